This is an optimization exercise on Yosys and OpenROAD, whose aim is small area, not a production implementation. RTL that was checked went through simulation tests only; none was proved equivalent to the original. Runs are listed by start time; runs that overlapped did not see each other's results, and the first one shown may already differ from the original design. The series may have gaps, and a smaller design here may also do less where the tests do not look. Only the layout flow was run in runs 1 and 2; the RTL was not checked for function there. Power figures rest on the tool's default switching activity, not on a simulated workload.

===== flow/config.mk =====
export PLATFORM = sky130hd
export DESIGN_NAME = synth_top
export DESIGN_NICKNAME = synth_top
export VERILOG_FILES = /design/flow/design.v
export SDC_FILE = /design/flow/constraint.sdc
export NUM_CORES = 4
export LEC_CHECK = 0
export CAP_MARGIN = 20
export CORE_MARGIN = 2
export CORE_UTILIZATION = 40
export SLEW_MARGIN = 20
export SYNTH_HIERARCHICAL = 1
export SYNTH_MINIMUM_KEEP_SIZE = 0

===== flow/constraint.sdc =====
create_clock -name core_clock -period 10.0 [get_ports {clk_calc}]
set_input_delay 2.0000 -clock core_clock [delete_from_list [all_inputs] [get_ports {clk_calc}]]
set_output_delay 2.0000 -clock core_clock [all_outputs]
set_load 0.01 [all_outputs]

===== flow/design.v =====
package synth_pkg;
  typedef logic signed [24-1:0] sample_t;
  typedef logic [22-0:0] period_t;
  typedef logic [27-23:0] bank_idx_t;
endpackage
`timescale 1ns/10ps
module note_scheduler (
  input  logic                    clk_calc,
  input  logic                    arst_n,
  input  logic                    cmd_valid,
  input  logic [32-1:0] cmd_data,
  input  logic [3:0]              bank_playing,
  output logic [3:0]              period_we,
  output logic                    on2,
  output logic                    off2,
  output logic [1:0]              idx2,
  output logic                    done_valid,
  output logic [1:0]              done_bank
);
  logic       hit;
  logic       nz;
  logic       on1, off1;
  logic [1:0] idx1;
  logic       d3;
  logic [1:0] idx3;
  assign hit = cmd_valid && (cmd_data[27:23+2] == '0);
  assign nz  = (cmd_data[22:0] != '0);
  always_comb begin
    for (int i = 0; i < 4; i++)
      period_we[i] = hit && (cmd_data[23+1:23] == 2'(i));
  end
  always_ff @(posedge clk_calc or negedge arst_n) begin
    if (!arst_n) begin
      on1        <= 1'b0;
      off1       <= 1'b0;
      on2        <= 1'b0;
      off2       <= 1'b0;
      d3         <= 1'b0;
      done_valid <= 1'b0;
    end else begin
      on1        <= hit && nz;
      off1       <= hit && !nz;
      on2        <= on1;
      off2       <= off1;
      d3         <= off2 && bank_playing[idx2];
      done_valid <= d3;
    end
  end
  always_ff @(posedge clk_calc) begin
    idx1      <= cmd_data[23+1:23];
    idx2      <= idx1;
    idx3      <= idx2;
    done_bank <= idx3;
  end
endmodule
`timescale 1ns/10ps
module note_bank (
  input  logic                clk_calc,
  input  logic                arst_n,
  input  logic                period_we,
  input  synth_pkg::period_t  period_in,
  input  logic                note_on,
  input  logic                note_off,
  output logic                playing,
  output logic                pol
);
  synth_pkg::period_t period_q;
  synth_pkg::period_t cnt;
  logic               half_end;
  assign half_end = (cnt == 23'd1);
  always_ff @(posedge clk_calc) begin
    if (period_we) period_q <= period_in;
  end
  always_ff @(posedge clk_calc or negedge arst_n) begin
    if (!arst_n) begin
      playing <= 1'b0;
    end else if (note_on) begin
      playing <= 1'b1;
    end else if (note_off) begin
      playing <= 1'b0;
    end
  end
  always_ff @(posedge clk_calc) begin
    if (note_on || half_end) begin
      cnt <= period_q;
    end else begin
      cnt <= cnt - 23'd1;
    end
    if (note_on) begin
      pol <= 1'b1;
    end else if (half_end) begin
      pol <= !pol;
    end
  end
endmodule
`timescale 1ns/10ps
module voice_mixer (
  input  logic                clk_calc,
  input  logic                arst_n,
  input  logic [3:0]          playing,
  input  logic [3:0]          pol,
  output synth_pkg::sample_t  audio
);
  logic signed [3:0] mix_sum;
  logic signed [3:0] mix_q;
  always_comb begin
    mix_sum = '0;
    for (int i = 0; i < 4; i++) begin
      if (playing[i]) mix_sum = mix_sum + (pol[i] ? 4'sd1 : -4'sd1);
    end
  end
  always_ff @(posedge clk_calc or negedge arst_n) begin
    if (!arst_n) begin
      mix_q <= '0;
    end else begin
      mix_q <= mix_sum;
    end
  end
  assign audio = {mix_q, 20'd0};
endmodule
`timescale 1ns/10ps
module lite_ao3n (
  input  logic a0, s0, a1, s1, a2, s2,
  output logic y
);
  assign y = !((a0 && s0) || (a1 && s1) || (a2 && s2));
endmodule
module lite_nand11 (
  input  logic [10:0] a,
  output logic        y
);
  assign y = !(&a);
endmodule
module lite_regfile (
  input  logic                   clk_calc,
  input  logic                   arst_n,
  input  logic [4-1:0] lite_wstrb,
  input  logic                   lite_rden,
  input  logic [31:0]            lite_addr,
  input  logic [31:0]            lite_wr_data,
  output logic [31:0]            lite_rd_data
);
  logic [6-2:0] word_idx;
  logic [31:0]                           rd_sel;
  logic [31:0]                           wr_en [4];
  logic [31:0]                           mem [32];
  logic [31:0]                           rd_next;
  assign word_idx = lite_addr[6:2];
  always_comb begin
    for (int w = 0; w < 32; w++) begin
      rd_sel[w] = lite_rden && (word_idx == 5'(w));
      for (int k = 0; k < 4; k++)
        wr_en[k][w] = lite_wstrb[k] && (word_idx == 5'(w));
    end
  end
  for (genvar w = 0; w < 32; w++) begin : g_word
    for (genvar k = 0; k < 4; k++) begin : g_lane
      always_ff @(posedge clk_calc) begin
        if (wr_en[k][w]) mem[w][k*8 +: 8] <= lite_wr_data[k*8 +: 8];
      end
    end
  end
  for (genvar j = 0; j < 32; j++) begin : g_bit
    logic [32:0] d;
    logic [32:0] s;
    logic [10:0] t;
    for (genvar w = 0; w < 32; w++) begin : g_in
      assign d[w] = mem[w][j];
      assign s[w] = rd_sel[w];
    end
    assign d[32] = lite_rd_data[j];
    assign s[32] = !lite_rden;
    for (genvar g = 0; g < 11; g++) begin : g_ao
      lite_ao3n u_ao (
        .a0 (d[3*g]),   .s0 (s[3*g]),
        .a1 (d[3*g+1]), .s1 (s[3*g+1]),
        .a2 (d[3*g+2]), .s2 (s[3*g+2]),
        .y  (t[g])
      );
    end
    lite_nand11 u_or (.a(t), .y(rd_next[j]));
  end
  always_ff @(posedge clk_calc or negedge arst_n) begin
    if (!arst_n) begin
      lite_rd_data <= '0;
    end else begin
      lite_rd_data <= rd_next;
    end
  end
endmodule
`timescale 1ns/10ps
module synth_top (
  input  logic                    clk_calc,
  input  logic                    arst_n,
  input  logic                    cmd_valid,
  input  logic [32-1:0] cmd_data,
  output logic                    done_valid,
  output synth_pkg::bank_idx_t    done_bank,
  output synth_pkg::sample_t      audio,
  input  logic                    lite_wren,
  input  logic [4-1:0]  lite_wstrb,
  input  logic                    lite_rden,
  input  logic [31:0]             lite_addr,
  input  logic [31:0]             lite_wr_data,
  output logic [31:0]             lite_rd_data
);
  logic [3:0] period_we;
  logic       on2, off2;
  logic [1:0] idx2;
  logic [1:0] done_idx;
  logic [3:0] playing;
  logic [3:0] pol;
  note_scheduler u_note_scheduler (
    .clk_calc     (clk_calc),
    .arst_n       (arst_n),
    .cmd_valid    (cmd_valid),
    .cmd_data     (cmd_data),
    .bank_playing (playing),
    .period_we    (period_we),
    .on2          (on2),
    .off2         (off2),
    .idx2         (idx2),
    .done_valid   (done_valid),
    .done_bank    (done_idx)
  );
  assign done_bank = {3'd0, done_idx};
  for (genvar i = 0; i < 4; i++) begin : g_bank
    note_bank u_note_bank (
      .clk_calc  (clk_calc),
      .arst_n    (arst_n),
      .period_we (period_we[i]),
      .period_in (cmd_data[22:0]),
      .note_on   (on2 && (idx2 == 2'(i))),
      .note_off  (off2 && (idx2 == 2'(i))),
      .playing   (playing[i]),
      .pol       (pol[i])
    );
  end
  voice_mixer u_voice_mixer (
    .clk_calc (clk_calc),
    .arst_n   (arst_n),
    .playing  (playing),
    .pol      (pol),
    .audio    (audio)
  );
  lite_regfile u_lite_regfile (
    .clk_calc     (clk_calc),
    .arst_n       (arst_n),
    .lite_wstrb   (lite_wstrb),
    .lite_rden    (lite_rden),
    .lite_addr    (lite_addr),
    .lite_wr_data (lite_wr_data),
    .lite_rd_data (lite_rd_data)
  );
endmodule

===== flow/run.sh =====
#!/bin/bash
# synth_recipe.tcl (not shown) runs the flow's synth.tcl, then flattens the netlist and writes it again
# the make line also repeats each setting of config.mk as NAME=value (left out here)
make -C /OpenROAD-flow-scripts/flow DESIGN_CONFIG=/design/flow/config.mk WORK_HOME=/design/flow/orfs CLKGATE_MAP_FILE= SYNTH_SCRIPT=/design/flow/synth_recipe.tcl finish

==> key figures, run 1 <==
STA
  – Peak Freq: between 0.2 and 0.25 GHz
  – Tightest Pin Transition: about 1200 ps
  – Hold Slack: 328 ps
  – Final Max Slew Viols: 0
  – Slew headroom: 22.5%
  – Hold Violations, Final: 0
  – Setup violators final: 0
  – Fin crit period: around 4700 ps
  – RSZ-0062 raised after global routing: no
  – Final TNS setup: 0 ps
  – Worst Skew: 26.7 ps
  – Final period util: 47.2%

Hold path
  – Hold Path Origin: u_note_scheduler.idx3[1]
  – Type of the tightest min-delay check: flip-flop to flip-flop

Global route
  – Vias in the first global route: 26000
  – First-pass GRT wire length: 167000 µm
  – Antenna violations before repair: 9
  – Gr usage total: 19.1%
  – Congestion Overflow GR: 0
  – Pin count of the biggest net entering global routing: 47

Critical path
  – Startpoint type of the worst setup path: input port
  – CP arrival: around 5400 ps
  – CP startpoint: lite_addr[3]
  – Worst Path Required: roughly 11000 ps
  – CP Class: input port to flip-flop
  – Maximum fanout along the worst path: 17
  – Reg2Reg Launch Point: g_bank[0].u_note_bank.playing
  – Crit path capture type: flip-flop

Place
  – Post-DP HPWL: 73000 µm
  – GPL Wtd Cong: 0.812
  – Port Buf Inserts: 111
  – Placed cell areas: 49200 µm²

Logic synthesis
  – Post-synthesis cell type count: 56
  – Top-area cell type share of the netlist area: roughly 73%
  – Dominant synthesized flop cell: edfxtp_1
  – Sequential share of the synthesized area: between 70% and 80%
  – Top area cells in the synthesized netlist: edfxtp_1 73%, a222oi_1 7.6%, dfxtp_1 4.5%
  – Synthesized netlist cell count: around 2600
  – Area leader, netlist: edfxtp_1
  – Fraction of registers with async set/reset: 3.63%
  – Synth cell count leaders: 1116 x edfxtp_1, 352 x a222oi_1, 270 x nor2_1, 104 x dfxtp_1, 75 x a21oi_1
  – Syn. warnings: 12
  – EDFF count, synth: 1116
  – Syn avg cell area: 17.9 µm²
  – Post-Syn Area: about 46000 µm²
  – Top-count cell post-synth: edfxtp_1
  – Synth Register Bits: ~1300

Cells and area
  – Nets: 2937
  – Layout cell share with drive strength beyond 1: 11.8%
  – Final instance area: 53500 µm²
  – Layout Utilization: 46.7%
  – P&R area growth vs syn: 15.9%

Drt
  – 1st-iter DRT viols: 4310
  – WL/cell: 26.0 µm
  – DRT antenna net count: 0
  – Drt drc: 0
  – Total number of vias: around 26000
  – Vias/cell: 5.92
  – Drt pass-1 iters: 15
  – WL final: roughly 120000 µm

Clock network
  – Sink Count: 1266
  – Clk latency of the worst-skew pair: 740 ps
  – Post-CTS Hold Fix Bufs: 0
  – CTS H-Tree Depth: 4
  – Post-CTS Setup Bufs: 0
  – Clock buffer depth: 3
  – CTS Root Cell: clkbuf_16
  – Post-CTS Resized: 0
  – TritonCTS clock tree: done
  – TritonCTS buffer count: 131
  – Clock Pin Slew Worst Setup and Hold Paths: 60 ps

Floorplanning
  – Boundary Pins: 167
  – Chip height: around 340 µm
  – Row cnt: about 120
  – Die Footprint: about 120000 µm²
  – Initial Util: between 40% and 50%
  – Core area: roughly 110000 µm²
  – Die X: 344 µm

Pwr
  – Worst vdd ir: approximately 0.15 mV
  – PD cells: 215 nW/µm²
  – Leak Pwr: approximately 17 nW

Flow run
  – Max cap viols: 0

Outcome
  – Status: finished clean
## Yosys stat by module (local to each module, per instance)
module,cells inside,cell area [µm²]
note_bank,167,1950
lite_regfile,1326,33000
note_scheduler,31,454
voice_mixer,65,604
lite_nand11,4,23.8
lite_ao3n,1,10.0
synth_top,12,88.8
## stage by stage
step | instances | power, mW | setup WS, ps
finish | 4440 | 11.5 | 5280
global route | 4439 | 11.9 | 5290
CTS | 4433 | 11.6 | 5380
detailed placement | 4190 | 6.92 | 4610
global placement | 4189 | 6.88 | 4690
floorplan | 2603 | 6.60 | 5360
## cell usage in the layout, fill, tap and decap left out, types with 46 or more instances in the layout
master           instances
a21oi_1                 75
a222oi_1               352
buf_4                   61
clkbuf_16              132
clkdlybuf4s50_1         94
dfrtp_1                 46
dfxtp_1                104
edfxtp_1              1116
nand4_1                 73
nor2_1                 246
xnor2_1                 56
## state kept, by name, indices dropped and copies added (netlist names), 2 cells and up
signal and cells:
u_lite_regfile.mem 1024, u_lite_regfile.lite_rd_data 32, g_bank.u_note_bank.playing 4, u_note_scheduler.idx1 2, g_bank.u_note_bank.period_q 92, u_note_scheduler.idx3 2, g_bank.u_note_bank.cnt 92, u_note_scheduler.idx2 2
u_voice_mixer.mix_q 4, u_note_scheduler.done_bank 2, g_bank.u_note_bank.pol 4
## per-layer routing
layer	up-vias	part of all wire, %	global-route usage [%]	routed length, µm
met5	-	0.044	0	51
li1	11400	-	-	-
met2	1229	49	32.1	56800
met1	13400	39	24.6	44700
met4	8	2.8	6.54	3190
met3	190	9.2	4.34	10600
## critical path, cell delays in order
cell and delay [ps]:
clkdlybuf4s50_1 720, or4b_1 780, nor2_2 940, buf_4 400, a222oi_1 190, nand4_1 190, or3_1 140
## report_power, final
part           switching [mW]  internal [mW]  leakage [nW]
Clock                    1.99           2.70          2.02
Combinational           0.388          0.292          3.58
Sequential              0.162           5.96          11.5
## kinds of logic (layout without fill, tap and decap cells)
group	after synthesis	in the layout	synth area share (%)
AOI/OAI and AO/OA	468	468	9.12
adders and majority gates	15	15	0.439
and+or+nand+nor	615	615	7.36
muxes	16	16	0.396
buffers and inverters	121	445	1.57
DFF	1266	1266	79.6
other	2	24	0.0163
xor gates and xnor gates	79	79	1.53
## final timing paths
| check | to | slack, ps | cells after the start |
|---|---|---|---|
| max | u_lite_regfile.lite_rd_data[26] | 5280 | 7 |
| min | u_note_scheduler.done_bank[1] | 330 | 0 |
| max reg2reg | u_voice_mixer.mix_q[3] | 6730 | 12 |
| min reg2reg | u_note_scheduler.done_bank[1] | 330 | 0 |
| max in group asynchronous | u_lite_regfile.lite_rd_data[18] | 7940 | 2 |
| min in group asynchronous | u_note_scheduler.done_valid | 1470 | 2 |
## cell type report
| type | count | area (µm²) |
|---|---|---|
| fillers | 9557 | 61000 |
| flip-flops and latches | 1266 | 36700 |
| multi-input cells | 1216 | 8950 |
| clock buffers | 175 | 3500 |
| well taps | 1512 | 1890 |
| repair buffers | 179 | 1630 |
| clock inverters | 68 | 698 |
| inverters | 23 | 87.6 |
| diodes | 1 | 2.50 |
==> inputs of run 2 (changes only) <==
--- a/flow/design.v
+++ b/flow/design.v
@@ -104,9 +104,16 @@
   logic signed [3:0] mix_sum;
   logic signed [3:0] mix_q;
+  logic [2:0] n_pos;
+  logic [2:0] n_idle;
+  logic [3:0] c_sum;
   always_comb begin
-    mix_sum = '0;
+    n_pos  = '0;
+    n_idle = '0;
     for (int i = 0; i < 4; i++) begin
-      if (playing[i]) mix_sum = mix_sum + (pol[i] ? 4'sd1 : -4'sd1);
-    end
+      n_pos  = n_pos  + 3'(playing[i] && pol[i]);
+      n_idle = n_idle + 3'(!playing[i]);
+    end
+    c_sum   = {n_pos, 1'b0} + {1'b0, n_idle};
+    mix_sum = c_sum - 4'd4;
   end
   always_ff @(posedge clk_calc or negedge arst_n) begin
--- a/flow/config.mk
+++ b/flow/config.mk
@@ -9,4 +9,6 @@
 export CORE_MARGIN = 2
 export CORE_UTILIZATION = 40
+export CTS_CLUSTER_DIAMETER = 100
+export CTS_CLUSTER_SIZE = 25
 export SLEW_MARGIN = 20
 export SYNTH_HIERARCHICAL = 1
==> run 2 against run 1 <==
Compared with the run above: clock skew rose by 7.9 ps; routed wire length fell by 0.28%; non-clock buffer count fell by 9; clock power fell by 42%; first-iteration DRC count fell by 14%; critical path depth did not move; sequential power barely moved; synthesized area fell by 0.31%; combinational power rose by 4.3%; hold slack improved by 8.8 ps.
==> key figures, run 2 <==
Outcome
  – Status: finished clean

STA
  – Worst Skew: 34.6 ps (+7.91 ps)
  – RSZ-0062 raised after global routing: no
  – Tightest Pin Transition: 1130 ps (-28.3 ps)
  – Hold Violations, Final: 0 (unchanged)
  – Setup violators final: 0 (unchanged)
  – Final Max Slew Viols: 0 (unchanged)
  – Peak Freq: 0.208 GHz (-1.7%)
  – Final TNS setup: 0 ps (unchanged)
  – Final period util: 48.0% (+0.84 points)
  – Setup ws final: 5200 ps (-83.8 ps)
  – Fin crit period: 4800 ps (+83.8 ps)
  – Slew headroom: 24.4% (+1.9 points)

Cells and area
  – Most frequent cells in the layout: 1116 x edfxtp_1, 352 x a222oi_1, 245 x nor2_1
  – Final instance area: 50900 µm² (-4.9%)
  – Nets: 2840 (-3.3%)
  – Commonest non-fill, non-tap cell in the layout: edfxtp_1
  – Multi-input gate area: 8830 µm² (-1.3%)
  – Register Area: 36700 µm² (unchanged)
  – P&R area growth vs syn: 10.5%
  – Filler cells: 9834 (+2.9%)
  – Top reg by flops: u_lite_regfile.mem
  – Max FFs per register: 1024 (unchanged)
  – Layout cell share with drive strength beyond 1: 8.12% (-3.7 points)
  – Antenna fix cells: 0 (-1)
  – Leading registers by flop count: u_lite_regfile.mem: 1024 flops, g_bank.u_note_bank.cnt: 92 flops, g_bank.u_note_bank.period_q: 92 flops

Global route
  – Vias in the first global route: 25200 (-3.1%)
  – Pin count of the biggest net entering global routing: 47 (unchanged)
  – Congestion Overflow GR: 0 (unchanged)
  – Gr usage total: 19.1% (-0.091 points)
  – First-pass GRT wire length: 166000 µm (-0.29%)
  – Antenna violations before repair: 4 (-5)

Logic synthesis
  – Area leader, netlist: edfxtp_1
  – Syn avg cell area: 17.9 µm² (+0.28%)
  – EDFF count, synth: 1116 (unchanged)
  – Top-area cell type share of the netlist area: 72.8% (+0.22 points)
  – Top area cells in the synthesized netlist: edfxtp_1 73%, a222oi_1 7.7%, dfxtp_1 4.5%
  – Sequential share of the synthesized area: 79.8% (+0.24 points)
  – Syn. warnings: 12 (unchanged)
  – Synthesized netlist cell count: 2567 (-0.58%)
  – Fraction of registers with async set/reset: 3.63% (unchanged)
  – Post-Syn Area: 46000 µm² (-0.31%)
  – Top-count cell post-synth: edfxtp_1
  – Synth Register Bits: 1266 (unchanged)
  – Synth cell count leaders: 1116 x edfxtp_1, 352 x a222oi_1, 269 x nor2_1, 104 x dfxtp_1, 73 x nand4_1
  – Post-synthesis cell type count: 53 (-5.4%)
  – Dominant synthesized flop cell: edfxtp_1

Critical path
  – Kind of cell adding the most delay to the critical path: simple AND/OR/NAND/NOR gates
  – CP max-delay cell: nor2_2
  – Cell Chain, Critical Path: clkdlybuf4s50_1 -> or4b_1 -> nor2_2 -> buf_4 -> a222oi_1 -> nand4_1 -> or3_1
  – Crit path capture type: flip-flop
  – Worst Path Required: 10640 ps (-20 ps)
  – CP arrival: 5440 ps (+60 ps)
  – Startpoint type of the worst setup path: input port
  – Maximum fanout along the worst path: 17 (unchanged)
  – CP Class: input port to flip-flop
  – FF-to-FF setup slack: 7730 ps (+1000 ps)
  – Critical path's largest stage delay: 840 ps (-100 ps)
  – WP buf/inv: 2 (unchanged)

Clock network
  – Sink Count: 1266 (unchanged)
  – TritonCTS buffer count: 58 (-56%)
  – Post-CTS Hold Fix Bufs: 0 (unchanged)
  – TritonCTS clock tree: done
  – Post-CTS Setup Bufs: 0 (unchanged)
  – CTS Root Cell: clkbuf_16
  – Clk latency of the worst-skew pair: 710 ps (-30 ps)
  – CTS H-Tree Depth: 2 (-2)
  – Clock Pin Slew Worst Setup and Hold Paths: 100 ps (+40 ps)
  – Clock buffer depth: 3 (unchanged)
  – Post-CTS Resized: 0 (unchanged)

Place
  – Dpl ws: 4550 ps (-59.6 ps)
  – Post-DP HPWL: 73800 µm (+1.1%)
  – GPL Wtd Cong: 0.821 (+1.0%)
  – Port Buf Inserts: 111 (unchanged)
  – Placed cell areas: 49100 µm² (-0.35%)

Drt
  – Total number of vias: 25600 (-2.4%)
  – DRT antenna net count: 0 (unchanged)
  – 1st-iter DRT viols: 3715 (-14%)
  – WL/cell: 26.9 µm (+3.4%)
  – Met2 WL: 57700 µm (+1.6%)
  – WL final: 115000 µm (-0.28%)
  – DRT met1 WL: 45300 µm (+1.4%)
  – Drt pass-1 iters: 14 (-1)
  – Vias/cell: 5.99 (+1.2%)
  – Top sig layer: met5
  – Met3 wire len: 8830 µm (-17%)
  – Drt drc: 0 (unchanged)

Floorplanning
  – Chip height: 343 µm (-0.15%)
  – Initial Util: 40.3% (about the same)
  – Core area: 114000 µm² (-0.27%)
  – Boundary Pins: 167 (unchanged)
  – Row cnt: 124 (unchanged)
  – Die X: 343 µm (-0.15%)
  – Die Footprint: 118000 µm² (-0.30%)

Pwr
  – Worst vdd ir: 0.134 mV (-12%)
  – Leak Pwr: 15.8 nW (-7.7%)
  – PD cells: 188 nW/µm² (-13%)

Hold path
  – Type of the tightest min-delay check: flip-flop to flip-flop

Flow run
  – Max cap viols: 0 (unchanged)
==> run 2: worst register-to-register path, delay by kind of cell (launching register included) <==
family / cells / cell delay (ps)
AOI/OAI and AO/OA: 1 / 900
DFF: 1 / 490
muxes: 1 / 440
and+or+nand+nor: 1 / 340
==> run 2: path summary, 6_finish.rpt <==
path / from / endpoint / cells past startpoint
max: lite_addr[3] / u_lite_regfile.lite_rd_data[7] / 7
min: u_note_scheduler.idx3[1] / u_note_scheduler.done_bank[1] / 0
max reg2reg: u_note_scheduler.idx2[0] / g_bank[2].u_note_bank.cnt[0] / 3
min reg2reg: u_note_scheduler.idx3[1] / u_note_scheduler.done_bank[1] / 0
max in group asynchronous: arst_n / u_lite_regfile.lite_rd_data[29] / 2
min in group asynchronous: arst_n / u_note_scheduler.d3 / 2
==> run 2: cell type report <==
cell class	instances	area share (%)
Sequential cell	1266	72.2
Clock buffer	102	3.18
Inverter	26	0.194
Tap cell	1512	3.72
Timing Repair Buffer	170	3.05
Clock inverter	8	0.263
Multi-Input combinational cell	1198	17.4
==> run 2: metrics by stage <==
stage	hold WS (ps)	util, %	power (mW)	instances
after global routing	352	44.5	9.88	4282
after CTS	338	44.5	9.61	4278
after detailed placement	313	43.0	6.94	4168
final	337	44.5	9.54	4282
after floorplan	310	-	6.62	2588
after global placement	314	42.9	6.91	4165
==> run 2: routing by layer <==
metal	vias to the layer above	track usage, %
li1	11100	-
met1	13200	25.3
met2	1165	32.9
met3	161	2.59
met4	6	5.45
met5	-	0
==> run 2: kinds of logic after synthesis <==
group | share of synthesized area (%)
other | 0.0163
AO/OA/AOI/OAI | 9.10
flip-flops | 79.8
buffers and inverters | 1.60
XOR/XNOR | 1.39
adder cells (fa/ha/maj) | 0.457
multiplexers | 0.234
AND/OR/NAND/NOR | 7.41
==> run 2: power by group <==
part	internal (mW)	total [mW]	switching, mW
Sequential	5.95	6.10	0.156
Combinational	0.300	0.709	0.410
Clock	1.13	2.73	1.60
==> run 2: per-module statistics from Yosys (local to each module, per instance) <==
module	cells	cell area, µm²	flip-flops and latches	copies in the design
synth_top	12	88.8	0	1
lite_nand11	4	23.8	0	32
lite_regfile	1326	33000	1056	1
lite_ao3n	1	10.0	0	352
note_bank	167	1950	48	4
note_scheduler	31	454	14	1
voice_mixer	50	463	4	1
==> inputs of run 3 (changes only) <==
--- a/flow/design.v
+++ b/flow/design.v
@@ -55,9 +55,24 @@
 endmodule
 `timescale 1ns/10ps
+module note_xnor2 (input logic a, b, output logic y);
+  assign y = !(a ^ b);
+endmodule
+module note_mux2i (input logic s, a0, a1, output logic y);
+  assign y = !(s ? a1 : a0);
+endmodule
+module note_nor2 (input logic a, b, output logic y);
+  assign y = !(a || b);
+endmodule
+module note_nand2 (input logic a, b, output logic y);
+  assign y = !(a && b);
+endmodule
+module note_xor2 (input logic a, b, output logic y);
+  assign y = a ^ b;
+endmodule
 module note_bank (
   input  logic                clk_calc,
   input  logic                arst_n,
   input  logic                period_we,
-  input  synth_pkg::period_t  period_in,
+  input  synth_pkg::period_t  period_in,    
   input  logic                note_on,
   input  logic                note_off,
@@ -65,10 +80,30 @@
   output logic                pol
 );
+  localparam int W = 22 - 0 + 1;
+  localparam synth_pkg::period_t INV  = 23'h2aaaab;
+  localparam synth_pkg::period_t PINV = 23'h555554;
   synth_pkg::period_t period_q;
-  synth_pkg::period_t cnt;
+  synth_pkg::period_t cnt_s;
+  synth_pkg::period_t cnt_s_next;
+  logic [W:0]         brw;
   logic               half_end;
-  assign half_end = (cnt == 23'd1);
+  logic               reload;
+  assign half_end = (cnt_s == (23'd1 ^ INV));
+  assign reload   = note_on || half_end;
   always_ff @(posedge clk_calc) begin
     if (period_we) period_q <= period_in;
+  end
+  note_mux2i u_m0 (.s (reload), .a0 (cnt_s[0]), .a1 (period_q[0]), .y (cnt_s_next[0]));
+  assign brw[1] = cnt_s[0];
+  for (genvar i = 1; i < W; i++) begin : g_cnt
+    logic x;
+    if (i % 2 == 1) begin : g_inv
+      note_xnor2 u_x (.a (cnt_s[i]), .b (brw[i]), .y (x));
+      note_nand2 u_b (.a (brw[i]), .b (cnt_s[i]), .y (brw[i+1]));
+    end else begin : g_true
+      note_xor2  u_x (.a (cnt_s[i]), .b (brw[i]), .y (x));
+      note_nor2  u_b (.a (brw[i]), .b (cnt_s[i]), .y (brw[i+1]));
+    end
+    note_mux2i u_m (.s (reload), .a0 (x), .a1 (period_q[i]), .y (cnt_s_next[i]));
   end
   always_ff @(posedge clk_calc or negedge arst_n) begin
@@ -82,9 +117,5 @@
   end
   always_ff @(posedge clk_calc) begin
-    if (note_on || half_end) begin
-      cnt <= period_q;
-    end else begin
-      cnt <= cnt - 23'd1;
-    end
+    cnt_s <= cnt_s_next;
     if (note_on) begin
       pol <= 1'b1;
@@ -139,4 +170,10 @@
   assign y = !(&a);
 endmodule
+module lite_nor2 (
+  input  logic a, b,
+  output logic y
+);
+  assign y = !(a || b);
+endmodule
 module lite_regfile (
   input  logic                   clk_calc,
@@ -154,9 +191,20 @@
   logic [31:0]                           rd_next;
   assign word_idx = lite_addr[6:2];
+  logic [7:0] row_n;
+  logic [3:0] rd_col_n;
+  logic [3:0] wr_col_n [4];
   always_comb begin
-    for (int w = 0; w < 32; w++) begin
-      rd_sel[w] = lite_rden && (word_idx == 5'(w));
+    for (int r = 0; r < 8; r++)
+      row_n[r] = !(word_idx[4:2] == 3'(r));
+    for (int c = 0; c < 4; c++) begin
+      rd_col_n[c] = !(lite_rden && (word_idx[1:0] == 2'(c)));
       for (int k = 0; k < 4; k++)
-        wr_en[k][w] = lite_wstrb[k] && (word_idx == 5'(w));
+        wr_col_n[k][c] = !(lite_wstrb[k] && (word_idx[1:0] == 2'(c)));
+    end
+  end
+  for (genvar w = 0; w < 32; w++) begin : g_dec
+    lite_nor2 u_rd (.a(row_n[w/4]), .b(rd_col_n[w%4]), .y(rd_sel[w]));
+    for (genvar k = 0; k < 4; k++) begin : g_lane
+      lite_nor2 u_wr (.a(row_n[w/4]), .b(wr_col_n[k][w%4]), .y(wr_en[k][w]));
     end
   end
@@ -237,5 +285,5 @@
       .arst_n    (arst_n),
       .period_we (period_we[i]),
-      .period_in (cmd_data[22:0]),
+      .period_in   (cmd_data[22:0] ^ 23'h555554),
       .note_on   (on2 && (idx2 == 2'(i))),
       .note_off  (off2 && (idx2 == 2'(i))),
==> run 3 against run 2 <==
Compared with the run above: critical endpoint is now u_lite_regfile.lite_rd_data[16]; global-route usage down 0.77 points; largest cell class unchanged; via count down 5.2%; worst setup slack worse by 200 ps; critical path type unchanged.
==> key figures, run 3 <==
Outcome
  – Status: finished clean

Critical path
  – Worst Path Required: 10630 ps (about the same)
  – Kind of cell adding the most delay to the critical path: simple AND/OR/NAND/NOR gates
  – CP max-delay cell: clkdlybuf4s50_1
  – Startpoint type of the worst setup path: input port
  – Cell Chain, Critical Path: clkdlybuf4s50_1 -> nand3b_1 -> nor2_2 -> buf_4 -> a222oi_1 -> nand4_1 -> or3_1
  – CP Class: input port to flip-flop
  – CP arrival: 5640 ps (+200 ps)
  – Maximum fanout along the worst path: 20 (+3)
  – Crit path capture type: flip-flop
  – Critical path's largest stage delay: 1060 ps (+220 ps)
  – WP buf/inv: 2 (unchanged)

Pwr
  – Worst vdd ir: 0.148 mV (+11%)
  – PD cells: 190 nW/µm² (+1.4%)
  – Leak Pwr: 15.4 nW (-2.7%)

Cells and area
  – Commonest non-fill, non-tap cell in the layout: edfxtp_1
  – Max FFs per register: 1024 (unchanged)
  – Leading registers by flop count: u_lite_regfile.mem: 1024 flops, g_bank.u_note_bank.cnt_s: 92 flops, g_bank.u_note_bank.period_q: 92 flops
  – P&R area growth vs syn: 10.8%
  – Most frequent cells in the layout: 1116 x edfxtp_1, 352 x a222oi_1, 181 x nor2_1
  – Top reg by flops: u_lite_regfile.mem
  – Antenna fix cells: 0 (unchanged)
  – Non-Filler Instances: 4119 (-3.8%)
  – Layout cell share with drive strength beyond 1: 7.52% (-0.60 points)
  – Final instance area: 50100 µm² (-1.6%)
  – Nets: 2682 (-5.6%)
  – Filler cells: 9486 (-3.5%)

Global route
  – Congestion Overflow GR: 0 (unchanged)
  – First-pass GRT wire length: 158000 µm (-5.2%)
  – Pin count of the biggest net entering global routing: 47 (unchanged)
  – Gr usage total: 18.3% (-0.77 points)
  – Antenna violations before repair: 0 (-4)
  – Vias in the first global route: 24000 (-4.9%)

Floorplanning
  – Boundary Pins: 167 (unchanged)
  – Row cnt: 123 (-0.81%)
  – Core area: 112000 µm² (-1.8%)
  – Die X: 340 µm (-0.94%)
  – Chip height: 340 µm (-0.94%)
  – Die Footprint: 116000 µm² (-1.9%)
  – Initial Util: 40.3% (-0.055 points)

STA
  – Final TNS setup: 0 ps (unchanged)
  – Fin crit period: 5000 ps (+197 ps)
  – Final period util: 50.0% (+2.0 points)
  – Peak Freq: 0.200 GHz (-3.9%)
  – Setup violators final: 0 (unchanged)
  – Hold Violations, Final: 0 (unchanged)
  – RSZ-0062 raised after global routing: no
  – Worst Skew: 55.9 ps (+21.3 ps)
  – Slew headroom: 23.9% (-0.55 points)
  – Tightest Pin Transition: 1140 ps (+8.27 ps)
  – Final Max Slew Viols: 0 (unchanged)
  – Hold Slack: 336 ps (-1.16 ps)

Drt
  – 1st-iter DRT viols: 3949 (+6.3%)
  – WL/cell: 26.5 µm (-1.3%)
  – Drt drc: 0 (unchanged)
  – Total number of vias: 24300 (-5.2%)
  – Vias/cell: 5.90 (-1.5%)
  – Drt pass-1 iters: 17 (+3)
  – DRT antenna net count: 0 (unchanged)
  – WL final: 109000 µm (-5.1%)

Clock network
  – Post-CTS Setup Bufs: 0 (unchanged)
  – Clock buffer depth: 3 (unchanged)
  – CTS Root Cell: clkbuf_16
  – CTS H-Tree Depth: 2 (unchanged)
  – Post-CTS Resized: 0 (unchanged)
  – Post-CTS Hold Fix Bufs: 0 (unchanged)
  – TritonCTS buffer count: 58 (unchanged)
  – Clk latency of the worst-skew pair: 720 ps (about the same)
  – TritonCTS clock tree: done
  – Clock Pin Slew Worst Setup and Hold Paths: 90 ps (about the same)
  – Sink Count: 1266 (unchanged)

Flow run
  – Max cap viols: 0 (unchanged)

Logic synthesis
  – Post-Syn Area: 45200 µm² (-1.9%)
  – Synth cell count leaders: 1116 x edfxtp_1, 352 x a222oi_1, 213 x nor2_1, 104 x dfxtp_1, 96 x mux2i_1
  – Dominant synthesized flop cell: edfxtp_1
  – Fraction of registers with async set/reset: 3.63% (unchanged)
  – Top-area cell type share of the netlist area: 74.2% (+1.4 points)
  – Synth Register Bits: 1266 (unchanged)
  – Syn. warnings: 15 (+3)
  – Sequential share of the synthesized area: 81.3% (+1.5 points)
  – Syn avg cell area: 19.0 µm² (+5.9%)
  – EDFF count, synth: 1116 (unchanged)
  – Post-synthesis cell type count: 42 (-21%)
  – Top area cells in the synthesized netlist: edfxtp_1 74%, a222oi_1 7.8%, dfxtp_1 4.6%
  – Top-count cell post-synth: edfxtp_1
  – Area leader, netlist: edfxtp_1
  – Synthesized netlist cell count: 2379 (-7.3%)

Place
  – GPL Wtd Cong: 0.808 (-1.6%)
  – Placed cell areas: 48300 µm² (-1.5%)
  – Port Buf Inserts: 111 (unchanged)
  – Inst Count DP: 4008 (-3.8%)
  – Post-DP HPWL: 70900 µm (-3.9%)

Hold path
  – Type of the tightest min-delay check: flip-flop to flip-flop
run 3: final cells by class:
| class | count | area [µm²] | area share (%) |
|---|---|---|---|
| timing repair buffer | 169 | 1490 | 2.97 |
| sequential | 1266 | 36700 | 73.4 |
| inverter | 23 | 87.6 | 0.175 |
| clock inverter | 7 | 126 | 0.252 |
| multi-input combinational | 1052 | 8090 | 16.2 |
| tap | 1500 | 1880 | 3.75 |
| clock buffer | 102 | 1640 | 3.27 |
run 3: final timing paths:
path	start	end	slack (ps)	cells past startpoint
worst max-delay path	lite_addr[3]	u_lite_regfile.lite_rd_data[16]	5000	7
worst min-delay path	u_note_scheduler.idx1[0]	u_note_scheduler.idx2[0]	340	0
worst max register to register	g_bank[2].u_note_bank.cnt_s[0]	g_bank[2].u_note_bank.cnt_s[22]	6290	23
worst min register to register	u_note_scheduler.idx1[0]	u_note_scheduler.idx2[0]	340	0
max in group asynchronous	arst_n	u_lite_regfile.lite_rd_data[13]	7910	2
min in group asynchronous	arst_n	u_lite_regfile.lite_rd_data[25]	1480	2
run 3: report_power, final:
group | switching (mW) | internal (mW) | total [mW]
clock network | 1.58 | 1.14 | 2.72
registers | 0.158 | 5.97 | 6.12
logic | 0.369 | 0.304 | 0.674
run 3: cells by family (layout without fill, tap and decap cells):
logic type	count (synthesis)	in the layout	share of synthesized area [%]
compound gates	359	359	7.92
xor+xnor	89	89	1.73
fa+ha+maj	7	7	0.244
buf+inv	82	301	1.17
flops	1266	1266	81.3
mux	97	97	2.18
other cells	2	23	0.0166
simple gates	477	477	5.41
run 3: per-module statistics from Yosys (local to each module, per instance), excerpt:
module / cells inside / flip-flops and latches
lite_regfile: 1121 / 1056
voice_mixer: 48 / 4
synth_top: 23 / 0
lite_nand11: 4 / 0
note_mux2i: 1 / 0
note_nor2: 1 / 0
note_xor2: 1 / 0
lite_nor2: 1 / 0
note_xnor2: 1 / 0
note_nand2: 1 / 0
run 3: through the flow:
stage / utilization, % / power [mW] / worst slack (ps)
3_3_place_gp: 43.1 / 6.90 / 4340
6_report: 44.6 / 9.52 / 5000
5_1_grt: 44.6 / 9.85 / 4940
2_1_floorplan: - / 6.62 / 5370
4_1_cts: 44.7 / 9.61 / 5080
3_5_place_dp: 43.1 / 6.93 / 4340
run 3: layer usage:
layer	track usage, %	part of all wire, %	up-vias
met2	32.0	51	1109
li1	-	-	10500
met1	23.9	39	12600
met3	2.41	7.7	147
met5	0	0	-
met4	5.16	2.5	0
==> inputs of run 4 (changes only) <==
==> flow/flow/run.sh (new file) <==
#!/bin/bash
# The standard layout (standard.sh, the standard flow's own ORFS run, synthesis included),
# with two changes:
#  - the port buffers are buf_1 instead of the buffer ORFS picks by itself;
#  - clock tree synthesis clusters up to 25 sinks per leaf buffer and inserts
#    no dummy loads.
# make's full output goes to run_make.log here; ORFS keeps each step's log
# under orfs/logs/.
set -euo pipefail
export BUFFER_PORTS_ARGS="-buffer_cell sky130_fd_sc_hd__buf_1"
export CTS_ARGS="-sink_clustering_enable -repair_clock_nets -sink_clustering_size 25 -sink_clustering_max_diameter 100 -dont_use_dummy_load"
bash standard.sh synth > run_synth.log 2>&1
bash standard.sh finish > run_make.log 2>&1
==> flow/standard.sh (new file) <==
#!/bin/bash
# synth_recipe.tcl (not shown) runs the flow's synth.tcl, then flattens the netlist and writes it again
# the make line also repeats each setting of config.mk as NAME=value (left out here)
make -C /OpenROAD-flow-scripts/flow DESIGN_CONFIG=/design/flow/config.mk WORK_HOME=/design/flow/orfs CLKGATE_MAP_FILE= SYNTH_SCRIPT=/design/flow/synth_recipe.tcl "${@:-finish}"
removed: flow/run.sh
==> run 4 against run 3 <==
Compared with the run above: still clean on timing, DRC and antenna; combinational power is 7.7% lower; power is 2.4% lower; hold slack worse by 0.92 ps; via count is 0.45% lower; count of clock-buffer cells in the layout is 43 lower; critical path type unchanged; critical endpoint is now u_lite_regfile.lite_rd_data[20].
==> key figures, run 4 <==
Global route
  – Gr usage total: 18.3% (about the same)
  – Vias in the first global route: 24000 (-0.20%)
  – First-pass GRT wire length: 157000 µm (-0.16%)
  – Pin count of the biggest net entering global routing: 47 (unchanged)
  – Congestion Overflow GR: 0 (unchanged)
  – Antenna violations before repair: 2 (+2)

Logic synthesis
  – Synth cell count leaders: 1116 x edfxtp_1, 352 x a222oi_1, 213 x nor2_1, 104 x dfxtp_1, 96 x mux2i_1
  – Post-synthesis mux area share: 2.18% (unchanged)
  – Fraction of registers with async set/reset: 3.63% (unchanged)
  – Top area cells in the synthesized netlist: edfxtp_1 74%, a222oi_1 7.8%, dfxtp_1 4.6%
  – EDFF count, synth: 1116 (unchanged)
  – Adder-cell area share of the yosys netlist: 0.244% (unchanged)
  – Post-Syn Area: 45200 µm² (unchanged)
  – Top-count cell post-synth: edfxtp_1
  – Top-area cell type share of the netlist area: 74.2% (unchanged)
  – Syn avg cell area: 19.0 µm² (unchanged)
  – Largest family of logic cells by synthesized area: compound AO/OA/AOI/OAI gates
  – XOR/XNOR share of the synthesized area: 1.73% (unchanged)
  – Syn. warnings: 15 (unchanged)
  – Post-synthesis cell type count: 42 (unchanged)
  – Simple-gate portion of the synthesized area: 5.41% (unchanged)
  – Compound-Gate Fraction of Synth Area: 7.92% (unchanged)
  – Sequential share of the synthesized area: 81.3% (unchanged)
  – Dominant synthesized flop cell: edfxtp_1
  – Area leader, netlist: edfxtp_1
  – Synthesized netlist cell count: 2379 (unchanged)
  – Synth Register Bits: 1266 (unchanged)

Critical path
  – Maximum fanout along the worst path: 20 (unchanged)
  – Crit path capture type: flip-flop
  – CP Class: input port to flip-flop
  – CP arrival: 5470 ps (-170 ps)
  – Worst Path Required: 10600 ps (-30 ps)
  – Startpoint type of the worst setup path: input port
  – Worst r2r path cells: 23 (unchanged)

Drt
  – Drt drc: 0 (unchanged)
  – Drt pass-1 iters: 13 (-4)
  – DRT antenna net count: 0 (unchanged)
  – Vias/cell: 5.92 (+0.35%)
  – 1st-iter DRT viols: 4106 (+4.0%)
  – WL final: 109000 µm (about the same)
  – Total number of vias: 24200 (-0.45%)
  – WL/cell: 26.7 µm (+0.91%)

Cells and area
  – Layout cell share with drive strength beyond 1: 7.19% (-0.33 points)
  – Most frequent cells in the layout: 1116 x edfxtp_1, 352 x a222oi_1, 181 x nor2_1
  – Commonest non-fill, non-tap cell in the layout: edfxtp_1
  – Nets: 2700 (+0.67%)
  – Leading registers by flop count: u_lite_regfile.mem: 1024 flops, g_bank.u_note_bank.cnt_s: 92 flops, g_bank.u_note_bank.period_q: 92 flops
  – Filler cells: 9624 (+1.5%)
  – Antenna fix cells: 0 (unchanged)
  – Max FFs per register: 1024 (unchanged)
  – Top reg by flops: u_lite_regfile.mem
  – P&R area growth vs syn: 9.11%

Place
  – Port Buf Inserts: 111 (unchanged)
  – GPL Wtd Cong: 0.797 (-1.4%)
  – Post-DP HPWL: 70300 µm (-0.80%)
  – Dpl ws: 4510 ps (+173 ps)

STA
  – RSZ-0062 raised after global routing: no
  – Setup ws final: 5120 ps (+126 ps)
  – Final TNS setup: 0 ps (unchanged)
  – Tightest Pin Transition: 1130 ps (-12.1 ps)
  – Hold Slack: 335 ps (-0.918 ps)
  – Final Max Slew Viols: 0 (unchanged)
  – Worst Skew: 87.1 ps (+31.2 ps)
  – Hold Violations, Final: 0 (unchanged)
  – Peak Freq: 0.205 GHz (+2.6%)
  – Slew headroom: 24.6% (+0.71 points)
  – Final period util: 48.8% (-1.3 points)
  – Setup violators final: 0 (unchanged)
  – Fin crit period: 4880 ps (-126 ps)

Floorplanning
  – Row cnt: 123 (unchanged)
  – Core area: 112000 µm² (unchanged)
  – Chip height: 340 µm (unchanged)
  – Die X: 340 µm (unchanged)
  – Initial Util: 40.3% (unchanged)
  – Die Footprint: 116000 µm² (unchanged)
  – Boundary Pins: 167 (unchanged)

Pwr
  – PD cells: 188 nW/µm² (-0.92%)
  – Leak Pwr: 15.0 nW (-2.1%)
  – Worst vdd ir: 0.150 mV (+1.5%)

Outcome
  – Status: finished clean

Hold path
  – Type of the tightest min-delay check: flip-flop to flip-flop
  – Worst hold stages: 0 (unchanged)

Clock network
  – CTS Root Cell: clkbuf_16
  – CTS H-Tree Depth: 2 (unchanged)
  – TritonCTS clock tree: done
  – Post-CTS Setup Bufs: 0 (unchanged)
  – Post-CTS Resized: 0 (unchanged)
  – Clk latency of the worst-skew pair: 720 ps (about the same)
  – Sink Count: 1266 (unchanged)
  – Post-CTS Hold Fix Bufs: 0 (unchanged)
  – Clock Pin Slew Worst Setup and Hold Paths: 100 ps (about the same)
  – TritonCTS buffer count: 59 (+1.7%)
  – Clock buffer depth: 3 (unchanged)

Flow run
  – Max cap viols: 0 (unchanged)
## run 4: changes by cell type in the layout (fill, tap and decap cells not counted), moves of 18 or more
| cell | change |
|---|---|
| clkdlybuf4s50_1 | -90 |
| clkbuf_1 | -42 |
| buf_2 | -20 |
| buf_1 | +110 |
| buf_4 | +18 |
## run 4: modules after synthesis, one instance, submodules excluded
module | flops+latches | times used | cells inside | cell area (µm²)
lite_ao3n | 0 | 352 | 1 | 10.0
lite_nand11 | 0 | 32 | 4 | 23.8
lite_nor2 | 0 | 160 | 1 | 3.75
lite_regfile | 1056 | 1 | 1121 | 32000
note_bank | 48 | 4 | 63 | 1310
note_mux2i | 0 | 92 | 1 | 10.0
note_nand2 | 0 | 44 | 1 | 3.75
note_nor2 | 0 | 40 | 1 | 3.75
note_scheduler | 14 | 1 | 31 | 454
note_xnor2 | 0 | 44 | 1 | 8.76
note_xor2 | 0 | 44 | 1 | 8.76
synth_top | 0 | 1 | 23 | 130
voice_mixer | 4 | 1 | 48 | 455
## run 4: worst paths after layout
check	endpoint	start	slack (ps)
min in group asynchronous	u_lite_regfile.lite_rd_data[0]	arst_n	1450
max	u_lite_regfile.lite_rd_data[20]	lite_addr[3]	5120
min	u_note_scheduler.idx2[1]	u_note_scheduler.idx1[1]	330
max in group asynchronous	u_voice_mixer.mix_q[0]	arst_n	7890
min reg2reg	u_note_scheduler.idx2[1]	u_note_scheduler.idx1[1]	330
max reg2reg	g_bank[1].u_note_bank.cnt_s[22]	g_bank[1].u_note_bank.cnt_s[0]	6200
## run 4: critical path: stages
cell and delay, ps:
buf_1 780, nand3_1 670, nor2_2 1020, buf_4 450
a222oi_1 200, nand4_1 190, or3_1 140
## run 4: cell type report
cell class	instances	area, µm²	area share, %
Timing Repair Buffer	186	1000	2.04
Multi-Input combinational cell	1052	8100	16.4
Tap cell	1500	1880	3.81
Clock buffer	59	1480	3.00
Sequential cell	1266	36700	74.5
Inverter	23	87.6	0.178
## run 4: per-layer routing
| layer | GRT usage (%) | up-vias | routed length (µm) | share of wire (%) |
|---|---|---|---|---|
| li1 | - | 10400 | - | - |
| met1 | 24.1 | 12400 | 42000 | 38 |
| met2 | 31.9 | 1188 | 55400 | 51 |
| met3 | 2.44 | 117 | 9420 | 8.6 |
| met4 | 4.84 | 2 | 2490 | 2.3 |
| met5 | 0 | - | 13 | 0.012 |
## run 4: kinds of logic (layout without fill, tap and decap cells)
kind of cell,after synthesis,in the layout
flip-flops,1266,1266
AND/OR/NAND/NOR,477,477
AO/OA/AOI/OAI,359,359
multiplexers,97,97
XOR/XNOR,89,89
buffers and inverters,82,268
adder cells (fa/ha/maj),7,7
other,2,23
## run 4: report_power, final
part | total [mW] | leakage, nW | internal, mW | switching [mW]
logic | 0.622 | 2.82 | 0.253 | 0.369
clock network | 2.54 | 0.727 | 1.05 | 1.50
registers | 6.12 | 11.5 | 5.97 | 0.155
## run 4: per-stage QoR
step / power [mW] / cell area, µm² / util, % / instances
after global routing: 9.62 / 49300 / 43.9 / 4086
after global placement: 6.83 / 47800 / 42.6 / 4025
final: 9.29 / 49300 / 43.9 / 4086
after floorplan: 6.62 / 45300 / - / 2400
after detailed placement: 6.87 / 47800 / 42.6 / 4025
after CTS: 9.36 / 49200 / 43.9 / 4084
==> inputs of run 5 (changes only) <==
--- a/flow/design.v
+++ b/flow/design.v
@@ -70,8 +70,12 @@
   assign y = a ^ b;
 endmodule
+module note_upd (input logic q, hold, d, wen, output logic y);
+  assign y = (q && hold) || (d && wen);
+endmodule
 module note_bank (
   input  logic                clk_calc,
   input  logic                arst_n,
   input  logic                period_we,
+  input  logic                period_hold,    
   input  synth_pkg::period_t  period_in,    
   input  logic                note_on,
@@ -91,6 +95,13 @@
   assign half_end = (cnt_s == (23'd1 ^ INV));
   assign reload   = note_on || half_end;
+  synth_pkg::period_t period_nxt;
+  for (genvar i = 0; i < W; i++) begin : g_per
+    note_upd u_upd (
+      .q (period_q[i]), .hold (period_hold), .d (period_in[i]), .wen (period_we),
+      .y (period_nxt[i])
+    );
+  end
   always_ff @(posedge clk_calc) begin
-    if (period_we) period_q <= period_in;
+    period_q <= period_nxt;
   end
   note_mux2i u_m0 (.s (reload), .a0 (cnt_s[0]), .a1 (period_q[0]), .y (cnt_s_next[0]));
@@ -176,4 +187,16 @@
   assign y = !(a || b);
 endmodule
+module lite_nand2 (
+  input  logic a, b,
+  output logic y
+);
+  assign y = !(a && b);
+endmodule
+module lite_upd (
+  input  logic q, hold, d, wen,
+  output logic y
+);
+  assign y = (q && hold) || (d && wen);
+endmodule
 module lite_regfile (
   input  logic                   clk_calc,
@@ -191,14 +214,20 @@
   logic [31:0]                           rd_next;
   assign word_idx = lite_addr[6:2];
-  logic [7:0] row_n;
-  logic [3:0] rd_col_n;
-  logic [3:0] wr_col_n [4];
+  logic [7:0]  row, row_n;
+  logic [3:0]  rd_col_n;
+  logic [3:0]  wr_col [4];
+  logic [3:0]  wr_col_n [4];
+  logic [31:0] wr_hold [4];
   always_comb begin
-    for (int r = 0; r < 8; r++)
+    for (int r = 0; r < 8; r++) begin
+      row[r]   = (word_idx[4:2] == 3'(r));
       row_n[r] = !(word_idx[4:2] == 3'(r));
+    end
     for (int c = 0; c < 4; c++) begin
       rd_col_n[c] = !(lite_rden && (word_idx[1:0] == 2'(c)));
-      for (int k = 0; k < 4; k++)
+      for (int k = 0; k < 4; k++) begin
+        wr_col[k][c]   = lite_wstrb[k] && (word_idx[1:0] == 2'(c));
         wr_col_n[k][c] = !(lite_wstrb[k] && (word_idx[1:0] == 2'(c)));
+      end
     end
   end
@@ -206,12 +235,21 @@
     lite_nor2 u_rd (.a(row_n[w/4]), .b(rd_col_n[w%4]), .y(rd_sel[w]));
     for (genvar k = 0; k < 4; k++) begin : g_lane
-      lite_nor2 u_wr (.a(row_n[w/4]), .b(wr_col_n[k][w%4]), .y(wr_en[k][w]));
+      lite_nor2  u_wr (.a(row_n[w/4]), .b(wr_col_n[k][w%4]), .y(wr_en[k][w]));
+      lite_nand2 u_hd (.a(row[w/4]),   .b(wr_col[k][w%4]),   .y(wr_hold[k][w]));
     end
   end
   for (genvar w = 0; w < 32; w++) begin : g_word
-    for (genvar k = 0; k < 4; k++) begin : g_lane
-      always_ff @(posedge clk_calc) begin
-        if (wr_en[k][w]) mem[w][k*8 +: 8] <= lite_wr_data[k*8 +: 8];
-      end
+    logic [31:0] nxt;
+    for (genvar j = 0; j < 32; j++) begin : g_bit
+      lite_upd u_upd (
+        .q    (mem[w][j]),
+        .hold (wr_hold[j/8][w]),
+        .d    (lite_wr_data[j]),
+        .wen  (wr_en[j/8][w]),
+        .y    (nxt[j])
+      );
+    end
+    always_ff @(posedge clk_calc) begin
+      mem[w] <= nxt;
     end
   end
@@ -284,5 +322,6 @@
       .clk_calc  (clk_calc),
       .arst_n    (arst_n),
-      .period_we (period_we[i]),
+      .period_we   (period_we[i]),
+      .period_hold (!period_we[i]),
       .period_in   (cmd_data[22:0] ^ 23'h555554),
       .note_on   (on2 && (idx2 == 2'(i))),
==> flow/flow/run.sh (replaced) <==
#!/bin/bash
# The standard layout (standard.sh, the standard flow's own ORFS run, synthesis included),
# with two changes:
#  - the port buffers are buf_1 instead of the buffer ORFS picks by itself;
#  - clock tree synthesis uses clkbuf_8, clusters up to 16 sinks per leaf
#    buffer and inserts
#    no dummy loads.
# make's full output goes to run_make.log here; ORFS keeps each step's log
# under orfs/logs/.
set -euo pipefail
export BUFFER_PORTS_ARGS="-buffer_cell sky130_fd_sc_hd__buf_1"
export CTS_ARGS="-sink_clustering_enable -repair_clock_nets -sink_clustering_size 16 -sink_clustering_max_diameter 80 -dont_use_dummy_load -buf_list sky130_fd_sc_hd__clkbuf_8"
bash standard.sh synth > run_synth.log 2>&1
bash standard.sh finish > run_make.log 2>&1
==> run 5 against run 4 <==
Compared with the run above: count of clock-buffer cells in the layout grew 31; sequential cell count is the same; final cell count grew 31%; power grew 15%; largest cell class unchanged; highest routed layer unchanged.
==> key figures, run 5 <==
Outcome
  – Status: finished clean

Clock network
  – CTS Root Cell: clkbuf_8
  – TritonCTS buffer count: 90 (+53%)
  – Sink Count: 1266 (unchanged)
  – Clock buffer depth: 3 (unchanged)
  – Clk latency of the worst-skew pair: 790 ps (+70 ps)
  – Clock Pin Slew Worst Setup and Hold Paths: 90 ps (about the same)
  – Post-CTS Setup Bufs: 0 (unchanged)
  – TritonCTS clock tree: done
  – Post-CTS Resized: 0 (unchanged)
  – CTS H-Tree Depth: 3 (+1)
  – Post-CTS Hold Fix Bufs: 0 (unchanged)

Place
  – Port Buf Inserts: 111 (unchanged)
  – Placed cell areas: 47000 µm² (-1.7%)
  – GPL Wtd Cong: 0.856 (+7.5%)
  – Post-DP HPWL: 89800 µm (+28%)
  – Inst Count DP: 5257 (+31%)

Floorplanning
  – Row cnt: 122 (-0.81%)
  – Die Footprint: 114000 µm² (-1.4%)
  – Core area: 111000 µm² (-1.5%)
  – Die X: 338 µm (-0.72%)
  – Chip height: 338 µm (-0.72%)
  – Initial Util: 40.3% (about the same)
  – Boundary Pins: 167 (unchanged)

STA
  – Final TNS setup: 0 ps (unchanged)
  – RSZ-0062 raised after global routing: no
  – Fin crit period: 4550 ps (-326 ps)
  – Setup violators final: 0 (unchanged)
  – Final Max Slew Viols: 0 (unchanged)
  – Tightest Pin Transition: 1220 ps (+88.3 ps)
  – Final period util: 45.5% (-3.3 points)
  – Slew headroom: 18.7% (-5.9 points)
  – Peak Freq: 0.220 GHz (+7.2%)
  – Hold Violations, Final: 0 (unchanged)
  – Worst Skew: 100 ps (+12.9 ps)

Critical path
  – Critical path's largest stage delay: 810 ps (-210 ps)
  – Maximum fanout along the worst path: 17 (-15%)
  – Kind of cell adding the most delay to the critical path: simple AND/OR/NAND/NOR gates
  – Worst Path Required: 10670 ps (+70 ps)
  – Startpoint type of the worst setup path: input port
  – Most used cell along the critical path: buf_4
  – Reg2Reg Launch Point: g_bank[3].u_note_bank.cnt_s[0]
  – Reg-to-reg endpoint: g_bank[3].u_note_bank.cnt_s[22]
  – WP buf/inv: 4 (+2)
  – CP Class: input port to flip-flop
  – CP arrival: 5220 ps (-250 ps)
  – Cell Chain, Critical Path: buf_1 -> buf_4 -> nand3b_1 -> buf_4 -> nor2_2 -> buf_4 -> a222oi_1 -> nand4_1 -> or3_1
  – FF-to-FF setup slack: 6250 ps (+50 ps)
  – Crit path capture type: flip-flop
  – CP max-delay cell: nor2_2
  – Worst r2r path cells: 23 (unchanged)

Logic synthesis
  – Post-Syn Area: 44500 µm² (-1.5%)
  – EDFF count, synth: 0 (-100%)
  – Synth cell count leaders: 1220 x dfxtp_1, 1116 x a22o_1, 352 x a222oi_1, 213 x nor2_1, 172 x nand2_1
  – Syn avg cell area: 12.2 µm² (-36%)
  – Synth Register Bits: 1266 (unchanged)
  – Top area cells in the synthesized netlist: dfxtp_1 55%, a22o_1 22%, a222oi_1 7.9%
  – Post-synthesis cell type count: 42 (unchanged)
  – Dominant synthesized flop cell: dfxtp_1
  – Syn. warnings: 18 (+3)
  – Top-area cell type share of the netlist area: 54.9% (-19 points)
  – Area leader, netlist: dfxtp_1
  – Top-count cell post-synth: dfxtp_1
  – Sequential share of the synthesized area: 57.4% (-24 points)
  – Fraction of registers with async set/reset: 3.63% (unchanged)
  – Synthesized netlist cell count: 3660 (+54%)

Drt
  – WL/cell: 26.6 µm (-0.70%)
  – Total number of vias: 34400 (+42%)
  – 1st-iter DRT viols: 4946 (+20%)
  – Drt drc: 0 (unchanged)
  – WL final: 142000 µm (+30%)
  – Vias/cell: 6.44 (+8.7%)
  – DRT antenna net count: 0 (unchanged)
  – Drt pass-1 iters: 8 (-5)

Pwr
  – Switching power: 2.81 mW (+39%)
  – Internal Power: 7.83 mW (+7.8%)
  – Worst vdd ir: 0.120 mV (-20%)
  – Combinational group share of total power: 14.5% (+7.8 points)
  – Clock power frac: 22.5% (-4.9 points)
  – Sequential power share: 63.0% (-2.9 points)
  – Leak Pwr: 17.9 nW (+19%)
  – Switching Fraction: 26.4% (+4.7 points)
  – PD cells: 221 nW/µm² (+17%)

Cells and area
  – Layout cell share with drive strength beyond 1: 5.88% (-1.3 points)
  – Final instance area: 48200 µm² (-2.1%)
  – Nets: 3975 (+47%)
  – P&R area growth vs syn: 8.38%
  – Filler cells: 10400 (+8.4%)
  – Top reg by flops: u_lite_regfile.mem
  – Leading registers by flop count: u_lite_regfile.mem: 1024 flops, g_bank.u_note_bank.cnt_s: 92 flops, g_bank.u_note_bank.period_q: 92 flops
  – Most frequent cells in the layout: 1220 x dfxtp_1, 1116 x a22o_1, 352 x a222oi_1
  – Commonest non-fill, non-tap cell in the layout: dfxtp_1
  – Non-Filler Instances: 5351 (+31%)
  – Max FFs per register: 1024 (unchanged)

Hold path
  – Type of the tightest min-delay check: flip-flop to flip-flop
  – Hold Path Origin: u_note_scheduler.idx1[1]
  – Hold Crit Endpoint: u_note_scheduler.idx2[1]
  – Worst hold stages: 0 (unchanged)

Flow run
  – Max cap viols: 0 (unchanged)

Global route
  – Vias in the first global route: 32700 (+37%)
  – Congestion Overflow GR: 0 (unchanged)
  – Pin count of the biggest net entering global routing: 47 (unchanged)
  – Antenna violations before repair: 4 (+2)
  – First-pass GRT wire length: 209000 µm (+32%)
  – Gr usage total: 23.8% (+5.5 points)
-- run 5: changes by cell type after synthesis, moves of 5 or more --
cell	previous run	this run
a22o_1	0	1116
and3_1	3	8
and3b_1	4	15
dfxtp_1	104	1220
edfxtp_1	1116	0
inv_1	22	30
nand2_1	44	172
nor3b_1	6	13
-- run 5: per-layer routing --
| layer | global-route usage [%] | wire (µm) | vias to the layer above |
|---|---|---|---|
| li1 | - | - | 15500 |
| met3 | 4.16 | 11500 | 254 |
| met2 | 37.5 | 63600 | 1545 |
| met4 | 7.77 | 4490 | 2 |
| met1 | 33.0 | 62500 | 17200 |
| met5 | 0 | 13 | - |
-- run 5: kinds of logic after synthesis --
logic type | after synthesis | share of synthesized area (%)
AO/OA/AOI/OAI | 1475 | 30.0
adder cells (fa/ha/maj) | 7 | 0.247
multiplexers | 97 | 2.21
other | 2 | 0.0169
buffers and inverters | 95 | 1.34
AND/OR/NAND/NOR | 629 | 6.99
flip-flops | 1266 | 57.4
XOR/XNOR | 89 | 1.75
-- run 5: power groups by stage --
stage	Clock (mW)	Combinational, mW	Sequential [mW]
after CTS	2.46	1.54	6.69
after detailed placement	0	1.54	6.79
after global placement	0	1.49	6.79
after floorplan	0	1.24	6.62
after global routing	2.63	1.68	6.82
final	2.39	1.55	6.71
-- run 5: Yosys stat by module (local to each module, per instance), excerpt --
module,cells,cell area [µm²],times used,flops+latches
voice_mixer,52,470,1,4
note_upd,1,8.76,92,0
note_nand2,1,3.75,44,0
lite_nor2,1,3.75,160,0
lite_ao3n,1,10.0,352,0
lite_regfile,1150,22000,1,1056
note_bank,63,1070,4,48
note_xor2,1,8.76,44,0
lite_upd,1,8.76,1024,0
synth_top,27,145,1,0
-- run 5: metrics by stage --
step                      setup WS (ps)  hold WS, ps  utilization (%)  total power, mW
after floorplan                    5060          310                -             7.86
after detailed placement           4870          317             42.5             8.33
final                              5450          331             43.7             10.6
after CTS                          5650          334             43.6             10.7
after global routing               5410          346             43.7             11.1
after global placement             4890          314             42.5             8.27
-- run 5: worst max path at each step --
stage	depth (start not counted)	end	from	slack, ps
floorplan	4	g_bank[0].u_note_bank.period_q[0]	cmd_data[26]	5060
global placement	9	u_lite_regfile.lite_rd_data[9]	lite_addr[6]	4890
detailed placement	9	u_lite_regfile.lite_rd_data[27]	lite_addr[5]	4870
CTS	9	u_lite_regfile.lite_rd_data[23]	lite_addr[4]	5650
global route	9	u_lite_regfile.lite_rd_data[23]	lite_addr[4]	5410
finish	9	u_lite_regfile.lite_rd_data[23]	lite_addr[4]	5450
-- run 5: layout make-up --
class | count | area [µm²] | area share, %
diodes | 2 | 5.00 | 0.0104
inverters | 31 | 118 | 0.244
repair buffers | 154 | 821 | 1.70
multi-input cells | 2320 | 18600 | 38.6
well taps | 1488 | 1860 | 3.86
clock buffers | 90 | 1240 | 2.57
flip-flops and latches | 1266 | 25600 | 53.0
==> inputs of run 6 (changes only) <==
--- a/flow/design.v
+++ b/flow/design.v
@@ -86,5 +86,5 @@
   localparam int W = 22 - 0 + 1;
   localparam synth_pkg::period_t INV  = 23'h2aaaab;
-  localparam synth_pkg::period_t PINV = 23'h555554;
+  localparam synth_pkg::period_t PINV = 23'h2aaaaa;
   synth_pkg::period_t period_q;
   synth_pkg::period_t cnt_s;
@@ -93,6 +93,8 @@
   logic               half_end;
   logic               reload;
+  logic               keep;
   assign half_end = (cnt_s == (23'd1 ^ INV));
   assign reload   = note_on || half_end;
+  assign keep     = !reload;
   synth_pkg::period_t period_nxt;
   for (genvar i = 0; i < W; i++) begin : g_per
@@ -110,11 +112,11 @@
     logic x;
     if (i % 2 == 1) begin : g_inv
-      note_xnor2 u_x (.a (cnt_s[i]), .b (brw[i]), .y (x));
+      note_xor2  u_x (.a (cnt_s[i]), .b (brw[i]), .y (x));
       note_nand2 u_b (.a (brw[i]), .b (cnt_s[i]), .y (brw[i+1]));
     end else begin : g_true
-      note_xor2  u_x (.a (cnt_s[i]), .b (brw[i]), .y (x));
+      note_xnor2 u_x (.a (cnt_s[i]), .b (brw[i]), .y (x));
       note_nor2  u_b (.a (brw[i]), .b (cnt_s[i]), .y (brw[i+1]));
     end
-    note_mux2i u_m (.s (reload), .a0 (x), .a1 (period_q[i]), .y (cnt_s_next[i]));
+    note_upd u_m (.q (x), .hold (keep), .d (period_q[i]), .wen (reload), .y (cnt_s_next[i]));
   end
   always_ff @(posedge clk_calc or negedge arst_n) begin
@@ -324,5 +326,5 @@
       .period_we   (period_we[i]),
       .period_hold (!period_we[i]),
-      .period_in   (cmd_data[22:0] ^ 23'h555554),
+      .period_in   (cmd_data[22:0] ^ 23'h2aaaaa),
       .note_on   (on2 && (idx2 == 2'(i))),
       .note_off  (off2 && (idx2 == 2'(i))),
==> run 6 against run 5 <==
Compared with the run above: sequential cell count did not move; count of clock-buffer cells in the layout did not move; register-to-register slack improved by 40 ps; still clean on timing, DRC and antenna; via count rose by 1.7%; synthesized area fell by 0.21%; highest routed layer is now met4.
==> key figures, run 6 <==
Outcome
  – Status: finished clean

Pwr
  – Switching power: 2.81 mW (-0.28%)
  – Sequential power share: 62.6% (-0.4 points)
  – Leak Pwr: 18.4 nW (+3.1%)
  – Worst vdd ir: 0.137 mV (+14%)
  – Clock power frac: 22.4% (about the same)
  – Switching Fraction: 26.2% (-0.18 points)
  – Combinational group share of total power: 15.0% (+0.5 points)
  – PD cells: 222 nW/µm² (+0.41%)
  – Internal Power: 7.89 mW (+0.67%)

Logic synthesis
  – Synth Register Bits: 1266 (unchanged)
  – Syn. warnings: 18 (unchanged)
  – Top-area cell type share of the netlist area: 55.0% (+0.12 points)
  – EDFF count, synth: 0 (unchanged)
  – Fraction of registers with async set/reset: 3.63% (unchanged)
  – Top-count cell post-synth: dfxtp_1
  – Area leader, netlist: dfxtp_1
  – Dominant synthesized flop cell: dfxtp_1
  – Sequential share of the synthesized area: 57.6% (+0.12 points)
  – Syn avg cell area: 12.1 µm² (-0.32%)
  – Synthesized netlist cell count: 3664 (+0.11%)
  – Top area cells in the synthesized netlist: dfxtp_1 55%, a22o_1 24%, a222oi_1 7.9%
  – Synth cell count leaders: 1220 x dfxtp_1, 1204 x a22o_1, 352 x a222oi_1, 217 x nor2_1, 172 x nand2_1
  – Post-synthesis cell type count: 42 (unchanged)
  – Post-Syn Area: 44400 µm² (-0.21%)

Global route
  – Gr usage total: 24.3% (+0.54 points)
  – Antenna violations before repair: 2 (-2)
  – Congestion Overflow GR: 0 (unchanged)
  – Pin count of the biggest net entering global routing: 47 (unchanged)
  – Vias in the first global route: 33600 (+2.6%)
  – First-pass GRT wire length: 213000 µm (+2.0%)

Drt
  – DRT antenna net count: 0 (unchanged)
  – Drt drc: 0 (unchanged)
  – Total number of vias: 35000 (+1.7%)
  – 1st-iter DRT viols: 4874 (-1.5%)
  – WL final: 145000 µm (+1.9%)
  – WL/cell: 27.0 µm (+1.8%)
  – Vias/cell: 6.54 (+1.6%)
  – Drt pass-1 iters: 13 (+5)

Clock network
  – Post-CTS Setup Bufs: 0 (unchanged)
  – CTS H-Tree Depth: 3 (unchanged)
  – Post-CTS Hold Fix Bufs: 0 (unchanged)
  – TritonCTS clock tree: done
  – TritonCTS buffer count: 90 (unchanged)
  – Clock buffer depth: 3 (unchanged)
  – Clk latency of the worst-skew pair: 800 ps (about the same)
  – Clock Pin Slew Worst Setup and Hold Paths: 90 ps (about the same)
  – CTS Root Cell: clkbuf_8
  – Post-CTS Resized: 0 (unchanged)
  – Sink Count: 1266 (unchanged)

STA
  – Setup violators final: 0 (unchanged)
  – RSZ-0062 raised after global routing: no
  – Final period util: 48.0% (+2.5 points)
  – Setup ws final: 5200 ps (-254 ps)
  – Fin crit period: 4800 ps (+254 ps)
  – Worst Skew: 136 ps (+35.9 ps)
  – Tightest Pin Transition: 1240 ps (+23.5 ps)
  – Peak Freq: 0.208 GHz (-5.3%)
  – Slew headroom: 17.3% (-1.4 points)
  – Final Max Slew Viols: 0 (unchanged)
  – Hold Violations, Final: 0 (unchanged)
  – Final TNS setup: 0 ps (unchanged)

Critical path
  – CP max-delay cell: nor2_2
  – Critical path's largest stage delay: 780 ps (-30 ps)
  – Reg-to-reg endpoint: g_bank[3].u_note_bank.cnt_s[22]
  – CP Capture Point: u_lite_regfile.lite_rd_data[5]
  – Cell Chain, Critical Path: buf_1 -> nand3b_1 -> buf_4 -> nor2_2 -> buf_4 -> a222oi_1 -> nand4_1 -> or3_1
  – CP arrival: 5510 ps (+290 ps)
  – Kind of cell adding the most delay to the critical path: simple AND/OR/NAND/NOR gates
  – Most used cell along the critical path: buf_4
  – CP Class: input port to flip-flop
  – Maximum fanout along the worst path: 17 (unchanged)
  – CP startpoint: lite_addr[6]
  – Worst r2r path cells: 23 (unchanged)
  – Worst Path Required: 10710 ps (+40 ps)
  – Worst path depth: 8 (-1)
  – FF-to-FF setup slack: 6290 ps (+40 ps)
  – Crit path capture type: flip-flop
  – Startpoint type of the worst setup path: input port
  – Reg2Reg Launch Point: g_bank[3].u_note_bank.cnt_s[0]
  – WP buf/inv: 3 (-1)

Flow run
  – Max cap viols: 0 (unchanged)

Cells and area
  – Commonest non-fill, non-tap cell in the layout: dfxtp_1
  – Leading registers by flop count: u_lite_regfile.mem: 1024 flops, g_bank.u_note_bank.cnt_s: 92 flops, g_bank.u_note_bank.period_q: 92 flops
  – Nets: 3983 (+0.20%)
  – Max FFs per register: 1024 (unchanged)
  – Layout cell share with drive strength beyond 1: 5.89% (+0.014 points)
  – Top reg by flops: u_lite_regfile.mem
  – Filler cells: 10300 (-0.85%)
  – Most frequent cells in the layout: 1220 x dfxtp_1, 1204 x a22o_1, 352 x a222oi_1
  – P&R area growth vs syn: 8.63%

Place
  – Port Buf Inserts: 111 (unchanged)
  – GPL Wtd Cong: 0.862 (+0.70%)
  – Dpl ws: 4540 ps (-326 ps)
  – Post-DP HPWL: 89600 µm (-0.21%)

Floorplanning
  – Die X: 337 µm (-0.11%)
  – Row cnt: 122 (unchanged)
  – Core area: 110000 µm² (-0.14%)
  – Chip height: 337 µm (-0.11%)
  – Initial Util: 40.3% (about the same)
  – Boundary Pins: 167 (unchanged)
  – Die Footprint: 114000 µm² (-0.21%)

Hold path
  – Worst hold stages: 0 (unchanged)
  – Type of the tightest min-delay check: flip-flop to flip-flop
run 6: logic make-up after synthesis:
family          synth area share (%)
compound gates                  31.8
buf+inv                         1.35
mux                            0.231
other cells                   0.0169
fa+ha+maj                      0.248
xor+xnor                        1.75
simple gates                    7.04
flops                           57.6
run 6: cell type report:
cell class                 instances  area (µm²)  area share [%]
sequential                      1266       25600            53.0
multi-input combinational       2324       18500            38.4
tap                             1488        1860            3.86
clock buffer                      90        1240            2.57
timing repair buffer             158         911            1.89
inverter                          31         118           0.244
antenna                            2        5.00          0.0104
run 6: power groups by stage:
stage | Sequential [mW] | Clock [mW] | Combinational (mW)
4_1_cts | 6.67 | 2.45 | 1.60
5_1_grt | 6.80 | 2.62 | 1.75
2_1_floorplan | 6.61 | 0 | 1.30
6_report | 6.69 | 2.39 | 1.61
3_3_place_gp | 6.77 | 0 | 1.55
3_5_place_dp | 6.77 | 0 | 1.60
run 6: how the worst min path moves through the flow:
stage                                   from                             to  slack [ps]
global route        u_note_scheduler.idx1[0]       u_note_scheduler.idx2[0]         350
CTS                 u_note_scheduler.idx1[0]       u_note_scheduler.idx2[0]         340
finish              u_note_scheduler.idx1[1]       u_note_scheduler.idx2[1]         330
global placement    u_note_scheduler.idx1[0]       u_note_scheduler.idx2[0]         310
floorplan           u_note_scheduler.idx3[0]  u_note_scheduler.done_bank[0]         310
detailed placement  u_note_scheduler.idx1[0]       u_note_scheduler.idx2[0]         320
run 6: worst reg2reg max path, delay by kind of cell (launching register included):
| family | cells | cell delay (ps) |
|---|---|---|
| AND/OR/NAND/NOR | 21 | 2860 |
| AO/OA/AOI/OAI | 1 | 220 |
| flip-flops | 1 | 410 |
| XOR/XNOR | 1 | 140 |
run 6: per-stage QoR:
step	area, µm²	utilization, %	total power [mW]	std cells	hold slack (ps)
after floorplan	44500	-	7.91	3685	310
after global placement	46900	42.5	8.31	5262	314
after detailed placement	46900	42.5	8.37	5262	316
after CTS	48100	43.6	10.7	5352	338
after global routing	48300	43.7	11.2	5358	350
final	48300	43.7	10.7	5359	333
run 6: modules after synthesis, one instance, submodules excluded, excerpt:
| module | copies in the design | cells inside | flops+latches | cell area [µm²] |
|---|---|---|---|---|
| lite_ao3n | 352 | 1 | 0 | 10.0 |
| lite_nand11 | 32 | 4 | 0 | 23.8 |
| lite_regfile | 1 | 1150 | 1056 | 22000 |
| lite_upd | 1024 | 1 | 0 | 8.76 |
| note_mux2i | 4 | 1 | 0 | 10.0 |
| note_nand2 | 44 | 1 | 0 | 3.75 |
| note_nor2 | 40 | 1 | 0 | 3.75 |
| note_upd | 180 | 1 | 0 | 8.76 |
| note_xnor2 | 44 | 1 | 0 | 8.76 |
run 6: metal layers:
metal  GRT usage (%)  wire [µm]  up-vias
li1                -          -    15600
met4            9.38       5350        0
met2            38.3      64900     1611
met5               0          0        -
met3            4.29      11700      260
met1            33.2      62900    17600
==> inputs of run 7 (changes only) <==
--- a/flow/design.v
+++ b/flow/design.v
@@ -195,9 +195,15 @@
   assign y = !(a && b);
 endmodule
-module lite_upd (
-  input  logic q, hold, d, wen,
+module lite_updn (
+  input  logic q, wen, hold, dn,
   output logic y
 );
-  assign y = (q && hold) || (d && wen);
+  assign y = !((q || wen) && (hold || dn));
+endmodule
+module lite_xor2 (
+  input  logic a, b,
+  output logic y
+);
+  assign y = a ^ b;
 endmodule
 module lite_regfile (
@@ -216,4 +222,12 @@
   logic [31:0]                           rd_next;
   assign word_idx = lite_addr[6:2];
+  logic        ph;
+  logic [31:0] wr_data_x;
+  always_ff @(posedge clk_calc) begin
+    ph <= !ph;
+  end
+  for (genvar j = 0; j < 32; j++) begin : g_wx
+    lite_xor2 u_x (.a (lite_wr_data[j]), .b (ph), .y (wr_data_x[j]));
+  end
   logic [7:0]  row, row_n;
   logic [3:0]  rd_col_n;
@@ -244,9 +258,9 @@
     logic [31:0] nxt;
     for (genvar j = 0; j < 32; j++) begin : g_bit
-      lite_upd u_upd (
+      lite_updn u_upd (
         .q    (mem[w][j]),
-        .hold (wr_hold[j/8][w]),
-        .d    (lite_wr_data[j]),
         .wen  (wr_en[j/8][w]),
+        .hold (wr_hold[j/8][w]),
+        .dn   (wr_data_x[j]),
         .y    (nxt[j])
       );
@@ -256,4 +270,6 @@
     end
   end
+  logic rd_flip;
+  assign rd_flip = lite_rden && ph;
   for (genvar j = 0; j < 32; j++) begin : g_bit
     logic [32:0] d;
@@ -274,5 +290,7 @@
       );
     end
-    lite_nand11 u_or (.a(t), .y(rd_next[j]));
+    logic o;
+    lite_nand11 u_or (.a(t), .y(o));
+    lite_xor2   u_x  (.a(o), .b(rd_flip), .y(rd_next[j]));
   end
   always_ff @(posedge clk_calc or negedge arst_n) begin
==> run 7 against run 6 <==
Compared with the run above: register-to-register slack better by 60 ps; sequential power grew 3.9%; critical endpoint is now u_lite_regfile.lite_rd_data[22]; die area shrank 4.4%; routed wire length is 1.0% lower; count of clock-buffer cells in the layout stayed put; sequential share of layout area is 1.6 points higher; power is 1.7% higher; core utilization grew 0.83 points; first-iteration DRC count up 3.6%; final cell count down 0.19%; still clean on timing, DRC and antenna; fmax is 2.2% lower.
==> key figures, run 7 <==
Cells and area
  – Top reg by flops: u_lite_regfile.mem
  – Filler cells: 9913 (-4.1%)
  – Final instance area: 46900 µm² (-2.8%)
  – Max FFs per register: 1024 (unchanged)
  – Most frequent cells in the layout: 1220 x dfxtp_1, 1024 x o22ai_1, 352 x a222oi_1
  – Commonest non-fill, non-tap cell in the layout: dfxtp_1
  – Layout cell share with drive strength beyond 1: 6.27% (+0.38 points)
  – Nets: 4069 (+2.2%)
  – Non-Filler Instances: 5349 (-0.19%)
  – P&R area growth vs syn: 10.5%
  – Layout Utilization: 44.6% (+0.83 points)
  – Leading registers by flop count: u_lite_regfile.mem: 1024 flops, g_bank.u_note_bank.cnt_s: 92 flops, g_bank.u_note_bank.period_q: 92 flops

Global route
  – Vias in the first global route: 33400 (-0.59%)
  – Gr usage total: 25.2% (+0.90 points)
  – First-pass GRT wire length: 211000 µm (-0.86%)
  – Pin count of the biggest net entering global routing: 47 (unchanged)
  – Antenna violations before repair: 3 (+1)
  – Congestion Overflow GR: 0 (unchanged)

Pwr
  – Leak Pwr: 16.9 nW (-8.4%)
  – Post-layout power: 10.9 mW (+1.7%)
  – Worst vdd ir: 0.134 mV (-2.0%)
  – PD cells: 232 nW/µm² (+4.7%)

Clock network
  – Clock Pin Slew Worst Setup and Hold Paths: 100 ps (about the same)
  – Post-CTS Setup Bufs: 0 (unchanged)
  – CTS H-Tree Depth: 3 (unchanged)
  – Clk latency of the worst-skew pair: 810 ps (about the same)
  – Post-CTS Resized: 0 (unchanged)
  – TritonCTS clock tree: done
  – CTS Root Cell: clkbuf_8
  – Clock buffer depth: 3 (unchanged)
  – TritonCTS buffer count: 90 (unchanged)
  – Sink Count: 1267 (+0.079%)
  – Post-CTS Hold Fix Bufs: 0 (unchanged)

Critical path
  – CP Class: input port to flip-flop
  – Startpoint type of the worst setup path: input port
  – Worst r2r path cells: 23 (unchanged)
  – Maximum fanout along the worst path: 20 (+3)
  – Worst Path Required: 10600 ps (-110 ps)
  – CP arrival: 5510 ps (about the same)
  – Crit path capture type: flip-flop

Drt
  – Drt drc: 0 (unchanged)
  – Total number of vias: 35500 (+1.5%)
  – Drt pass-1 iters: 12 (-1)
  – Met2 WL: 63200 µm (-2.6%)
  – WL/cell: 26.8 µm (-0.86%)
  – Vias/cell: 6.64 (+1.6%)
  – 1st-iter DRT viols: 5049 (+3.6%)
  – WL final: 143000 µm (-1.0%)
  – DRT antenna net count: 0 (unchanged)
  – Top sig layer: met4
  – DRT met1 WL: 61800 µm (-1.8%)
  – Met3 wire len: 12600 µm (+7.6%)

Logic synthesis
  – Syn. warnings: 18 (unchanged)
  – Dominant synthesized flop cell: dfxtp_1
  – Area leader, netlist: dfxtp_1
  – Synth cell count leaders: 1221 x dfxtp_1, 1024 x o22ai_1, 352 x a222oi_1, 217 x nor2_1, 180 x a22o_1
  – Top-area cell type share of the netlist area: 57.6% (+2.6 points)
  – Post-synthesis cell type count: 43 (+2.4%)
  – Synthesized netlist cell count: 3731 (+1.8%)
  – Synth Register Bits: 1267 (+0.079%)
  – Sequential share of the synthesized area: 60.3% (+2.7 points)
  – EDFF count, synth: 0 (unchanged)
  – Post-Syn Area: 42400 µm² (-4.4%)
  – Top-count cell post-synth: dfxtp_1
  – Fraction of registers with async set/reset: 3.63% (about the same)
  – Top area cells in the synthesized netlist: dfxtp_1 58%, o22ai_1 15%, a222oi_1 8.3%
  – Syn avg cell area: 11.4 µm² (-6.2%)

Floorplanning
  – Die X: 330 µm (-2.2%)
  – Row cnt: 119 (-2.5%)
  – Core area: 105000 µm² (-4.6%)
  – Initial Util: 40.3% (+0.075 points)
  – Die Footprint: 109000 µm² (-4.4%)
  – Boundary Pins: 167 (unchanged)
  – Chip height: 330 µm (-2.2%)

STA
  – RSZ-0062 raised after global routing: no
  – Fin crit period: 4910 ps (+106 ps)
  – Setup violators final: 0 (unchanged)
  – Final TNS setup: 0 ps (unchanged)
  – Slew headroom: 16.4% (-0.93 points)
  – Hold Violations, Final: 0 (unchanged)
  – Final period util: 49.1% (+1.1 points)
  – Final Max Slew Viols: 0 (unchanged)
  – Worst Skew: 154 ps (+18.4 ps)
  – Tightest Pin Transition: 1250 ps (+11.0 ps)
  – Peak Freq: 0.204 GHz (-2.2%)

Place
  – Port Buf Inserts: 111 (unchanged)
  – Post-DP HPWL: 91000 µm (+1.5%)
  – Placed cell areas: 45400 µm² (-3.2%)
  – GPL Wtd Cong: 0.860 (-0.27%)
  – Inst Count DP: 5246 (-0.30%)

Flow run
  – Max cap viols: 0 (unchanged)

Hold path
  – Type of the tightest min-delay check: flip-flop to flip-flop
  – Worst hold stages: 0 (unchanged)

Outcome
  – Status: finished clean
-- run 7: path summary, 6_finish.rpt --
check	startpoint	endpoint	slack (ps)
min in group asynchronous	arst_n	u_lite_regfile.lite_rd_data[5]	1380
hold reg to reg	u_note_scheduler.idx1[1]	u_note_scheduler.idx2[1]	340
hold / removal	u_note_scheduler.idx1[1]	u_note_scheduler.idx2[1]	340
max in group asynchronous	arst_n	g_bank[3].u_note_bank.playing	7910
setup reg to reg	g_bank[2].u_note_bank.cnt_s[0]	g_bank[2].u_note_bank.cnt_s[22]	6350
setup / recovery	lite_addr[6]	u_lite_regfile.lite_rd_data[22]	5090
-- run 7: area by class of cell --
class / instances / area [µm²] / area share (%)
Sequential cell: 1267 / 25600 / 54.6
Clock buffer: 90 / 1240 / 2.64
Tap cell: 1391 / 1740 / 3.71
Inverter: 32 / 121 / 0.259
Antenna cell: 3 / 7.51 / 0.0160
Multi-Input combinational cell: 2389 / 17100 / 36.4
Timing Repair Buffer: 177 / 1130 / 2.40
-- run 7: metal layers --
layer / vias up / GRT usage [%]
met1: 17500 / 35.2
met2: 1765 / 38.9
met4: 0 / 10.1
met3: 302 / 4.32
li1: 15900 / -
met5: - / 0
-- run 7: cells by family after synthesis --
logic type / share of synthesized area (%)
adder cells (fa/ha/maj): 0.259
other: 0.0177
XOR/XNOR: 3.16
flip-flops: 60.3
AO/OA/AOI/OAI: 27.2
multiplexers: 0.242
buffers and inverters: 1.42
AND/OR/NAND/NOR: 7.38
-- run 7: Yosys stat by module, one instance, submodules excluded, a selection --
module | area [µm²] | cells inside | times used
lite_ao3n | 10.0 | 1 | 352
lite_nand11 | 23.8 | 4 | 32
lite_nand2 | 3.75 | 1 | 128
lite_nor2 | 3.75 | 1 | 160
lite_regfile | 22000 | 1153 | 1
lite_updn | 6.26 | 1 | 1024
lite_xor2 | 8.76 | 1 | 64
note_bank | 1080 | 64 | 4
note_nand2 | 3.75 | 1 | 44
note_scheduler | 454 | 31 | 1
note_upd | 8.76 | 1 | 180
note_xnor2 | 8.76 | 1 | 44
note_xor2 | 8.76 | 1 | 44
synth_top | 145 | 27 | 1
voice_mixer | 470 | 52 | 1
-- run 7: through the flow --
stage	setup slack [ps]	hold WS, ps
floorplan	5060	310
global placement	4470	312
detailed placement	4470	313
CTS	5300	336
global route	5050	345
finish	5090	340
-- run 7: critical path, stage by stage --
cell	delay, ps
buf_1	530
or3b_2	900
nor2_2	440
buf_4	360
a222oi_1	490
nand4_1	210
or3_1	400
xor2_1	150
-- run 7: power breakdown --
| part | total, mW | switching, mW | internal [mW] |
|---|---|---|---|
| logic | 1.54 | 0.726 | 0.816 |
| clock network | 2.38 | 1.57 | 0.807 |
| registers | 6.95 | 0.682 | 6.27 |
| total | 10.9 | 2.98 | 7.90 |
==> inputs of run 8 (changes only) <==
--- a/flow/design.v
+++ b/flow/design.v
@@ -207,4 +207,16 @@
   assign y = a ^ b;
 endmodule
+module lite_xnor2 (
+  input  logic a, b,
+  output logic y
+);
+  assign y = !(a ^ b);
+endmodule
+module lite_inv (
+  input  logic a,
+  output logic y
+);
+  assign y = !a;
+endmodule
 module lite_regfile (
   input  logic                   clk_calc,
@@ -228,5 +240,7 @@
   end
   for (genvar j = 0; j < 32; j++) begin : g_wx
-    lite_xor2 u_x (.a (lite_wr_data[j]), .b (ph), .y (wr_data_x[j]));
+    logic xn;
+    lite_xnor2 u_x (.a (lite_wr_data[j]), .b (ph), .y (xn));
+    lite_inv   u_i (.a (xn), .y (wr_data_x[j]));
   end
   logic [7:0]  row, row_n;
==> run 8 against run 7 <==
Compared with the run above: still clean; non-clock buffer count is 25 higher; via count is 0.61% higher; combinational power hardly changed; clock power hardly changed; worst setup slack better by 15 ps; routed wire length is 0.51% higher; critical endpoint is now u_lite_regfile.lite_rd_data[17]; highest routed layer is now met5.
==> key figures, run 8 <==
Cells and area
  – Commonest non-fill, non-tap cell in the layout: dfxtp_1
  – P&R area growth vs syn: 9.17%
  – Layout cell share with drive strength beyond 1: 6.06% (-0.21 points)
  – Filler cells: 10100 (+2.0%)
  – Most frequent cells in the layout: 1220 x dfxtp_1, 1024 x o22ai_1, 352 x a222oi_1
  – Nets: 4126 (+1.4%)
  – Top reg by flops: u_lite_regfile.mem
  – Layout Utilization: 44.1% (-0.47 points)
  – Max FFs per register: 1024 (unchanged)
  – Final instance area: 46500 µm² (-0.91%)
  – Non-Filler Instances: 5408 (+1.1%)
  – Leading registers by flop count: u_lite_regfile.mem: 1024 flops, g_bank.u_note_bank.cnt_s: 92 flops, g_bank.u_note_bank.period_q: 92 flops

Critical path
  – Worst path depth: 9 (+1)
  – WP buf/inv: 3 (+1)
  – CP arrival: 5510 ps (about the same)
  – Worst Path Required: 10610 ps (about the same)
  – CP Class: input port to flip-flop
  – CP max-delay cell: a222oi_1
  – Crit path capture type: flip-flop
  – Maximum fanout along the worst path: 17 (-15%)
  – Cell Chain, Critical Path: buf_1 -> nand3b_1 -> buf_4 -> nor2_2 -> buf_4 -> a222oi_1 -> nand4_1 -> or3_1 -> xor2_1
  – Most used cell along the critical path: buf_4
  – Worst r2r path cells: 23 (unchanged)
  – Startpoint type of the worst setup path: input port
  – Kind of cell adding the most delay to the critical path: simple AND/OR/NAND/NOR gates
  – Critical path's largest stage delay: 600 ps (-300 ps)

STA
  – Final TNS setup: 0 ps (unchanged)
  – Setup violators final: 0 (unchanged)
  – Hold Violations, Final: 0 (unchanged)
  – Slew headroom: 21.7% (+5.4 points)
  – Final Max Slew Viols: 0 (unchanged)
  – Peak Freq: 0.204 GHz (+0.31%)
  – RSZ-0062 raised after global routing: no
  – Final period util: 49.0% (-0.15 points)
  – Tightest Pin Transition: 1170 ps (-80.1 ps)
  – Fin crit period: 4900 ps (-15.1 ps)
  – Worst Skew: 103 ps (-51.8 ps)

Flow run
  – Max cap viols: 0 (unchanged)

Logic synthesis
  – Post-synthesis cell type count: 43 (unchanged)
  – Syn. warnings: 18 (unchanged)
  – Fraction of registers with async set/reset: 3.63% (unchanged)
  – Sequential share of the synthesized area: 60.1% (-0.17 points)
  – Synthesized netlist cell count: 3763 (+0.86%)
  – Post-Syn Area: 42600 µm² (+0.28%)
  – Top-area cell type share of the netlist area: 57.4% (-0.16 points)
  – Top-count cell post-synth: dfxtp_1
  – Syn avg cell area: 11.3 µm² (-0.57%)
  – Top area cells in the synthesized netlist: dfxtp_1 57%, o22ai_1 15%, a222oi_1 8.3%
  – Synth cell count leaders: 1221 x dfxtp_1, 1024 x o22ai_1, 352 x a222oi_1, 217 x nor2_1, 180 x a22o_1
  – Synth Register Bits: 1267 (unchanged)
  – Dominant synthesized flop cell: dfxtp_1
  – EDFF count, synth: 0 (unchanged)
  – Area leader, netlist: dfxtp_1

Clock network
  – Clock Pin Slew Worst Setup and Hold Paths: 100 ps (about the same)
  – Sink Count: 1267 (unchanged)
  – Post-CTS Resized: 0 (unchanged)
  – Post-CTS Hold Fix Bufs: 0 (unchanged)
  – CTS Root Cell: clkbuf_8
  – Clock buffer depth: 3 (unchanged)
  – Clk latency of the worst-skew pair: 800 ps (about the same)
  – TritonCTS clock tree: done
  – Post-CTS Setup Bufs: 0 (unchanged)
  – TritonCTS buffer count: 90 (unchanged)
  – CTS H-Tree Depth: 3 (unchanged)

Hold path
  – Type of the tightest min-delay check: flip-flop to flip-flop
  – Worst hold stages: 0 (unchanged)

Drt
  – Vias/cell: 6.61 (-0.49%)
  – DRT antenna net count: 0 (unchanged)
  – Drt drc: 0 (unchanged)
  – Drt pass-1 iters: 22 (+10)
  – WL/cell: 26.6 µm (-0.59%)
  – WL final: 144000 µm (+0.51%)
  – 1st-iter DRT viols: 5012 (-0.73%)
  – Total number of vias: 35800 (+0.61%)

Place
  – Placed cell areas: 45200 µm² (-0.44%)
  – Post-DP HPWL: 91200 µm (+0.20%)
  – Inst Count DP: 5312 (+1.3%)
  – GPL Wtd Cong: 0.872 (+1.4%)
  – Port Buf Inserts: 111 (unchanged)

Global route
  – Gr usage total: 25.3% (+0.056 points)
  – First-pass GRT wire length: 213000 µm (+0.91%)
  – Congestion Overflow GR: 0 (unchanged)
  – Vias in the first global route: 33900 (+1.6%)
  – Pin count of the biggest net entering global routing: 47 (unchanged)
  – Antenna violations before repair: 4 (+1)

Pwr
  – Worst vdd ir: 0.106 mV (-21%)
  – Post-layout power: 10.9 mW (-0.18%)
  – Sequential power share: 64.1% (+0.2 points)
  – Internal Power: 7.89 mW (about the same)
  – Leak Pwr: 16.9 nW (about the same)
  – PD cells: 234 nW/µm² (+0.74%)
  – Clock power frac: 21.9% (about the same)
  – Switching power: 2.97 mW (-0.45%)
  – Switching Fraction: 27.3% (-0.076 points)
  – Combinational group share of total power: 14.0% (-0.2 points)

Floorplanning
  – Die X: 330 µm (+0.14%)
  – Chip height: 330 µm (+0.14%)
  – Core area: 105000 µm² (+0.14%)
  – Initial Util: 40.4% (+0.057 points)
  – Row cnt: 119 (unchanged)
  – Die Footprint: 109000 µm² (+0.28%)
  – Boundary Pins: 167 (unchanged)

Outcome
  – Status: finished clean
run 8: changes by cell type in the layout (fill, tap and decap cells not counted), sizes merged:
cell / change
buf: +25
diode: +2
inv: +32
xnor2: +32
xor2: -32
run 8: worst paths after layout:
check                                             endpoint  slack, ps                            from
min                               u_note_scheduler.idx2[1]        330        u_note_scheduler.idx1[1]
max                        u_lite_regfile.lite_rd_data[17]       5100                    lite_addr[5]
max reg2reg                g_bank[3].u_note_bank.cnt_s[22]       6270  g_bank[3].u_note_bank.cnt_s[0]
min in group asynchronous   u_lite_regfile.lite_rd_data[8]       1360                          arst_n
max in group asynchronous           u_voice_mixer.mix_q[1]       7930                          arst_n
min reg2reg                       u_note_scheduler.idx2[1]        330        u_note_scheduler.idx1[1]
run 8: cell families after synthesis:
family	after synthesis	synth area share, %
AO/OA/AOI/OAI	1563	27.2
flip-flops	1267	60.1
AND/OR/NAND/NOR	634	7.36
XOR/XNOR	153	3.15
buffers and inverters	128	1.70
multiplexers	9	0.241
adder cells (fa/ha/maj)	7	0.259
other	2	0.0176
run 8: cell type report:
type / count / area [µm²] / area share, %
Antenna cell: 5 / 12.5 / 0.0269
Clock buffer: 90 / 1240 / 2.67
Inverter: 64 / 241 / 0.520
Multi-Input combinational cell: 2389 / 16500 / 35.5
Sequential cell: 1267 / 25600 / 55.1
Tap cell: 1391 / 1740 / 3.74
Timing Repair Buffer: 202 / 1160 / 2.50
run 8: per-module statistics from Yosys (local to each module, per instance), a selection:
module | flops+latches | cell area, µm² | copies in the design
lite_updn | 0 | 6.26 | 1024
lite_nand11 | 0 | 23.8 | 32
lite_ao3n | 0 | 10.0 | 352
voice_mixer | 4 | 470 | 1
note_xor2 | 0 | 8.76 | 44
lite_regfile | 1057 | 22000 | 1
lite_xnor2 | 0 | 8.76 | 32
note_mux2i | 0 | 10.0 | 4
note_nor2 | 0 | 3.75 | 40
note_scheduler | 14 | 454 | 1
note_xnor2 | 0 | 8.76 | 44
lite_nor2 | 0 | 3.75 | 160
note_bank | 48 | 1080 | 4
lite_nand2 | 0 | 3.75 | 128
note_nand2 | 0 | 3.75 | 44
note_upd | 0 | 8.76 | 180
run 8: power groups by stage:
stage	registers, mW	clock network, mW	logic, mW
after floorplan	6.87	0	1.21
after global placement	7.03	0	1.44
after detailed placement	7.05	0	1.50
after CTS	6.94	2.44	1.50
after global routing	7.10	2.61	1.67
final	6.96	2.38	1.52
run 8: layer usage:
layer	GRT usage, %	wire length (µm)	vias up
met1	34.9	61300	17600
li1	-	-	16000
met5	0	13	-
met4	9.83	5550	2
met2	39.4	64300	1823
met3	4.40	12900	283
run 8: worst register-to-register path: stages, from the launching register on:
cell and delay [ps]:
dfxtp_1 400, nand2_1 100, nor2_1 170, nand2_1 110, nor2_1 160, nand2_1 110, nor2_1 180, nand2_1 120
nor2_1 160, nand2_1 100, nor2_1 180, nand2_1 110, nor2_1 170, nand2_1 110, nor2_1 180, nand2_1 110
nor2_1 170, nand2_1 110, nor2_1 170, nand2_1 110, nor2_1 160, nand2_1 90, xnor2_1 130, a22o_1 220
run 8: stage by stage:
stage / hold WS (ps) / setup slack, ps
2_1_floorplan: 310 / 5060
3_5_place_dp: 315 / 4530
4_1_cts: 332 / 5370
5_1_grt: 337 / 5130
6_report: 329 / 5100
3_3_place_gp: 317 / 4570
==> inputs of run 9 (changes only) <==
--- a/flow/design.v
+++ b/flow/design.v
@@ -58,7 +58,4 @@
   assign y = !(a ^ b);
 endmodule
-module note_mux2i (input logic s, a0, a1, output logic y);
-  assign y = !(s ? a1 : a0);
-endmodule
 module note_nor2 (input logic a, b, output logic y);
   assign y = !(a || b);
@@ -73,4 +70,7 @@
   assign y = (q && hold) || (d && wen);
 endmodule
+module note_sel (input logic a, s, s_n, b, output logic y);
+  assign y = !((a || s) && (s_n || b));
+endmodule
 module note_bank (
   input  logic                clk_calc,
@@ -86,5 +86,5 @@
   localparam int W = 22 - 0 + 1;
   localparam synth_pkg::period_t INV  = 23'h2aaaab;
-  localparam synth_pkg::period_t PINV = 23'h2aaaaa;
+  localparam synth_pkg::period_t PINV = 23'h555554;
   synth_pkg::period_t period_q;
   synth_pkg::period_t cnt_s;
@@ -107,16 +107,16 @@
     period_q <= period_nxt;
   end
-  note_mux2i u_m0 (.s (reload), .a0 (cnt_s[0]), .a1 (period_q[0]), .y (cnt_s_next[0]));
+  note_sel u_m0 (.a (cnt_s[0]), .s (reload), .s_n (keep), .b (period_q[0]), .y (cnt_s_next[0]));
   assign brw[1] = cnt_s[0];
   for (genvar i = 1; i < W; i++) begin : g_cnt
     logic x;
     if (i % 2 == 1) begin : g_inv
-      note_xor2  u_x (.a (cnt_s[i]), .b (brw[i]), .y (x));
+      note_xnor2 u_x (.a (cnt_s[i]), .b (brw[i]), .y (x));
       note_nand2 u_b (.a (brw[i]), .b (cnt_s[i]), .y (brw[i+1]));
     end else begin : g_true
-      note_xnor2 u_x (.a (cnt_s[i]), .b (brw[i]), .y (x));
+      note_xor2  u_x (.a (cnt_s[i]), .b (brw[i]), .y (x));
       note_nor2  u_b (.a (brw[i]), .b (cnt_s[i]), .y (brw[i+1]));
     end
-    note_upd u_m (.q (x), .hold (keep), .d (period_q[i]), .wen (reload), .y (cnt_s_next[i]));
+    note_sel u_m (.a (x), .s (reload), .s_n (keep), .b (period_q[i]), .y (cnt_s_next[i]));
   end
   always_ff @(posedge clk_calc or negedge arst_n) begin
@@ -358,5 +358,5 @@
       .period_we   (period_we[i]),
       .period_hold (!period_we[i]),
-      .period_in   (cmd_data[22:0] ^ 23'h2aaaaa),
+      .period_in   (cmd_data[22:0] ^ 23'h555554),
       .note_on   (on2 && (idx2 == 2'(i))),
       .note_off  (off2 && (idx2 == 2'(i))),
==> flow/flow/run.sh (replaced) <==
#!/bin/bash
# The standard layout (standard.sh, the standard flow's own ORFS run, synthesis included),
# with two changes:
#  - the port buffers are buf_1 instead of the buffer ORFS picks by itself;
#  - clock tree synthesis uses clkbuf_4, clusters up to 9 sinks per leaf
#    buffer and inserts
#    no dummy loads.
# make's full output goes to run_make.log here; ORFS keeps each step's log
# under orfs/logs/.
set -euo pipefail
export BUFFER_PORTS_ARGS="-buffer_cell sky130_fd_sc_hd__buf_1"
export CTS_ARGS="-sink_clustering_enable -repair_clock_nets -sink_clustering_size 9 -sink_clustering_max_diameter 50 -dont_use_dummy_load -buf_list sky130_fd_sc_hd__clkbuf_4"
bash standard.sh synth > run_synth.log 2>&1
bash standard.sh finish > run_make.log 2>&1
--- a/flow/config.mk
+++ b/flow/config.mk
@@ -8,5 +8,5 @@
 export CAP_MARGIN = 20
 export CORE_MARGIN = 2
-export CORE_UTILIZATION = 40
+export CORE_UTILIZATION = 70
 export CTS_CLUSTER_DIAMETER = 100
 export CTS_CLUSTER_SIZE = 25
==> run 9 against run 8 <==
Compared with the run above: fmax grew 0.75%; largest power group unchanged; routed wire length down 4.5%; die area shrank 43%; via count is 6.0% higher; critical path type unchanged; clock power shrank 3%; synthesized cell count is the same; combinational power up 3%; global-route usage increased by 17 points; hold slack improved by 6.4 ps; non-clock buffer count is 15 lower; worst setup slack better by 37 ps.
==> key figures, run 9 <==
Cells and area
  – P&R area growth vs syn: 7.21%
  – Layout cell share with drive strength beyond 1: 7.60% (+1.5 points)
  – Nets: 4180 (+1.3%)
  – Most frequent cells in the layout: 1220 x dfxtp_1, 1116 x o22ai_1, 352 x a222oi_1
  – Leading registers by flop count: u_lite_regfile.mem: 1024 flops, g_bank.u_note_bank.cnt_s: 92 flops, g_bank.u_note_bank.period_q: 92 flops
  – Layout Utilization: 75.6% (+32 points)
  – Commonest non-fill, non-tap cell in the layout: dfxtp_1
  – Top reg by flops: u_lite_regfile.mem
  – Max FFs per register: 1024 (unchanged)
  – Non-Filler Instances: 4853 (-10%)

Critical path
  – Maximum fanout along the worst path: 20 (+3)
  – CP arrival: 5790 ps (+280 ps)
  – Crit path capture type: flip-flop
  – Reg2Reg Launch Point: g_bank[2].u_note_bank.cnt_s[0]
  – Worst Path Required: 10930 ps (+320 ps)
  – CP Class: input port to flip-flop
  – CP startpoint: lite_addr[5]
  – Startpoint type of the worst setup path: input port

Drt
  – 1st-iter DRT viols: 7200 (+44%)
  – Drt pass-1 iters: 22 (unchanged)
  – DRT antenna net count: 0 (unchanged)
  – Vias/cell: 7.81 (+18%)
  – Drt drc: 0 (unchanged)
  – Total number of vias: 37900 (+6.0%)
  – WL/cell: 28.4 µm (+6.4%)
  – WL final: 138000 µm (-4.5%)

STA
  – Final period util: 48.6% (-0.36 points)
  – Hold Violations, Final: 0 (unchanged)
  – Setup ws final: 5140 ps (+36.5 ps)
  – Final Max Slew Viols: 0 (unchanged)
  – Tightest Pin Transition: 1230 ps (+62.7 ps)
  – Fin crit period: 4860 ps (-36.5 ps)
  – Final TNS setup: 0 ps (unchanged)
  – RSZ-0062 raised after global routing: no
  – Setup violators final: 0 (unchanged)
  – Peak Freq: 0.206 GHz (+0.75%)
  – Slew headroom: 17.3% (-4.4 points)
  – Worst Skew: 55.6 ps (-46.9 ps)

Global route
  – Antenna violations before repair: 6 (+2)
  – First-pass GRT wire length: 207000 µm (-2.6%)
  – Vias in the first global route: 36400 (+7.5%)
  – Congestion Overflow GR: 0 (unchanged)
  – Pin count of the biggest net entering global routing: 47 (unchanged)
  – Gr usage total: 42.4% (+17 points)

Logic synthesis
  – Synth Register Bits: 1267 (unchanged)
  – Dominant synthesized flop cell: dfxtp_1
  – Post-Syn Area: 42300 µm² (-0.55%)
  – Sequential share of the synthesized area: 60.5% (+0.33 points)
  – Syn. warnings: 18 (unchanged)
  – Post-synthesis cell type count: 43 (unchanged)
  – Area leader, netlist: dfxtp_1
  – Top area cells in the synthesized netlist: dfxtp_1 58%, o22ai_1 16%, a222oi_1 8.3%
  – Fraction of registers with async set/reset: 3.63% (unchanged)
  – Top-area cell type share of the netlist area: 57.7% (+0.32 points)
  – Syn avg cell area: 11.3 µm² (-0.55%)
  – Top-count cell post-synth: dfxtp_1
  – Synth cell count leaders: 1221 x dfxtp_1, 1116 x o22ai_1, 352 x a222oi_1, 217 x nor2_1, 172 x nand2_1
  – Synthesized netlist cell count: 3763 (unchanged)
  – EDFF count, synth: 0 (unchanged)

Hold path
  – Hold Path Origin: u_note_scheduler.idx1[0]
  – Type of the tightest min-delay check: flip-flop to flip-flop

Clock network
  – CTS Root Cell: clkbuf_4
  – Post-CTS Hold Fix Bufs: 0 (unchanged)
  – Post-CTS Setup Bufs: 0 (unchanged)
  – TritonCTS clock tree: done
  – Clock buffer depth: 3 (unchanged)
  – Clock Pin Slew Worst Setup and Hold Paths: 100 ps (about the same)
  – Sink Count: 1267 (unchanged)
  – Clk latency of the worst-skew pair: 1070 ps (+270 ps)
  – CTS H-Tree Depth: 4 (+1)
  – TritonCTS buffer count: 159 (+77%)
  – Post-CTS Resized: 0 (unchanged)

Floorplanning
  – Boundary Pins: 167 (unchanged)
  – Core area: 60000 µm² (-43%)
  – Die Footprint: 62500 µm² (-43%)
  – Row cnt: 90 (-24%)
  – Chip height: 250 µm (-24%)
  – Die X: 250 µm (-24%)
  – Initial Util: 70.5% (+30 points)

Outcome
  – Status: finished clean

Place
  – Post-DP HPWL: 89400 µm (-1.9%)
  – Port Buf Inserts: 111 (unchanged)
  – Inst Count DP: 4684 (-12%)
  – GPL Wtd Cong: 0.974 (+12%)
  – Dpl ws: 4310 ps (-222 ps)

Pwr
  – PD cells: 242 nW/µm² (+3.4%)
  – Leak Pwr: 16.4 nW (-2.9%)
  – Worst vdd ir: 0.210 mV (+97%)

Flow run
  – Max cap viols: 0 (unchanged)
-- run 9: cell count changes after synthesis, sizes merged --
cell / previous run / this run
mux2i: 8 / 4
a22o: 180 / 92
o22ai: 1024 / 1116
-- run 9: stage by stage --
stage	instance area [µm²]	hold WS [ps]	total power, mW
final	45400	336	11.0
after global routing	45400	334	11.4
after CTS	45300	331	10.9
after detailed placement	44100	315	8.68
after global placement	44000	310	8.49
after floorplan	42400	310	8.16
-- run 9: kinds of logic (layout without fill, tap and decap cells) --
group | count (synthesis) | after routing | share of synthesized area (%)
buffers and inverters | 128 | 410 | 1.71
other | 2 | 28 | 0.0177
adders and majority gates | 7 | 7 | 0.260
DFF | 1267 | 1267 | 60.5
xor gates and xnor gates | 153 | 153 | 3.17
muxes | 5 | 5 | 0.148
and+or+nand+nor | 634 | 634 | 7.40
AOI/OAI and AO/OA | 1567 | 1567 | 26.8
-- run 9: worst paths after layout --
check / endpoint / slack [ps] / cells past startpoint
setup / recovery: u_lite_regfile.lite_rd_data[19] / 5140 / 8
hold / removal: u_note_scheduler.idx2[0] / 340 / 0
max in group asynchronous: u_note_scheduler.off2 / 8290 / 2
hold reg to reg: u_note_scheduler.idx2[0] / 340 / 0
setup reg to reg: g_bank[2].u_note_bank.cnt_s[22] / 6220 / 23
min in group asynchronous: u_lite_regfile.lite_rd_data[30] / 1150 / 2
-- run 9: routing by layer --
metal | track usage [%] | share of wire [%]
met4 | 23.9 | 5.3
met1 | 54.5 | 37
met2 | 63.5 | 44
met5 | 0 | 0.023
met3 | 13.7 | 14
-- run 9: cell type report --
class	instances	area (µm²)
multi-input cells	2389	16200
clock buffers	159	1190
fillers	4066	14600
flip-flops and latches	1267	25600
inverters	64	241
diodes	5	12.5
well taps	782	978
repair buffers	187	1130
-- run 9: worst max-delay path: stages --
cell and delay [ps]:
buf_1 520, nand3_2 930, nor2_2 1190, buf_4 410, a222oi_1 170, nand4_1 260
or3_1 150, xor2_1 130
-- run 9: where the power goes --
group	switching [mW]	total (mW)	internal, mW
combinational	0.765	1.57	0.805
clock	1.57	2.30	0.731
sequential	0.770	7.09	6.32
total	3.11	11.0	7.86
-- run 9: Yosys stat by module (local to each module, per instance), excerpt --
module / flip-flops and latches / cells inside / cell area, µm²
lite_xor2: 0 / 1 / 8.76
lite_nand2: 0 / 1 / 3.75
note_xor2: 0 / 1 / 8.76
synth_top: 0 / 27 / 145
lite_xnor2: 0 / 1 / 8.76
lite_regfile: 1057 / 1153 / 22000
voice_mixer: 4 / 52 / 470
lite_nand11: 0 / 4 / 23.8
==> inputs of run 10 (changes only) <==
--- a/flow/config.mk
+++ b/flow/config.mk
@@ -8,5 +8,5 @@
 export CAP_MARGIN = 20
 export CORE_MARGIN = 2
-export CORE_UTILIZATION = 70
+export CORE_UTILIZATION = 40
 export CTS_CLUSTER_DIAMETER = 100
 export CTS_CLUSTER_SIZE = 25
==> run 10 against run 9 <==
Compared with the run above: still clean; worst setup slack better by 180 ps; critical path depth rose by 1; sequential cell count unchanged; first-iteration DRC count down 33%; die area grew 74%; sequential power shrank 0.7%; global-route usage down 17 points; clock skew increased by 84 ps; core utilization decreased by 32 points; count of clock-buffer cells in the layout rose by 4; synthesized area unchanged; power shrank 0.34%; largest cell class unchanged.
==> key figures, run 10 <==
Outcome
  – Status: finished clean

Critical path
  – Cell Chain, Critical Path: buf_1 -> nand3b_1 -> buf_4 -> nor2_2 -> buf_4 -> a222oi_1 -> nand3_1 -> or3_1 -> xor2_1
  – Worst path depth: 9 (+1)
  – FF-to-FF setup slack: 6350 ps (+130 ps)
  – Startpoint type of the worst setup path: input port
  – Reg2Reg Launch Point: g_bank[3].u_note_bank.cnt_s[0]
  – Worst r2r path cells: 23 (unchanged)
  – CP Class: input port to flip-flop
  – Critical path's largest stage delay: 810 ps (-380 ps)
  – CP startpoint: lite_addr[5]
  – Kind of cell adding the most delay to the critical path: simple AND/OR/NAND/NOR gates
  – Reg-to-reg endpoint: g_bank[3].u_note_bank.cnt_s[22]
  – Crit path capture type: flip-flop
  – Worst Path Required: 11020 ps (+90 ps)
  – CP max-delay cell: nor2_2
  – Maximum fanout along the worst path: 17 (-15%)
  – Most used cell along the critical path: buf_4
  – CP arrival: 5700 ps (-90 ps)
  – WP buf/inv: 3 (+1)

Drt
  – Vias/cell: 6.62 (-15%)
  – Drt drc: 0 (unchanged)
  – 1st-iter DRT viols: 4829 (-33%)
  – DRT antenna net count: 0 (unchanged)
  – Drt pass-1 iters: 13 (-41%)
  – Total number of vias: 36300 (-4.4%)
  – WL final: 142000 µm (+3.5%)
  – WL/cell: 26.0 µm (-8.3%)

Cells and area
  – Leading registers by flop count: u_lite_regfile.mem: 1024 flops, g_bank.u_note_bank.cnt_s: 92 flops, g_bank.u_note_bank.period_q: 92 flops
  – Most frequent cells in the layout: 1220 x dfxtp_1, 1116 x o22ai_1, 352 x a222oi_1
  – Max FFs per register: 1024 (unchanged)
  – Layout Utilization: 44.0% (-32 points)
  – Commonest non-fill, non-tap cell in the layout: dfxtp_1
  – P&R area growth vs syn: 9.23%
  – Filler cells: 10200 (+150%)
  – Nets: 4196 (+0.38%)
  – Top reg by flops: u_lite_regfile.mem
  – Layout cell share with drive strength beyond 1: 7.69% (+0.093 points)

STA
  – Final period util: 46.8% (-1.8 points)
  – Tightest Pin Transition: 1200 ps (-30.9 ps)
  – Hold Slack: 300 ps (-36.2 ps)
  – Fin crit period: 4680 ps (-176 ps)
  – Final TNS setup: 0 ps (unchanged)
  – Worst Skew: 140 ps (+84.0 ps)
  – RSZ-0062 raised after global routing: no
  – Peak Freq: 0.214 GHz (+3.8%)
  – Slew headroom: 19.6% (+2.3 points)
  – Final Max Slew Viols: 0 (unchanged)
  – Setup violators final: 0 (unchanged)
  – Hold Violations, Final: 0 (unchanged)

Global route
  – First-pass GRT wire length: 212000 µm (+2.5%)
  – Gr usage total: 25.4% (-17 points)
  – Pin count of the biggest net entering global routing: 47 (unchanged)
  – Congestion Overflow GR: 0 (unchanged)
  – Vias in the first global route: 34500 (-5.4%)
  – Antenna violations before repair: 4 (-2)

Logic synthesis
  – Dominant synthesized flop cell: dfxtp_1
  – Top-count cell post-synth: dfxtp_1
  – Top area cells in the synthesized netlist: dfxtp_1 58%, o22ai_1 16%, a222oi_1 8.3%
  – Syn avg cell area: 11.3 µm² (unchanged)
  – Post-synthesis cell type count: 43 (unchanged)
  – Synth cell count leaders: 1221 x dfxtp_1, 1116 x o22ai_1, 352 x a222oi_1, 217 x nor2_1, 172 x nand2_1
  – Post-Syn Area: 42300 µm² (unchanged)
  – Fraction of registers with async set/reset: 3.63% (unchanged)
  – Sequential share of the synthesized area: 60.5% (unchanged)
  – Top-area cell type share of the netlist area: 57.7% (unchanged)
  – Synthesized netlist cell count: 3763 (unchanged)
  – Synth Register Bits: 1267 (unchanged)
  – EDFF count, synth: 0 (unchanged)
  – Syn. warnings: 18 (unchanged)
  – Area leader, netlist: dfxtp_1

Clock network
  – Sink Count: 1267 (unchanged)
  – Post-CTS Hold Fix Bufs: 0 (unchanged)
  – Post-CTS Setup Bufs: 0 (unchanged)
  – CTS H-Tree Depth: 4 (unchanged)
  – TritonCTS clock tree: done
  – TritonCTS buffer count: 163 (+2.5%)
  – CTS Root Cell: clkbuf_4
  – Clock buffer depth: 3 (unchanged)
  – Clk latency of the worst-skew pair: 1100 ps (+30 ps)
  – Clock Pin Slew Worst Setup and Hold Paths: 90 ps (about the same)
  – Post-CTS Resized: 0 (unchanged)

Pwr
  – Post-layout power: 10.9 mW (-0.34%)
  – Leak Pwr: 16.5 nW (+0.47%)
  – Switching Fraction: 28.0% (-0.36 points)
  – Sequential power share: 64.4% (-0.3 points)
  – Clock power frac: 21.6% (+0.6 points)
  – Internal Power: 7.87 mW (+0.16%)
  – Combinational group share of total power: 14.0% (-0.3 points)
  – Switching power: 3.06 mW (-1.6%)
  – PD cells: 236 nW/µm² (-2.2%)
  – Worst vdd ir: 0.153 mV (-27%)

Hold path
  – Worst hold stages: 0 (unchanged)
  – Type of the tightest min-delay check: flip-flop to flip-flop
  – Hold Path Origin: u_note_scheduler.idx1[0]
  – Hold Crit Endpoint: u_note_scheduler.idx2[0]

Floorplanning
  – Initial Util: 40.3% (-30 points)
  – Die X: 329 µm (+32%)
  – Chip height: 329 µm (+32%)
  – Core area: 105000 µm² (+75%)
  – Die Footprint: 108000 µm² (+74%)
  – Boundary Pins: 167 (unchanged)
  – Row cnt: 119 (+32%)

Place
  – Port Buf Inserts: 111 (unchanged)
  – Post-DP HPWL: 90500 µm (+1.2%)
  – GPL Wtd Cong: 0.866 (-11%)

Flow run
  – Max cap viols: 0 (unchanged)
==> run 10: changes by cell type in the layout (fill, tap and decap cells not counted), moves of 4 or more <==
cell / before / now
inv_1: 43 / 59
inv_2: 15 / 3
nor2_2: 28 / 23
buf_4: 67 / 84
nor2_4: 4 / 9
clkinv_1: 5 / 1
clkbuf_4: 159 / 163
==> run 10: layout make-up <==
cell class	count	area [µm²]	share of cell area [%]
repair buffers	199	1160	2.51
diodes	7	17.5	0.0379
flip-flops and latches	1267	25600	55.4
multi-input cells	2389	16300	35.2
clock buffers	163	1220	2.65
inverters	64	241	0.522
well taps	1391	1740	3.76
==> run 10: how the worst max path moves through the flow <==
stage                                                   end  slack [ps]
after floorplan           g_bank[0].u_note_bank.period_q[0]        5060
after global placement      u_lite_regfile.lite_rd_data[20]        4480
after detailed placement    u_lite_regfile.lite_rd_data[13]        4410
after CTS                   u_lite_regfile.lite_rd_data[23]        5620
after global routing        u_lite_regfile.lite_rd_data[20]        5370
final                       u_lite_regfile.lite_rd_data[20]        5320
==> run 10: Yosys stat by module (local to each module, per instance), excerpt <==
module,cells,copies in the design
lite_nand2,1,128
note_nand2,1,44
lite_ao3n,1,352
note_xor2,1,44
lite_xor2,1,32
note_nor2,1,40
lite_nand11,4,32
voice_mixer,52,1
lite_nor2,1,160
note_xnor2,1,44
note_bank,64,4
==> run 10: cell families after synthesis <==
| logic type | share of synthesized area, % |
|---|---|
| adders and majority gates | 0.260 |
| DFF | 60.5 |
| and+or+nand+nor | 7.40 |
| buffers and inverters | 1.71 |
| other | 0.0177 |
| xor gates and xnor gates | 3.17 |
| muxes | 0.148 |
| AOI/OAI and AO/OA | 26.8 |
==> run 10: worst reg2reg max path: stages (launching register included) <==
cell and delay, ps:
dfxtp_1 400, nand2_1 100, nor2_1 160, nand2_1 110
nor2_1 160, nand2_1 110, nor2_1 160, nand2_1 110
nor2_1 160, nand2_1 110, nor2_1 170, nand2_1 100
nor2_1 160, nand2_1 110, nor2_1 190, nand2_1 120
nor2_1 170, nand2_1 110, nor2_1 170, nand2_1 110
nor2_1 180, nand2_1 100, xor2_1 160, o22ai_1 80
==> run 10: layer usage <==
metal	routed length, µm	part of all wire, %	global-route usage (%)
met1	60000	42	34.5
met2	64500	45	39.7
met3	13600	9.6	5.32
met4	4300	3.0	9.67
met5	13	0.0091	0
==> run 10: power groups by stage <==
stage                     clock network (mW)  logic, mW  registers (mW)
after floorplan                            0       1.21            6.95
after global placement                     0       1.44            7.11
after detailed placement                   0       1.50            7.13
after CTS                               2.42       1.50            7.02
after global routing                    2.64       1.67            7.19
final                                   2.36       1.53            7.04
==> run 10: through the flow <==
stage	cells	worst slack, ps	area [µm²]
5_1_grt	5478	5370	46200
3_5_place_dp	5306	4410	44900
4_1_cts	5469	5620	46100
3_3_place_gp	5306	4480	44900
2_1_floorplan	3784	5060	42400
6_report	5480	5320	46200

-- separate check: timing with driven ports --
How much do the figures lean on ideal ports? The routed layouts below were timed once more, with nothing changed but the port constraints.
Step 1 assumes that a clkbuf_16 drives the clock port and a buf_2 every other input.
Step 2 moves the port delays by t, midway between the first and last clock arrival at a register: inputs arrive t later, outputs are due t later. That takes back most of the time a late clock gives input paths.
Three values: no drivers, after step 1, after step 2; two values: the first two.
run	t (ns)	slack for setup (ns)	hold slack, ns
run 1	0.798	5.279 / 5.281 / 4.482	0.328 / 0.328 / 0.328
run 2	0.757	5.195 / 5.238 / 4.481	0.337 / 0.337 / 0.337
run 3	0.757	4.998 / 5.041 / 4.284	0.336 / 0.336 / 0.336
run 4	0.720	5.124 / 5.139 / 4.419	0.335 / 0.335 / 0.335
run 5	0.791	5.450 / 5.501 / 4.710	0.331 / 0.331 / 0.331
run 6	0.802	5.196 / 5.230 / 4.428	0.333 / 0.333 / 0.333
run 7	0.789	5.090 / 5.106 / 4.316	0.340 / 0.340 / 0.340
run 8	0.807	5.105 / 5.140 / 4.332	0.329 / 0.329 / 0.329
run 9	1.079	5.141 / 5.174 / 4.094	0.336 / 0.336 / 0.336
run 10	1.107	5.317 / 5.348 / 4.241	0.300 / 0.300 / 0.300
After both steps every run listed still meets setup and hold. For run 10, which loses most, drivers alone change the setup slack by +0.031 ns; drivers and shift together by -1.076 ns.
